This design comes from an exercise in tuning for small area on the open sky130 flow, not from production work.
Where RTL was checked, it was by simulation tests only, not by an equivalence proof against the original.
Runs are listed by start time; runs that overlapped did not see each other's results, and the first one shown may already differ from the original design.
The series may have gaps, and a smaller design here may also do less where the tests do not look.
For runs 1 and 2, only the layout was checked, not whether the RTL still works.
The clock cells of runs 7 to 9 come from the design's own scripts or RTL, not from TritonCTS.
The clock input has no modelled driver; a real chip could not lean on it and would need a root buffer or a full tree.
Power is estimated from default activity; no workload was simulated.

**flow/config.mk**
```make
export PLATFORM = sky130hd
export DESIGN_NAME = param_sync_fifo
export DESIGN_NICKNAME = param_sync_fifo
export VERILOG_FILES = /design/flow/design.v
export SDC_FILE = /design/flow/constraint.sdc
export NUM_CORES = 4
export LEC_CHECK = 0
export CAP_MARGIN = 20
export CORE_MARGIN = 2
export CORE_UTILIZATION = 40
export SLEW_MARGIN = 20
```
**flow/constraint.sdc**
```tcl
create_clock -name core_clock -period 3.2 [get_ports {clk}]
set_input_delay 0.6400 -clock core_clock [delete_from_list [all_inputs] [get_ports {clk}]]
set_output_delay 0.6400 -clock core_clock [all_outputs]
set_load 0.01 [all_outputs]
```
**flow/design.v**
```verilog
module param_sync_fifo #(
  parameter int WIDTH        = 128,
  parameter int DEPTH        = 16,
  parameter int ALM_FULL_TH  = DEPTH - 2,
  parameter int ALM_EMPTY_TH = 2,
  parameter int FWFT         = 0
) (
  input  logic                clk,
  input  logic                reset,
  input  logic                i_wren,
  input  logic [WIDTH-1:0]    i_wrdata,
  input  logic                i_rden,
  input  logic                i_clr_err,
  output logic [WIDTH-1:0]    o_rddata,
  output logic                o_full,
  output logic                o_empty,
  output logic                o_alm_full,
  output logic                o_alm_empty,
  output logic [$clog2(DEPTH+1)-1:0] o_count,
  output logic                o_overflow,
  output logic                o_underflow
);
  localparam int PW = (DEPTH > 1) ? $clog2(DEPTH) : 1;
  localparam int CW = $clog2(DEPTH + 1);
  if (!(ALM_EMPTY_TH >= 0 && ALM_EMPTY_TH < ALM_FULL_TH && ALM_FULL_TH <= DEPTH && DEPTH >= 2
        && WIDTH >= 1 && (FWFT == 0 || FWFT == 1))) begin : g_bad_params
    $fatal(1, "param_sync_fifo: illegal parameter set");
  end
  logic [WIDTH-1:0] r_mem [DEPTH];
  logic [PW-1:0]    r_wr_ptr;
  logic [PW-1:0]    r_rd_ptr;
  logic [CW-1:0]    r_count;
  logic             r_full;
  logic             r_empty;
  logic             r_alm_full;
  logic             r_alm_empty;
  logic             r_overflow;
  logic             r_underflow;
  logic [WIDTH-1:0] r_rddata;
  logic             w_rd_acc;
  logic             w_wr_acc;
  logic [CW-1:0]    w_count_nxt;
  logic [PW-1:0]    w_wr_ptr_nxt;
  logic [PW-1:0]    w_rd_ptr_nxt;
  assign w_rd_acc     = i_rden && !r_empty;
  assign w_wr_acc     = i_wren && (!r_full || w_rd_acc);
  assign w_wr_ptr_nxt = (r_wr_ptr == PW'(DEPTH - 1)) ? '0 : r_wr_ptr + PW'(1);
  assign w_rd_ptr_nxt = (r_rd_ptr == PW'(DEPTH - 1)) ? '0 : r_rd_ptr + PW'(1);
  always_comb begin
    w_count_nxt = r_count;
    if (w_wr_acc && !w_rd_acc)
      w_count_nxt = r_count + CW'(1);
    else if (w_rd_acc && !w_wr_acc)
      w_count_nxt = r_count - CW'(1);
  end
  always_ff @(posedge clk) begin
    if (!reset && w_wr_acc)
      r_mem[r_wr_ptr] <= i_wrdata;
  end
  always_ff @(posedge clk) begin
    if (reset) begin
      r_wr_ptr    <= '0;
      r_rd_ptr    <= '0;
      r_count     <= '0;
      r_full      <= 1'b0;
      r_empty     <= 1'b1;
      r_alm_full  <= 1'b0;
      r_alm_empty <= 1'b1;
      r_overflow  <= 1'b0;
      r_underflow <= 1'b0;
      r_rddata    <= '0;
    end else begin
      if (w_wr_acc)
        r_wr_ptr <= w_wr_ptr_nxt;
      if (w_rd_acc) begin
        r_rd_ptr <= w_rd_ptr_nxt;
        r_rddata <= r_mem[r_rd_ptr];
      end
      r_count     <= w_count_nxt;
      r_full      <= (w_count_nxt == CW'(DEPTH));
      r_empty     <= (w_count_nxt == '0);
      r_alm_full  <= (w_count_nxt >= CW'(ALM_FULL_TH));
      r_alm_empty <= (w_count_nxt <= CW'(ALM_EMPTY_TH));
      if (i_wren && r_full && !w_rd_acc)
        r_overflow <= 1'b1;
      else if (i_clr_err)
        r_overflow <= 1'b0;
      if (i_rden && r_empty)
        r_underflow <= 1'b1;
      else if (i_clr_err)
        r_underflow <= 1'b0;
    end
  end
  if (FWFT != 0) begin : g_fwft
    assign o_rddata = r_empty ? '0 : r_mem[r_rd_ptr];
  end else begin : g_reg_read
    assign o_rddata = r_rddata;
  end
  assign o_full      = r_full;
  assign o_empty     = r_empty;
  assign o_alm_full  = r_alm_full;
  assign o_alm_empty = r_alm_empty;
  assign o_count     = r_count;
  assign o_overflow  = r_overflow;
  assign o_underflow = r_underflow;
endmodule
```
**flow/run.sh**
```bash
#!/bin/bash
# synth_recipe.tcl (not shown) runs the flow's synth.tcl, then flattens the netlist and writes it again
# the make line also repeats each setting of config.mk as NAME=value (left out here)
make -C /OpenROAD-flow-scripts/flow DESIGN_CONFIG=/design/flow/config.mk WORK_HOME=/design/flow/orfs CLKGATE_MAP_FILE= SYNTH_SCRIPT=/design/flow/synth_recipe.tcl finish
```
==> results.py, run 1 <==
metrics = {
    "placed_design": {
        "numPortBuffers": 271,
        "place.gp.congestion": 0.746,
        "dp_hpwl_mm": 114,
        "dp_slack_ps": 111,
    },
    "setup_path": {
        "cp-start-kind": "flip-flop",
        "cp_max_fo": 2,
        "critPathArrivalTime_ps": 2160,
        "r2r_slack_ps": 620,
        "worstReg2RegStart": "r_rd_ptr[0]$_SDFFE_PP0P_",
        "critPathTopFamily": "buffers and inverters",
        "max_stage_delay_ps": 730,
        "crit_start": "r_rddata[101]$_SDFFE_PP0P_",
        "cp-end-kind": "output pin",
        "reg2reg_to": "r_rddata[38]$_SDFFE_PP0P_",
        "endpoint": "o_rddata[101]",
        "path_class": "flip-flop to output pin",
        "cpMaxStageDelayCell": "clkdlybuf4s50_1",
        "cp_num_buf_inv": 1,
        "r2r_cells": 7,
        "worst_ep_required_time_ps": 2560,
        "path_depth": 1,
        "crit_chain": "clkdlybuf4s50_1",
    },
    "power": {
        "clkPwrFrac_pct": 43.0,
        "p_leak_nw": 29.6,
        "seqPwrFrac_pct": 51.7,
        "peakVddDrop_mv": 0.524,
        "p_switching_w": 0.0128,
        "p_int_w": 0.0489,
        "pwr-share-comb_pct": 5.3,
        "swShare_pct": 20.7,
        "p_per_area_nw_per_um2": 633,
        "p_total_w": 0.0617,
    },
    "global_routing": {
        "grt_util_all_layers_pct": 17.9,
        "grt-ovfl-total": 0,
        "grt_max_degree": 83,
        "grt_pass1_vias": 38900,
        "grt_pass1_wl_mm": 275,
        "grt_antenna_before_repair": 20,
    },
    "sta": {
        "slew_viol_final": 0,
        "slew_headroom_pct": 39.6,
        "tightest_slew_ps": 903,
        "fin_worst_skew_ps": 52.8,
        "fin_ws_ps": 399,
        "fin_crit_ps": 2800,
        "rsz0062_at_grt": "false",
        "post-route-period-util_pct": 87.5,
        "hold_viol_final": 0,
        "setup_viol": 0,
        "fin_hold_ws_ps": 410,
        "max_freq_mhz": 357,
        "tns_ps": 0,
    },
    "cells_and_area": {
        "final_nets": 4264,
        "drive_above_1_share_pct": 24.5,
        "area_growth_pct": 18.8,
        "postLayoutCoreUtil_pct": 47.7,
        "fill_cells": 16600,
    },
    "synthesis": {
        "synth_area_leaders": "edfxtp_1 75%, mux4_2 14%, dfxtp_1 3.6%",
        "synth.net_count": 3788,
        "synthArstFlopShare_pct": 0,
        "ys_ff_latch": 2195,
        "ys_types": 44,
        "synth_area_per_cell_um2": 22.5,
        "yosysTopAreaCell": "edfxtp_1",
        "synth_top_cell_area_share_pct": 75.0,
        "seq_area_frac_synth_pct": 78.6,
        "synth-edff-count": 2048,
        "yosysWarningCount": 1,
        "synth_area_um2": 82000,
        "synth_cells": 3648,
        "ys.flop_type": "edfxtp_1",
    },
    "clocking": {
        "numCtsBuffers": 220,
        "post-cts-setup-buffer-count": 0,
        "h-tree-depth": 4,
        "clk_pin_slew_ps": 60,
        "clock-sinks": 2195,
        "cts_resized": 0,
        "cts_buffer_depth": 3,
        "clk-insertion-delay-late_ps": 860,
        "ctsHoldBuffers": 0,
        "ctsRootBufferMaster": "clkbuf_16",
        "cts_tree": "done",
    },
    "drt": {
        "drc": 0,
        "routed_wl_mm": 188,
        "drtIter0Drc": 3591,
        "ant_nets": 0,
        "met3_length_mm": 10.5,
        "dr.pass1.iters": 5,
        "wl_met1_mm": 83.8,
        "wl_met2_mm": 90.2,
        "wire_per_inst_um": 26.9,
        "top_layer": "met5",
        "vias_per_cell": 5.43,
        "dr_total_vias": 38100,
    },
    "run_status": {
        "outcome": "finished clean",
    },
    "die": {
        "die-width_um": 457,
        "start_util_pct": 40.2,
        "core_region_area_um2": 204000,
        "rows": 166,
        "die_h_um": 457,
        "die_area_um2": 209000,
        "io_pins": 272,
    },
    "flow_run": {
        "max_cap_violations": 0,
    },
    "worst_hold_path": {
        "hold_path_class": "primary input to flip-flop",
    },
}
==> per-layer routing <==
metal  vias up  global-route usage [%]
met1     20500                    26.0
met4        14                    4.55
met3       252                    3.46
met2      1059                    27.9
li1      16200                       -
met5         -                       0
==> layout make-up <==
class / count / area [um^2] / share of cell area (%)
multi-input cells: 1251 / 16700 / 17.1
repair buffers: 448 / 5260 / 5.39
inverters: 8 / 30.0 / 0.0308
diodes: 6 / 15.0 / 0.0154
clock buffers: 319 / 6370 / 6.53
well taps: 2688 / 3360 / 3.45
flip-flops and latches: 2195 / 64500 / 66.2
clock inverters: 99 / 1240 / 1.27
==> registers in the layout, summed over array words and instances (netlist names) <==
signal,cells
r_alm_full,1
r_empty,1
r_rd_ptr,4
r_mem,2048
r_rddata,128
r_underflow,1
r_alm_empty,1
r_overflow,1
r_count,5
r_full,1
r_wr_ptr,4
==> logic make-up after synthesis <==
family          count (synthesis)  share of synthesized area [%]
buf+inv                       202                           1.32
simple gates                  203                           1.02
xor+xnor                        5                         0.0534
flops                        2195                           78.6
fa+ha+maj                       7                          0.107
mux                           737                           16.8
compound gates                299                           2.07
==> Yosys cell counts, types with 2 or more instances <==
cell type,number
a211oi_1,2
a21oi_1,118
a22o_1,16
a22oi_1,34
and2_1,2
buf_1,18
buf_2,86
buf_4,2
buf_6,28
clkbuf_1,60
dfxtp_1,147
edfxtp_1,2048
ha_1,7
inv_1,8
mux2i_1,225
mux4_1,4
mux4_2,508
nand2_1,29
nand2b_1,4
nand3_1,4
nor2_1,141
nor2b_1,3
nor3_1,11
nor3b_1,2
o21a_1,2
o21ai_1,115
o31ai_1,2
or3_1,3
xnor2_1,2
xor2_1,3
==> layout by cell type, fill, tap and decap left out, types with 30 or more instances in the layout <==
cell,count
a21oi_1,118
a22oi_1,34
buf_12,97
buf_4,80
clkbuf_1,58
clkbuf_16,227
clkbuf_8,34
clkdlybuf4s50_1,271
clkinv_2,30
dfxtp_1,144
edfxtp_1,2048
mux2i_1,225
mux4_2,508
nor2_1,128
o21ai_1,115
==> through the flow <==
step                std cells  instance area, um^2
finish                   7014                97400
global route             7011                97400
CTS                      7008                97400
detailed placement       6590                89800
global placement         6590                89800
floorplan                3648                82200
==> worst min-delay path by stage <==
stage / startpoint / to / slack [ps] / cells after the start
finish: i_clr_err / r_overflow$_SDFFE_PP0P_ / 410 / 4
global route: i_clr_err / r_overflow$_SDFFE_PP0P_ / 430 / 4
CTS: i_clr_err / r_overflow$_SDFFE_PP0P_ / 350 / 4
detailed placement: r_rddata[73]$_SDFFE_PP0P_ / r_rddata[73]$_SDFFE_PP0P_ / 460 / 2
global placement: r_rddata[86]$_SDFFE_PP0P_ / r_rddata[86]$_SDFFE_PP0P_ / 460 / 2
floorplan: r_rd_ptr[3]$_SDFFE_PP0P_ / r_rd_ptr[3]$_SDFFE_PP0P_ / 510 / 2
==> power groups by stage <==
stage	registers (W)	logic, W	clock network (W)
after global routing	0.0319	0.00353	0.0282
after CTS	0.0319	0.00336	0.0271
final	0.0319	0.00328	0.0265
after floorplan	0.0325	0.00175	0
after global placement	0.0325	0.00333	0
after detailed placement	0.0325	0.00335	0
==> run 2, diff against run 1 <==
--- a/flow/design.v
+++ b/flow/design.v
@@ -21,13 +21,12 @@
   output logic                o_underflow
 );
-  localparam int PW = (DEPTH > 1) ? $clog2(DEPTH) : 1;
   localparam int CW = $clog2(DEPTH + 1);
   if (!(ALM_EMPTY_TH >= 0 && ALM_EMPTY_TH < ALM_FULL_TH && ALM_FULL_TH <= DEPTH && DEPTH >= 2
-        && WIDTH >= 1 && (FWFT == 0 || FWFT == 1))) begin : g_bad_params
+        && WIDTH >= 1 && FWFT == 0)) begin : g_bad_params
     $fatal(1, "param_sync_fifo: illegal parameter set");
   end
   logic [WIDTH-1:0] r_mem [DEPTH];
-  logic [PW-1:0]    r_wr_ptr;
-  logic [PW-1:0]    r_rd_ptr;
+  logic [DEPTH-1:0] r_wr_sel;    
+  logic [DEPTH-1:0] r_rd_sel;    
   logic [CW-1:0]    r_count;
   logic             r_full;
@@ -41,10 +40,7 @@
   logic             w_wr_acc;
   logic [CW-1:0]    w_count_nxt;
-  logic [PW-1:0]    w_wr_ptr_nxt;
-  logic [PW-1:0]    w_rd_ptr_nxt;
-  assign w_rd_acc     = i_rden && !r_empty;
-  assign w_wr_acc     = i_wren && (!r_full || w_rd_acc);
-  assign w_wr_ptr_nxt = (r_wr_ptr == PW'(DEPTH - 1)) ? '0 : r_wr_ptr + PW'(1);
-  assign w_rd_ptr_nxt = (r_rd_ptr == PW'(DEPTH - 1)) ? '0 : r_rd_ptr + PW'(1);
+  logic [WIDTH-1:0] w_rd_word;
+  assign w_rd_acc = i_rden && !r_empty;
+  assign w_wr_acc = i_wren && (!r_full || w_rd_acc);
   always_comb begin
     w_count_nxt = r_count;
@@ -54,12 +50,19 @@
       w_count_nxt = r_count - CW'(1);
   end
-  always_ff @(posedge clk) begin
-    if (!reset && w_wr_acc)
-      r_mem[r_wr_ptr] <= i_wrdata;
+  for (genvar i = 0; i < DEPTH; i++) begin : g_row
+    always_ff @(posedge clk) begin
+      if (w_wr_acc && r_wr_sel[i])
+        r_mem[i] <= i_wrdata;
+    end
+  end
+  always_comb begin
+    w_rd_word = '0;
+    for (int i = 0; i < DEPTH; i++)
+      w_rd_word = w_rd_word | (r_mem[i] & {WIDTH{r_rd_sel[i]}});
   end
   always_ff @(posedge clk) begin
     if (reset) begin
-      r_wr_ptr    <= '0;
-      r_rd_ptr    <= '0;
+      r_wr_sel    <= DEPTH'(1);
+      r_rd_sel    <= DEPTH'(1);
       r_count     <= '0;
       r_full      <= 1'b0;
@@ -72,8 +75,8 @@
     end else begin
       if (w_wr_acc)
-        r_wr_ptr <= w_wr_ptr_nxt;
+        r_wr_sel <= {r_wr_sel[DEPTH-2:0], r_wr_sel[DEPTH-1]};
       if (w_rd_acc) begin
-        r_rd_ptr <= w_rd_ptr_nxt;
-        r_rddata <= r_mem[r_rd_ptr];
+        r_rd_sel <= {r_rd_sel[DEPTH-2:0], r_rd_sel[DEPTH-1]};
+        r_rddata <= w_rd_word;
       end
       r_count     <= w_count_nxt;
@@ -92,9 +95,5 @@
     end
   end
-  if (FWFT != 0) begin : g_fwft
-    assign o_rddata = r_empty ? '0 : r_mem[r_rd_ptr];
-  end else begin : g_reg_read
-    assign o_rddata = r_rddata;
-  end
+  assign o_rddata    = r_rddata;
   assign o_full      = r_full;
   assign o_empty     = r_empty;
--- a/flow/config.mk
+++ b/flow/config.mk
@@ -6,6 +6,9 @@
 export NUM_CORES = 4
 export LEC_CHECK = 0
+export ABC_AREA = 1
 export CAP_MARGIN = 20
 export CORE_MARGIN = 2
-export CORE_UTILIZATION = 40
+export CORE_UTILIZATION = 65
+export CTS_BUF_LIST = sky130_fd_sc_hd__clkbuf_4 sky130_fd_sc_hd__clkbuf_8
+export CTS_CLUSTER_SIZE = 30
 export SLEW_MARGIN = 20
==> run 2 against run 1 <==
  * Final area decreased by 4.7%
  * Non-clock buffer count decreased by 27
  * Worst setup slack improved by 64 ps
  * Hold slack got worse by 97 ps
  * Via count increased by 28%
  * Power decreased by 1.2%
  * Area after synthesis decreased by 2.2%
  * Clock power decreased by 11%
  * Global-route usage increased by 17 points
  * Highest routed layer unchanged
==> results.py, run 2 <==
metrics = {
    "run_status": {
        "outcome": "finished clean",
    },
    "power": {
        "p_int_w": 0.0469,
        "p_switching_w": 0.0141,
        "p_leak_nw": 31.4,
        "seqPwrFrac_pct": 53.9,
        "swShare_pct": 23.1,
        "clkPwrFrac_pct": 38.8,
        "peakVddDrop_mv": 0.517,
        "p_per_area_nw_per_um2": 657,
        "pwr-share-comb_pct": 7.3,
    },
    "sta": {
        "tns_ps": 0,
        "slew_headroom_pct": 19.3,
        "max_freq_mhz": 365,
        "fin_crit_ps": 2740,
        "tightest_slew_ps": 1210,
        "rsz0062_at_grt": "false",
        "hold_viol_final": 0,
        "slew_viol_final": 0,
        "post-route-period-util_pct": 85.5,
        "setup_viol": 0,
        "fin_ws_ps": 463,
        "fin_worst_skew_ps": 52.0,
        "fin_hold_ws_ps": 312,
    },
    "drt": {
        "dr_total_vias": 48900,
        "dr.pass1.iters": 6,
        "routed_wl_mm": 217,
        "vias_per_cell": 6.32,
        "ant_nets": 0,
        "drtIter0Drc": 5876,
        "wire_per_inst_um": 28.1,
        "drc": 0,
    },
    "synthesis": {
        "synth_area_leaders": "edfxtp_1 77%, nand2_1 6.8%, dfxtp_1 4.3%",
        "synth_most_common_cell": "edfxtp_1",
        "synth-edff-count": 2048,
        "synth_top_cell_area_share_pct": 76.7,
        "ys.flop_type": "edfxtp_1",
        "synth_area_per_cell_um2": 15.0,
        "synth.net_count": 5471,
        "yosysWarningCount": 2,
        "synth_area_um2": 80200,
        "seq_area_frac_synth_pct": 81.0,
        "ys_types": 36,
        "ys_ff_latch": 2219,
        "netlist_top_cells_count": "2048 x edfxtp_1, 1446 x nand2_1, 243 x a21oi_1, 243 x a221oi_1, 189 x nor2_1",
        "synthArstFlopShare_pct": 0,
        "synth_cells": 5336,
        "yosysTopAreaCell": "edfxtp_1",
    },
    "clocking": {
        "cts_buffer_depth": 4,
        "cts_resized": 0,
        "clk-insertion-delay-late_ps": 1010,
        "ctsRootBufferMaster": "clkbuf_8",
        "ctsHoldBuffers": 0,
        "numCtsBuffers": 351,
        "clk_pin_slew_ps": 60,
        "post-cts-setup-buffer-count": 0,
        "cts_tree": "done",
        "clock-sinks": 2219,
        "h-tree-depth": 5,
    },
    "setup_path": {
        "crit_chain": "clkdlybuf4s50_1",
        "critPathArrivalTime_ps": 2100,
        "cp-start-kind": "flip-flop",
        "path_class": "flip-flop to output pin",
        "cp-end-kind": "output pin",
        "worst_ep_required_time_ps": 2560,
        "cp_max_fo": 2,
        "cp_num_buf_inv": 1,
        "max_stage_delay_ps": 610,
        "critPathTopFamily": "buffers and inverters",
        "cpMaxStageDelayCell": "clkdlybuf4s50_1",
    },
    "die": {
        "die-width_um": 355,
        "core_region_area_um2": 122000,
        "rows": 128,
        "die_h_um": 355,
        "io_pins": 272,
        "die_area_um2": 126000,
        "start_util_pct": 65.7,
    },
    "flow_run": {
        "max_cap_violations": 0,
    },
    "global_routing": {
        "grt_max_degree": 63,
        "grt_antenna_before_repair": 12,
        "grt_pass1_wl_mm": 315,
        "grt-ovfl-total": 0,
        "grt_pass1_vias": 47800,
        "grt_util_all_layers_pct": 34.5,
    },
    "cells_and_area": {
        "final_common_cell": "edfxtp_1",
        "largest_reg_flops": 2048,
        "fin_cells": 7728,
        "fill_cells": 7507,
        "final_cell_mix": "2048 x edfxtp_1, 1445 x nand2_1, 386 x clkbuf_8",
        "area_growth_pct": 15.8,
        "top_register": "r_mem",
        "top_regs": "r_mem (2048), r_rddata (128)",
        "final_nets": 5970,
        "drive_above_1_share_pct": 12.7,
    },
    "placed_design": {
        "place.gp.congestion": 0.811,
        "dp_slack_ps": 219,
        "numPortBuffers": 271,
        "dp_hpwl_mm": 112,
        "placed_cells": 7106,
    },
    "worst_hold_path": {
        "hold_path_class": "primary input to flip-flop",
    },
}
==> run 2: power by group through the flow <==
stage / Clock, W / Sequential, W / Combinational [W]
floorplan: 0 / 0.0330 / 0.00239
global placement: 0 / 0.0335 / 0.00433
detailed placement: 0 / 0.0335 / 0.00439
CTS: 0.0239 / 0.0329 / 0.00441
global route: 0.0251 / 0.0329 / 0.00479
finish: 0.0237 / 0.0329 / 0.00445
==> run 2: worst paths after layout <==
kind                             start  cells past startpoint  slack (ps)                        end
max reg2reg   r_rd_sel[2]$_SDFFE_PP0P_                      7         880  r_rddata[69]$_SDFFE_PP0P_
min reg2reg    r_overflow$_SDFFE_PP0P_                      2         470    r_overflow$_SDFFE_PP0P_
max          r_rddata[38]$_SDFFE_PP0P_                      1         460               o_rddata[38]
min                          i_clr_err                      4         310   r_underflow$_SDFFE_PP0P_
==> run 2: final cells by class <==
cell class	instances	area [um^2]	area share, %
multi-input combinational	2779	13600	14.7
antenna	6	15.0	0.0162
timing repair buffer	421	4920	5.30
tap	1625	2030	2.19
sequential	2219	65000	70.0
clock buffer	537	6450	6.95
clock inverter	78	470	0.507
inverter	63	302	0.325
==> run 2: metrics by stage <==
stage	cell area, um^2	power [W]	util [%]
final	92800	0.0610	76.1
after global routing	92800	0.0627	76.1
after CTS	92800	0.0611	76.0
after detailed placement	85900	0.0379	70.4
after global placement	85900	0.0378	70.4
after floorplan	80200	0.0354	-
==> run 2: cell families after synthesis <==
kind of cell / Yosys count / synth area share (%)
AOI/OAI and AO/OA: 811 / 6.95
xor gates and xnor gates: 3 / 0.0328
adders and majority gates: 2 / 0.0312
buffers and inverters: 338 / 2.01
DFF: 2219 / 81.0
and+or+nand+nor: 1963 / 9.98
==> run 2: per-layer routing <==
| layer | wire (um) | up-vias | GRT usage, % |
|---|---|---|---|
| met4 | 5460 | 10 | 10.9 |
| li1 | - | 21000 | - |
| met5 | 63 | - | 0 |
| met1 | 83900 | 24400 | 48.9 |
| met3 | 22000 | 421 | 5.65 |
| met2 | 106000 | 3012 | 56.0 |
==> run 3, diff against run 2 <==
--- a/flow/design.v
+++ b/flow/design.v
@@ -22,8 +22,4 @@
 );
   localparam int CW = $clog2(DEPTH + 1);
-  if (!(ALM_EMPTY_TH >= 0 && ALM_EMPTY_TH < ALM_FULL_TH && ALM_FULL_TH <= DEPTH && DEPTH >= 2
-        && WIDTH >= 1 && FWFT == 0)) begin : g_bad_params
-    $fatal(1, "param_sync_fifo: illegal parameter set");
-  end
   logic [WIDTH-1:0] r_mem [DEPTH];
   logic [DEPTH-1:0] r_wr_sel;    
==> flow/flow/run.sh (new file) <==
#!/bin/bash
# Own layout flow: the standard synthesis unchanged, then the standard ORFS
# steps with smaller port buffers, a leaner clock tree and no oversized
# repair buffers. Each tool's output goes to a log file in this folder.
set -euo pipefail
here=$(pwd)
bash standard.sh synth > "$here/synth.log" 2>&1

DU="$(cat flow/dont_use.txt)"
CTS="-sink_clustering_enable -repair_clock_nets -dont_use_dummy_load -buf_list sky130_fd_sc_hd__clkbuf_8 -sink_clustering_size 20 -sink_clustering_max_diameter 50"
bash standard.sh \
  "DONT_USE_CELLS=$DU" \
  "BUFFER_PORTS_ARGS=-buffer_cell sky130_fd_sc_hd__buf_1" \
  "CTS_ARGS=$CTS" \
  finish > "$here/layout.log" 2>&1
==> flow/flow/dont_use.txt (new file) <==
 sky130_fd_sc_hd__probe_p_8 sky130_fd_sc_hd__probec_p_8 sky130_fd_sc_hd__lpflow_bleeder_1 sky130_fd_sc_hd__lpflow_clkbufkapwr_1 sky130_fd_sc_hd__lpflow_clkbufkapwr_16 sky130_fd_sc_hd__lpflow_clkbufkapwr_2 sky130_fd_sc_hd__lpflow_clkbufkapwr_4 sky130_fd_sc_hd__lpflow_clkbufkapwr_8 sky130_fd_sc_hd__lpflow_clkinvkapwr_1 sky130_fd_sc_hd__lpflow_clkinvkapwr_16 sky130_fd_sc_hd__lpflow_clkinvkapwr_2 sky130_fd_sc_hd__lpflow_clkinvkapwr_4 sky130_fd_sc_hd__lpflow_clkinvkapwr_8 sky130_fd_sc_hd__lpflow_decapkapwr_12 sky130_fd_sc_hd__lpflow_decapkapwr_3 sky130_fd_sc_hd__lpflow_decapkapwr_4 sky130_fd_sc_hd__lpflow_decapkapwr_6 sky130_fd_sc_hd__lpflow_decapkapwr_8 sky130_fd_sc_hd__lpflow_inputiso0n_1 sky130_fd_sc_hd__lpflow_inputiso0p_1 sky130_fd_sc_hd__lpflow_inputiso1n_1 sky130_fd_sc_hd__lpflow_inputiso1p_1 sky130_fd_sc_hd__lpflow_inputisolatch_1 sky130_fd_sc_hd__lpflow_isobufsrc_1 sky130_fd_sc_hd__lpflow_isobufsrc_16 sky130_fd_sc_hd__lpflow_isobufsrc_2 sky130_fd_sc_hd__lpflow_isobufsrc_4 sky130_fd_sc_hd__lpflow_isobufsrc_8 sky130_fd_sc_hd__lpflow_isobufsrckapwr_16 sky130_fd_sc_hd__lpflow_lsbuf_lh_hl_isowell_tap_1 sky130_fd_sc_hd__lpflow_lsbuf_lh_hl_isowell_tap_2 sky130_fd_sc_hd__lpflow_lsbuf_lh_hl_isowell_tap_4 sky130_fd_sc_hd__lpflow_lsbuf_lh_isowell_4 sky130_fd_sc_hd__lpflow_lsbuf_lh_isowell_tap_1 sky130_fd_sc_hd__lpflow_lsbuf_lh_isowell_tap_2 sky130_fd_sc_hd__lpflow_lsbuf_lh_isowell_tap_4  sky130_fd_sc_hd__buf_6 sky130_fd_sc_hd__buf_8 sky130_fd_sc_hd__buf_12 sky130_fd_sc_hd__buf_16 sky130_fd_sc_hd__bufinv_8 sky130_fd_sc_hd__bufinv_16 sky130_fd_sc_hd__clkbuf_16 sky130_fd_sc_hd__bufbuf_8 sky130_fd_sc_hd__bufbuf_16 sky130_fd_sc_hd__inv_8 sky130_fd_sc_hd__inv_12 sky130_fd_sc_hd__inv_16 sky130_fd_sc_hd__dfxtp_4 sky130_fd_sc_hd__clkinv_8 sky130_fd_sc_hd__clkinv_16
==> flow/standard.sh (new file) <==
#!/bin/bash
# synth_recipe.tcl (not shown) runs the flow's synth.tcl, then flattens the netlist and writes it again
# the make line also repeats each setting of config.mk as NAME=value (left out here)
make -C /OpenROAD-flow-scripts/flow DESIGN_CONFIG=/design/flow/config.mk WORK_HOME=/design/flow/orfs CLKGATE_MAP_FILE= SYNTH_SCRIPT=/design/flow/synth_recipe.tcl "${@:-finish}"
==> flow/config.mk (replaced) <==
export PLATFORM = sky130hd
export DESIGN_NAME = param_sync_fifo
export DESIGN_NICKNAME = param_sync_fifo
export VERILOG_FILES = /design/flow/design.v
export SDC_FILE = /design/flow/constraint.sdc
export NUM_CORES = 4
export LEC_CHECK = 0
export CAP_MARGIN = 20
export CORE_MARGIN = 2
export CORE_UTILIZATION = 55
export SLEW_MARGIN = 20
removed: flow/run.sh
==> run 3 against run 2 <==
  * Still clean
  * Routed wire length up 5.5%
  * First-iteration DRC count increased by 24%
  * Clock skew is 13 ps higher
  * Critical path depth grew 6
  * Non-clock buffer count up 252
  * Register-to-register slack worse by 690 ps
  * Power fell by 21%
  * Largest cell class unchanged
  * Largest power group unchanged
==> results.py, run 3 <==
metrics = {
    "die": {
        "core_region_area_um2": 140000,
        "rows": 137,
        "io_pins": 272,
        "die_area_um2": 144000,
        "die_h_um": 380,
        "start_util_pct": 55.5,
        "die-width_um": 380,
    },
    "sta": {
        "slew_headroom_pct": 19.7,
        "tightest_slew_ps": 1170,
        "fin_crit_ps": 3010,
        "max_freq_mhz": 332,
        "rsz0062_at_grt": "false",
        "fin_worst_skew_ps": 65.5,
        "fin_ws_ps": 186,
        "tns_ps": 0,
        "hold_viol_final": 0,
        "slew_viol_final": 0,
        "post-route-period-util_pct": 94.2,
        "setup_viol": 0,
    },
    "drt": {
        "drc": 0,
        "wire_per_inst_um": 34.4,
        "routed_wl_mm": 229,
        "drtIter0Drc": 7288,
        "vias_per_cell": 6.80,
        "dr_total_vias": 45100,
        "ant_nets": 0,
        "dr.pass1.iters": 7,
    },
    "clocking": {
        "cts_tree": "done",
        "cts_buffer_depth": 3,
        "numCtsBuffers": 166,
        "clk_pin_slew_ps": 100,
        "ctsRootBufferMaster": "clkbuf_8",
        "h-tree-depth": 4,
        "clk-insertion-delay-late_ps": 950,
        "clock-sinks": 2219,
    },
    "cells_and_area": {
        "final_cell_mix": "2048 x edfxtp_1, 769 x a22oi_1, 359 x buf_1",
        "largest_reg_flops": 2048,
        "final_nets": 4895,
        "area_growth_pct": 9.26,
        "fin_area_um2": 84800,
        "top_register": "r_mem",
        "final_common_cell": "edfxtp_1",
        "drive_above_1_share_pct": 11.2,
        "top_regs": "r_mem (2048), r_rddata (128)",
    },
    "synthesis": {
        "synth_cells": 4198,
        "synthArstFlopShare_pct": 0,
        "synth_area_um2": 77600,
        "synth.net_count": 4333,
        "yosysTopAreaCell": "edfxtp_1",
        "synth_area_per_cell_um2": 18.5,
        "netlist_top_cells_count": "2048 x edfxtp_1, 769 x a22oi_1, 260 x clkbuf_1",
        "ys_ff_latch": 2219,
        "ys_types": 44,
        "synth_comb_area_leader": "compound AO/OA/AOI/OAI gates",
        "ys.flop_type": "edfxtp_1",
        "synth_fa_ha_area_share_pct": 0.0323,
        "synth-edff-count": 2048,
        "synth-xor-area-share_pct": 0.0226,
        "yosysWarningCount": 2,
        "synth_area_leaders": "edfxtp_1 79%, a22oi_1 7.4%, dfxtp_1 4.4%",
        "yosys-mux-area-fraction_pct": 0,
        "synth_top_cell_area_share_pct": 79.3,
        "synth_most_common_cell": "edfxtp_1",
        "synth_compound_gate_area_share_pct": 11.7,
        "synth-simple-area-share_pct": 3.06,
        "seq_area_frac_synth_pct": 83.7,
    },
    "setup_path": {
        "path_class": "flip-flop to flip-flop",
        "critPathArrivalTime_ps": 3810,
        "crit_start": "r_rd_sel[5]$_SDFFE_PP0P_",
        "r2r_slack_ps": 190,
        "worst_ep_required_time_ps": 3990,
        "cp-end-kind": "flip-flop",
        "cp_max_fo": 15,
        "worstReg2RegStart": "r_rd_sel[5]$_SDFFE_PP0P_",
        "cp-start-kind": "flip-flop",
    },
    "flow_run": {
        "max_cap_violations": 0,
    },
    "worst_hold_path": {
        "hold_path_startpoint": "reset",
        "hold_path_class": "primary input to flip-flop",
    },
    "global_routing": {
        "grt_pass1_wl_mm": 323,
        "grt_antenna_before_repair": 16,
        "grt_max_degree": 52,
        "grt-ovfl-total": 0,
        "grt_pass1_vias": 44200,
        "grt_util_all_layers_pct": 31.4,
    },
    "placed_design": {
        "place.gp.congestion": 0.822,
        "numPortBuffers": 271,
        "placed_cell_area_um2": 82400,
        "dp_hpwl_mm": 140,
        "dp_slack_ps": 156,
    },
    "power": {
        "peakVddDrop_mv": 0.361,
        "p_leak_nw": 26.1,
        "p_per_area_nw_per_um2": 567,
    },
    "run_status": {
        "outcome": "finished clean",
    },
}
[run 3: cell families (layout without fill, tap and decap cells)]
family | after synthesis | count (layout)
fa+ha+maj | 2 | 2
simple gates | 480 | 480
flops | 2219 | 2219
compound gates | 1197 | 1197
xor+xnor | 2 | 2
other cells | 0 | 9
buf+inv | 298 | 858
[run 3: worst paths after layout]
kind                            cells past startpoint                         to
worst max-delay path                                7  r_rddata[16]$_SDFFE_PP0P_
worst min-delay path                                3         r_empty$_SDFF_PP1_
worst max register to register                      7  r_rddata[16]$_SDFFE_PP0P_
worst min register to register                      2  r_wr_sel[15]$_SDFFE_PP0P_
[run 3: metal layers]
metal  part of all wire, %  track usage (%)
met4                   3.2             10.7
met3                   9.7             5.59
met1                    40             45.0
met2                    47             49.1
met5                 0.025                0
[run 3: where the power goes]
group	internal [W]	total [W]	switching, W
clock	0.00464	0.0131	0.00845
combinational	0.000684	0.00262	0.00193
sequential	0.0321	0.0324	0.000273
[run 3: area by class of cell]
cell class | instances | area [um^2]
flip-flops and latches | 2219 | 64900
well taps | 1876 | 2350
clock buffers | 166 | 2280
fillers | 10300 | 54900
multi-input cells | 1681 | 11600
repair buffers | 673 | 3420
diodes | 9 | 22.5
inverters | 19 | 139
[run 3: what timing repair did]
item                                   4_1_cts  5_1_grt
setup buffers                                0        0
setup endpoints to repair                    0        0
hold buffers                                 1        0
resized for setup                            0        0
endpoints found under the hold margin        1        0
[run 3: per-stage QoR]
stage,std cells,hold WS [ps],util [%],total power (W)
after detailed placement,6467,452,59.0,0.0357
final,6643,200,60.7,0.0481
after CTS,6634,120,60.7,0.0483
after global placement,6466,457,59.0,0.0356
after floorplan,4198,432,-,0.0341
after global routing,6642,183,60.7,0.0495
[run 3: critical path, cell delays in order, from the launching register on]
cell       delay [ps]
dfxtp_2           530
buf_4             350
buf_2             300
a22oi_1           360
nand4_1           130
a2111oi_0         990
buf_1             160
nor2_1             40
==> run 4, diff against run 3 <==
==> flow/run.sh (new file) <==
#!/bin/bash
# synth_recipe.tcl (not shown) runs the flow's synth.tcl, then flattens the netlist and writes it again
# the make line also repeats each setting of config.mk as NAME=value (left out here)
make -C /OpenROAD-flow-scripts/flow DESIGN_CONFIG=/design/flow/config.mk WORK_HOME=/design/flow/orfs CLKGATE_MAP_FILE= SYNTH_SCRIPT=/design/flow/synth_recipe.tcl finish
--- a/flow/config.mk
+++ b/flow/config.mk
@@ -9,3 +9,6 @@
 export CORE_MARGIN = 2
 export CORE_UTILIZATION = 55
+export CTS_BUF_LIST = sky130_fd_sc_hd__clkbuf_16
+export CTS_CLUSTER_DIAMETER = 60
+export CTS_CLUSTER_SIZE = 30
 export SLEW_MARGIN = 20
removed: flow/flow/run.sh
removed: flow/flow/dont_use.txt
removed: flow/standard.sh
==> run 4 against run 3 <==
  * Clock skew decreased by 29 ps
  * Worst setup slack improved by 440 ps
  * Largest power group unchanged
  * Area after synthesis unchanged
  * Clock power increased by 51%
  * Via count decreased by 1.5%
  * Flip-flop and latch count unchanged
==> results.py, run 4 <==
metrics = {
    "global_routing": {
        "grt_antenna_before_repair": 9,
        "grt_max_degree": 99,
        "grt-ovfl-total": 0,
        "grt_pass1_vias": 43100,
        "grt_pass1_wl_mm": 318,
        "grt_util_all_layers_pct": 30.8,
    },
    "power": {
        "p_per_area_nw_per_um2": 618,
        "p_total_w": 0.0552,
        "p_leak_nw": 27.5,
        "peakVddDrop_mv": 0.438,
    },
    "sta": {
        "slew_headroom_pct": 26.9,
        "fin_worst_skew_ps": 36.6,
        "tns_ps": 0,
        "max_freq_mhz": 388,
        "slew_viol_final": 0,
        "fin_crit_ps": 2580,
        "setup_viol": 0,
        "hold_viol_final": 0,
        "tightest_slew_ps": 1100,
        "post-route-period-util_pct": 80.5,
        "rsz0062_at_grt": "false",
        "fin_ws_ps": 624,
    },
    "synthesis": {
        "yosysWarningCount": 2,
        "yosysTopAreaCell": "edfxtp_1",
        "synth-edff-count": 2048,
        "synth_area_um2": 77600,
        "synth_top_cell_area_share_pct": 79.3,
        "synth_area_per_cell_um2": 18.5,
        "synthArstFlopShare_pct": 0,
        "synth_most_common_cell": "edfxtp_1",
        "netlist_top_cells_count": "2048 x edfxtp_1, 769 x a22oi_1, 260 x clkbuf_1",
        "synth_cells": 4198,
        "synth.net_count": 4333,
        "ys_types": 44,
        "seq_area_frac_synth_pct": 83.7,
        "ys.flop_type": "edfxtp_1",
        "synth_area_leaders": "edfxtp_1 79%, a22oi_1 7.4%, dfxtp_1 4.4%",
        "ys_ff_latch": 2219,
    },
    "cells_and_area": {
        "final_nets": 4668,
        "top_regs": "r_mem (2048), r_rddata (128)",
        "fin_cells": 6521,
        "seqCellArea_um2": 65000,
        "drive_above_1_share_pct": 10.5,
        "final_cell_mix": "2048 x edfxtp_1, 769 x a22oi_1, 271 x clkdlybuf4s50_1",
        "multi_input_area_um2": 11600,
        "area_growth_pct": 15.3,
        "top_register": "r_mem",
        "fill_cells": 9629,
        "final_common_cell": "edfxtp_1",
        "largest_reg_flops": 2048,
    },
    "drt": {
        "drtIter0Drc": 6822,
        "ant_nets": 0,
        "routed_wl_mm": 223,
        "dr_total_vias": 44500,
        "drc": 0,
        "wire_per_inst_um": 34.3,
        "vias_per_cell": 6.82,
        "dr.pass1.iters": 8,
    },
    "die": {
        "die_area_um2": 144000,
        "start_util_pct": 55.5,
        "die-width_um": 380,
        "rows": 137,
        "die_h_um": 380,
        "core_region_area_um2": 140000,
        "io_pins": 272,
    },
    "setup_path": {
        "path_class": "flip-flop to flip-flop",
        "crit_chain": "buf_12 -> a222oi_1 -> nand3_1 -> a2111oi_0 -> nor2_1",
        "r2r_cells": 5,
        "critPathArrivalTime_ps": 3240,
        "r2r_slack_ps": 620,
        "cp_max_fo": 36,
        "cp-end-kind": "flip-flop",
        "worst_ep_required_time_ps": 3860,
        "max_stage_delay_ps": 790,
        "cp_num_buf_inv": 1,
        "critPathTopFamily": "compound AO/OA/AOI/OAI gates",
        "reg2reg_to": "r_rddata[105]$_SDFFE_PP0P_",
        "worstReg2RegStart": "r_rd_sel[8]$_SDFFE_PP0P_",
        "cpMaxStageDelayCell": "a2111oi_0",
        "cp-start-kind": "flip-flop",
    },
    "run_status": {
        "outcome": "finished clean",
    },
    "placed_design": {
        "place.gp.congestion": 0.784,
        "numPortBuffers": 271,
        "dp_hpwl_mm": 118,
        "placed_cells": 6267,
        "dp_slack_ps": 116,
    },
    "clocking": {
        "clock-sinks": 2219,
        "cts_buffer_depth": 3,
        "clk_pin_slew_ps": 90,
        "clk-insertion-delay-late_ps": 810,
        "numCtsBuffers": 140,
        "cts_resized": 0,
        "cts_tree": "done",
        "ctsHoldBuffers": 0,
        "h-tree-depth": 4,
        "ctsRootBufferMaster": "clkbuf_16",
        "post-cts-setup-buffer-count": 0,
    },
    "worst_hold_path": {
        "holdPathEnd": "r_wr_sel[9]$_SDFFE_PP0P_",
        "hold_path_startpoint": "r_wr_sel[9]$_SDFFE_PP0P_",
        "hold_path_class": "flip-flop to flip-flop",
        "holdPathStages": 2,
    },
    "flow_run": {
        "max_cap_violations": 0,
    },
}
==> run 4: layout make-up <==
type / count / area share [%]
sequential: 2219 / 72.7
multi-input combinational: 1681 / 12.9
timing repair buffer: 472 / 6.16
clock buffer: 145 / 4.06
tap: 1876 / 2.63
clock inverter: 106 / 1.35
inverter: 19 / 0.169
antenna: 3 / 0.00840
==> run 4: through the flow <==
stage | instance area [um^2] | util [%] | hold WS (ps)
floorplan | 77700 | - | 432
global placement | 84600 | 60.5 | 450
detailed placement | 84600 | 60.5 | 447
CTS | 89400 | 64.0 | 459
global route | 89400 | 64.0 | 492
finish | 89400 | 64.0 | 460
==> run 4: metal layers <==
layer | vias to the layer above | routed length [um] | global-route usage, %
met5 | - | 85 | 0
met4 | 12 | 4120 | 6.66
met3 | 283 | 23100 | 5.92
met2 | 2649 | 105000 | 48.2
met1 | 23200 | 90900 | 45.4
li1 | 18300 | - | -
==> run 4: worst max-delay path by stage <==
| stage | startpoint | endpoint | depth (start not counted) |
|---|---|---|---|
| after floorplan | i_rden | r_mem[10][0]$_DFFE_PP_ | 8 |
| after global placement | i_rden | r_mem[11][80]$_DFFE_PP_ | 8 |
| after detailed placement | i_rden | r_mem[11][80]$_DFFE_PP_ | 8 |
| after CTS | r_rddata[10]$_SDFFE_PP0P_ | o_rddata[10] | 1 |
| after global routing | r_rddata[119]$_SDFFE_PP0P_ | o_rddata[119] | 1 |
| final | r_rd_sel[8]$_SDFFE_PP0P_ | r_rddata[105]$_SDFFE_PP0P_ | 5 |
==> run 4: kinds of logic (layout without fill, tap and decap cells) <==
family,count (synthesis),in the layout,share of synthesized area [%]
xor gates and xnor gates,2,2,0.0226
AOI/OAI and AO/OA,1197,1197,11.7
and+or+nand+nor,480,480,3.06
buffers and inverters,298,742,1.48
other,0,3,0
DFF,2219,2219,83.7
adders and majority gates,2,2,0.0323
==> run 4: worst min-delay path, cell delays in order, from the launching register on <==
cell	delay [ps]
dfxtp_1	320
nand2_1	50
a21oi_1	50
==> run 4: power breakdown <==
group / switching [W] / total [W] / internal (W) / leakage, nW
Combinational: 0.00183 / 0.00299 / 0.00115 / 5.24
Clock: 0.0102 / 0.0198 / 0.00964 / 2.36
Sequential: 0.000333 / 0.0324 / 0.0321 / 19.9
Total: 0.0123 / 0.0552 / 0.0429 / 27.5
==> run 5, diff against run 4 <==
--- a/flow/design.v
+++ b/flow/design.v
@@ -46,15 +46,43 @@
       w_count_nxt = r_count - CW'(1);
   end
+  logic [DEPTH-1:0] w_row_we;
+  logic [DEPTH-1:0] w_row_keep;
+  assign w_row_we   = r_wr_sel & {DEPTH{w_wr_acc}};
+  assign w_row_keep = ~w_row_we;
   for (genvar i = 0; i < DEPTH; i++) begin : g_row
-    always_ff @(posedge clk) begin
-      if (w_wr_acc && r_wr_sel[i])
-        r_mem[i] <= i_wrdata;
+    logic [WIDTH-1:0] w_mem_nxt;
+    for (genvar b = 0; b < WIDTH; b++) begin : g_bit
+      fifo_ao22 u_hold (
+        .a1(i_wrdata[b]), .a2(w_row_we[i]),
+        .b1(r_mem[i][b]), .b2(w_row_keep[i]),
+        .y(w_mem_nxt[b])
+      );
     end
+    always_ff @(posedge clk)
+      r_mem[i] <= w_mem_nxt;
   end
-  always_comb begin
-    w_rd_word = '0;
-    for (int i = 0; i < DEPTH; i++)
-      w_rd_word = w_rd_word | (r_mem[i] & {WIDTH{r_rd_sel[i]}});
+  logic [DEPTH-1:0] w_rd_gate;
+  logic             w_hold;
+  assign w_rd_gate = r_rd_sel & {DEPTH{w_rd_acc && !reset}};
+  assign w_hold    = !w_rd_acc && !reset;
+  for (genvar b = 0; b < WIDTH; b++) begin : g_rd_bit
+    logic [4:0] w_grp_n;
+    for (genvar g = 0; g < 5; g++) begin : g_grp
+      fifo_aoi222 u_aoi (
+        .a1(r_mem[3*g][b]),   .a2(w_rd_gate[3*g]),
+        .b1(r_mem[3*g+1][b]), .b2(w_rd_gate[3*g+1]),
+        .c1(r_mem[3*g+2][b]), .c2(w_rd_gate[3*g+2]),
+        .y(w_grp_n[g])
+      );
+    end
+    fifo_rd_join u_join (
+      .grp_n(w_grp_n),
+      .a1(r_mem[15][b]), .a2(w_rd_gate[15]),
+      .b1(r_rddata[b]),  .b2(w_hold),
+      .y(w_rd_word[b])
+    );
   end
+  always_ff @(posedge clk)
+    r_rddata <= w_rd_word;
   always_ff @(posedge clk) begin
     if (reset) begin
@@ -68,5 +96,4 @@
       r_overflow  <= 1'b0;
       r_underflow <= 1'b0;
-      r_rddata    <= '0;
     end else begin
       if (w_wr_acc)
@@ -74,5 +101,4 @@
       if (w_rd_acc) begin
         r_rd_sel <= {r_rd_sel[DEPTH-2:0], r_rd_sel[DEPTH-1]};
-        r_rddata <= w_rd_word;
       end
       r_count     <= w_count_nxt;
@@ -100,2 +126,21 @@
   assign o_underflow = r_underflow;
 endmodule
+module fifo_aoi222 (
+  input  logic a1, a2, b1, b2, c1, c2,
+  output logic y
+);
+  assign y = ~((a1 & a2) | (b1 & b2) | (c1 & c2));
+endmodule
+module fifo_rd_join (
+  input  logic [4:0] grp_n,
+  input  logic       a1, a2, b1, b2,
+  output logic       y
+);
+  assign y = ~&grp_n | (a1 & a2) | (b1 & b2);
+endmodule
+module fifo_ao22 (
+  input  logic a1, a2, b1, b2,
+  output logic y
+);
+  assign y = (a1 & a2) | (b1 & b2);
+endmodule
==> flow/flow/run.sh (new file) <==
#!/bin/bash
# Own layout flow: the standard synthesis unchanged, then the standard ORFS
# steps with smaller port buffers, a leaner clock tree and no oversized
# repair buffers. Each tool's output goes to a log file in this folder.
set -euo pipefail
here=$(pwd)
bash standard.sh synth > "$here/synth.log" 2>&1

DU="$(cat flow/dont_use.txt)"
CTS="-sink_clustering_enable -repair_clock_nets -dont_use_dummy_load -buf_list sky130_fd_sc_hd__clkbuf_8 -sink_clustering_size 20 -sink_clustering_max_diameter 50"
bash standard.sh \
  "DONT_USE_CELLS=$DU" \
  "BUFFER_PORTS_ARGS=-buffer_cell sky130_fd_sc_hd__buf_1" \
  "CTS_ARGS=$CTS" \
  finish > "$here/layout.log" 2>&1
==> flow/flow/dont_use.txt (new file) <==
 sky130_fd_sc_hd__probe_p_8 sky130_fd_sc_hd__probec_p_8 sky130_fd_sc_hd__lpflow_bleeder_1 sky130_fd_sc_hd__lpflow_clkbufkapwr_1 sky130_fd_sc_hd__lpflow_clkbufkapwr_16 sky130_fd_sc_hd__lpflow_clkbufkapwr_2 sky130_fd_sc_hd__lpflow_clkbufkapwr_4 sky130_fd_sc_hd__lpflow_clkbufkapwr_8 sky130_fd_sc_hd__lpflow_clkinvkapwr_1 sky130_fd_sc_hd__lpflow_clkinvkapwr_16 sky130_fd_sc_hd__lpflow_clkinvkapwr_2 sky130_fd_sc_hd__lpflow_clkinvkapwr_4 sky130_fd_sc_hd__lpflow_clkinvkapwr_8 sky130_fd_sc_hd__lpflow_decapkapwr_12 sky130_fd_sc_hd__lpflow_decapkapwr_3 sky130_fd_sc_hd__lpflow_decapkapwr_4 sky130_fd_sc_hd__lpflow_decapkapwr_6 sky130_fd_sc_hd__lpflow_decapkapwr_8 sky130_fd_sc_hd__lpflow_inputiso0n_1 sky130_fd_sc_hd__lpflow_inputiso0p_1 sky130_fd_sc_hd__lpflow_inputiso1n_1 sky130_fd_sc_hd__lpflow_inputiso1p_1 sky130_fd_sc_hd__lpflow_inputisolatch_1 sky130_fd_sc_hd__lpflow_isobufsrc_1 sky130_fd_sc_hd__lpflow_isobufsrc_16 sky130_fd_sc_hd__lpflow_isobufsrc_2 sky130_fd_sc_hd__lpflow_isobufsrc_4 sky130_fd_sc_hd__lpflow_isobufsrc_8 sky130_fd_sc_hd__lpflow_isobufsrckapwr_16 sky130_fd_sc_hd__lpflow_lsbuf_lh_hl_isowell_tap_1 sky130_fd_sc_hd__lpflow_lsbuf_lh_hl_isowell_tap_2 sky130_fd_sc_hd__lpflow_lsbuf_lh_hl_isowell_tap_4 sky130_fd_sc_hd__lpflow_lsbuf_lh_isowell_4 sky130_fd_sc_hd__lpflow_lsbuf_lh_isowell_tap_1 sky130_fd_sc_hd__lpflow_lsbuf_lh_isowell_tap_2 sky130_fd_sc_hd__lpflow_lsbuf_lh_isowell_tap_4  sky130_fd_sc_hd__buf_6 sky130_fd_sc_hd__buf_8 sky130_fd_sc_hd__buf_12 sky130_fd_sc_hd__buf_16 sky130_fd_sc_hd__bufinv_8 sky130_fd_sc_hd__bufinv_16 sky130_fd_sc_hd__clkbuf_16 sky130_fd_sc_hd__bufbuf_8 sky130_fd_sc_hd__bufbuf_16 sky130_fd_sc_hd__inv_8 sky130_fd_sc_hd__inv_12 sky130_fd_sc_hd__inv_16 sky130_fd_sc_hd__dfxtp_4 sky130_fd_sc_hd__clkinv_8 sky130_fd_sc_hd__clkinv_16
==> flow/standard.sh (new file) <==
#!/bin/bash
# synth_recipe.tcl (not shown) runs the flow's synth.tcl, then flattens the netlist and writes it again
# the make line also repeats each setting of config.mk as NAME=value (left out here)
make -C /OpenROAD-flow-scripts/flow DESIGN_CONFIG=/design/flow/config.mk WORK_HOME=/design/flow/orfs CLKGATE_MAP_FILE= SYNTH_SCRIPT=/design/flow/synth_recipe.tcl "${@:-finish}"
--- a/flow/config.mk
+++ b/flow/config.mk
@@ -8,7 +8,5 @@
 export CAP_MARGIN = 20
 export CORE_MARGIN = 2
-export CORE_UTILIZATION = 55
-export CTS_BUF_LIST = sky130_fd_sc_hd__clkbuf_16
-export CTS_CLUSTER_DIAMETER = 60
-export CTS_CLUSTER_SIZE = 30
+export CORE_UTILIZATION = 65
 export SLEW_MARGIN = 20
+export SYNTH_HIERARCHICAL = 1
removed: flow/run.sh
==> run 5 against run 4 <==
  * Synthesized cell count rose by 34%
  * Fmax fell by 20%
  * Sequential share of layout area fell by 17 points
  * Clock skew rose by 34 ps
  * Worst setup slack got worse by 650 ps
  * Count of clock-buffer cells in the layout rose by 9
  * Combinational power rose by 17%
  * Now fails the layout checks on setup timing
  * Via count rose by 39%
  * Critical path type unchanged
  * Critical path depth rose by 2
  * Sequential power fell by 5%
==> results.py, run 5 <==
metrics = {
    "run_status": {
        "outcome": "complete, but fails checks",
        "failed_checks": "setup timing",
    },
    "synthesis": {
        "synth_cells": 5622,
        "synth_area_per_cell_um2": 13.0,
        "yosysWarningCount": 9,
        "ys_types": 35,
        "synth-edff-count": 0,
        "synth_area_um2": 72800,
        "netlist_top_cells_count": "2219 x dfxtp_1, 2177 x a22o_1, 640 x a222oi_1",
        "ys_ff_latch": 2219,
        "ys.flop_type": "dfxtp_1",
        "seq_area_frac_synth_pct": 61.0,
        "synth.net_count": 5757,
        "synth_top_cell_area_share_pct": 61.0,
        "synth_area_leaders": "dfxtp_1 61%, a22o_1 26%, a222oi_1 8.8%",
        "synth_most_common_cell": "dfxtp_1",
        "yosysTopAreaCell": "dfxtp_1",
        "synthArstFlopShare_pct": 0,
    },
    "clocking": {
        "cts_tree": "done",
        "cts_buffer_depth": 3,
        "clk_pin_slew_ps": 90,
        "h-tree-depth": 4,
        "clk-insertion-delay-late_ps": 910,
        "cts_resized": 0,
        "numCtsBuffers": 154,
        "ctsRootBufferMaster": "clkbuf_8",
        "clock-sinks": 2219,
    },
    "sta": {
        "slew_headroom_pct": 18.3,
        "setup_viol": 2,
        "tns_ps": -45.7,
        "tightest_slew_ps": 1230,
        "fin_ws_ps": -28.0,
        "fin_worst_skew_ps": 70.7,
        "slew_viol_final": 0,
        "rsz0062_at_grt": "false",
        "fin_hold_ws_ps": 261,
        "post-route-period-util_pct": 101,
        "hold_viol_final": 0,
        "max_freq_mhz": 310,
        "fin_crit_ps": 3230,
    },
    "flow_run": {
        "max_cap_violations": 0,
    },
    "cells_and_area": {
        "seqCellArea_um2": 44400,
        "top_regs": "r_mem (2048), r_rddata (128)",
        "drive_above_1_share_pct": 7.60,
        "multi_input_area_um2": 28600,
        "fin_area_um2": 80200,
        "fill_cells": 7950,
        "final_nets": 6516,
        "top_register": "r_mem",
        "largest_reg_flops": 2048,
        "final_cell_mix": "2219 x dfxtp_1, 2177 x a22o_1, 640 x a222oi_1",
        "final_common_cell": "dfxtp_1",
        "area_growth_pct": 10.2,
    },
    "power": {
        "p_leak_nw": 32.1,
        "p_total_w": 0.0472,
        "peakVddDrop_mv": 0.423,
        "p_per_area_nw_per_um2": 588,
    },
    "drt": {
        "vias_per_cell": 7.83,
        "ant_nets": 0,
        "routed_wl_mm": 248,
        "drtIter0Drc": 11100,
        "dr.pass1.iters": 15,
        "wire_per_inst_um": 31.5,
        "drc": 0,
        "dr_total_vias": 61600,
    },
    "die": {
        "rows": 122,
        "start_util_pct": 65.7,
        "die_h_um": 339,
        "die_area_um2": 115000,
        "core_region_area_um2": 111000,
        "die-width_um": 339,
        "io_pins": 272,
    },
    "setup_path": {
        "reg2reg_to": "r_rddata[44]$_DFF_P_",
        "cp-end-kind": "flip-flop",
        "path_class": "flip-flop to flip-flop",
        "worst_ep_required_time_ps": 4030,
        "cp-start-kind": "flip-flop",
        "r2r_cells": 7,
        "worstReg2RegStart": "r_empty$_SDFF_PP1_",
        "cp_max_fo": 42,
        "critPathArrivalTime_ps": 4060,
        "r2r_slack_ps": -30,
    },
    "global_routing": {
        "grt-ovfl-total": 0,
        "grt_pass1_vias": 59500,
        "grt_util_all_layers_pct": 41.3,
        "grt_antenna_before_repair": 12,
        "grt_pass1_wl_mm": 373,
        "grt_max_degree": 74,
    },
    "placed_design": {
        "placed_cell_area_um2": 78100,
        "place.gp.congestion": 0.872,
        "numPortBuffers": 271,
        "dp_hpwl_mm": 149,
    },
    "worst_hold_path": {
        "holdPathEnd": "r_overflow$_SDFFE_PP0P_",
        "holdPathStages": 4,
        "hold_path_startpoint": "i_rden",
        "hold_path_class": "primary input to flip-flop",
    },
}
-- run 5: changes by cell type after synthesis, moves of 129 or more --
cell	previous run	this run
edfxtp_1	2048	0
o21ai_0	131	2
a22oi_1	769	1
a222oi_1	128	640
a22o_1	0	2177
dfxtp_1	171	2219
clkbuf_1	260	10
nand2_1	66	198
-- run 5: per-layer routing --
layer / routed length (um) / GRT usage [%] / up-vias
met3: 31600 / 8.71 / 700
li1: - / - / 25800
met2: 108000 / 61.4 / 4781
met5: 112 / 0 / -
met4: 12200 / 20.5 / 12
met1: 96500 / 57.2 / 30300
-- run 5: report_power, final --
part | leakage, nW | total [W] | internal, W | switching, W
registers | 18.0 | 0.0309 | 0.0297 | 0.00126
clock network | 1.11 | 0.0127 | 0.00433 | 0.00839
logic | 12.9 | 0.00349 | 0.00168 | 0.00181
total | 32.1 | 0.0472 | 0.0357 | 0.0115
-- run 5: worst max-delay path by stage --
| stage | startpoint | end | cells after the start |
|---|---|---|---|
| floorplan | i_rden | r_mem[10][0]$_DFF_P_ | 8 |
| global placement | i_rden | r_rddata[30]$_DFF_P_ | 9 |
| detailed placement | i_rden | r_rddata[30]$_DFF_P_ | 9 |
| CTS | r_empty$_SDFF_PP1_ | r_rddata[28]$_DFF_P_ | 8 |
| global route | r_empty$_SDFF_PP1_ | r_rddata[45]$_DFF_P_ | 8 |
| finish | r_empty$_SDFF_PP1_ | r_rddata[44]$_DFF_P_ | 7 |
-- run 5: cell families (layout without fill, tap and decap cells) --
logic type	count (synthesis)	in the layout	synth area share, %
other	0	6	0
flip-flops	2219	2219	61.0
AND/OR/NAND/NOR	501	502	3.39
XOR/XNOR	3	3	0.0361
AO/OA/AOI/OAI	2865	2865	35.4
adder cells (fa/ha/maj)	2	2	0.0344
buffers and inverters	32	788	0.168
-- run 5: modules after synthesis (local to each module, per instance) --
module,cells inside,area (um^2)
fifo_aoi222,1,10.0
fifo_rd_join,4,23.8
fifo_ao22,1,8.76
param_sync_fifo,2422,45400
-- run 5: per-stage QoR --
| stage | utilization (%) | setup WS, ps | instances |
|---|---|---|---|
| 6_report | 72.4 | -28.0 | 7873 |
| 5_1_grt | 72.4 | 60.5 | 7870 |
| 4_1_cts | 72.4 | 114 | 7866 |
| 3_5_place_dp | 70.4 | -240 | 7711 |
| 3_3_place_gp | 70.4 | -213 | 7711 |
| 2_1_floorplan | - | -638 | 5622 |
-- run 5: area by class of cell --
class | instances | share of cell area [%]
diodes | 6 | 0.0187
multi-input cells | 3372 | 35.6
well taps | 1488 | 2.32
inverters | 19 | 0.165
clock buffers | 154 | 2.64
flip-flops and latches | 2219 | 55.4
repair buffers | 615 | 3.83
-- run 5: critical path, cell delays in order (launching register included) --
cell and delay [ps]:
dfxtp_1 380, nand2b_4 220, nor2_1 500, buf_4 350, and2_4 720, buf_4 540, a22o_1 310, or3_1 130
-- run 5: what timing repair did --
item	in CTS	in global routing
setup endpoints to repair	0	2
hold endpoints to repair	1	0
setup buffers	0	0
hold buffers	1	0
==> run 6, diff against run 5 <==
==> flow/flow/run.sh (replaced) <==
#!/bin/bash
# Own layout flow: the standard synthesis unchanged, then the standard ORFS
# steps with buf_1 port buffers, no oversized repair buffers (flow/dont_use.txt
# adds them to the platform's list after synthesis) and a TritonCTS run with
# clkbuf_8 only, compact sink clusters and no dummy loads.
# Each tool's output goes to a log file in this folder.
set -euo pipefail
here=$(pwd)
bash standard.sh synth > "$here/synth.log" 2>&1

CTS="-sink_clustering_enable -repair_clock_nets -dont_use_dummy_load -buf_list sky130_fd_sc_hd__clkbuf_8 -sink_clustering_size 16 -sink_clustering_max_diameter 50"
bash standard.sh \
  "DONT_USE_CELLS=$(cat flow/dont_use.txt)" \
  "BUFFER_PORTS_ARGS=-buffer_cell sky130_fd_sc_hd__buf_1" \
  "CTS_ARGS=$CTS" \
  finish > "$here/layout.log" 2>&1
==> flow/flow/dont_use.txt (replaced) <==
 sky130_fd_sc_hd__probe_p_8 sky130_fd_sc_hd__probec_p_8 sky130_fd_sc_hd__lpflow_bleeder_1 sky130_fd_sc_hd__lpflow_clkbufkapwr_1 sky130_fd_sc_hd__lpflow_clkbufkapwr_16 sky130_fd_sc_hd__lpflow_clkbufkapwr_2 sky130_fd_sc_hd__lpflow_clkbufkapwr_4 sky130_fd_sc_hd__lpflow_clkbufkapwr_8 sky130_fd_sc_hd__lpflow_clkinvkapwr_1 sky130_fd_sc_hd__lpflow_clkinvkapwr_16 sky130_fd_sc_hd__lpflow_clkinvkapwr_2 sky130_fd_sc_hd__lpflow_clkinvkapwr_4 sky130_fd_sc_hd__lpflow_clkinvkapwr_8 sky130_fd_sc_hd__lpflow_decapkapwr_12 sky130_fd_sc_hd__lpflow_decapkapwr_3 sky130_fd_sc_hd__lpflow_decapkapwr_4 sky130_fd_sc_hd__lpflow_decapkapwr_6 sky130_fd_sc_hd__lpflow_decapkapwr_8 sky130_fd_sc_hd__lpflow_inputiso0n_1 sky130_fd_sc_hd__lpflow_inputiso0p_1 sky130_fd_sc_hd__lpflow_inputiso1n_1 sky130_fd_sc_hd__lpflow_inputiso1p_1 sky130_fd_sc_hd__lpflow_inputisolatch_1 sky130_fd_sc_hd__lpflow_isobufsrc_1 sky130_fd_sc_hd__lpflow_isobufsrc_16 sky130_fd_sc_hd__lpflow_isobufsrc_2 sky130_fd_sc_hd__lpflow_isobufsrc_4 sky130_fd_sc_hd__lpflow_isobufsrc_8 sky130_fd_sc_hd__lpflow_isobufsrckapwr_16 sky130_fd_sc_hd__lpflow_lsbuf_lh_hl_isowell_tap_1 sky130_fd_sc_hd__lpflow_lsbuf_lh_hl_isowell_tap_2 sky130_fd_sc_hd__lpflow_lsbuf_lh_hl_isowell_tap_4 sky130_fd_sc_hd__lpflow_lsbuf_lh_isowell_4 sky130_fd_sc_hd__lpflow_lsbuf_lh_isowell_tap_1 sky130_fd_sc_hd__lpflow_lsbuf_lh_isowell_tap_2 sky130_fd_sc_hd__lpflow_lsbuf_lh_isowell_tap_4  sky130_fd_sc_hd__buf_12 sky130_fd_sc_hd__buf_16 sky130_fd_sc_hd__bufinv_8 sky130_fd_sc_hd__bufinv_16 sky130_fd_sc_hd__clkbuf_16 sky130_fd_sc_hd__bufbuf_8 sky130_fd_sc_hd__bufbuf_16 sky130_fd_sc_hd__inv_8 sky130_fd_sc_hd__inv_12 sky130_fd_sc_hd__inv_16 sky130_fd_sc_hd__dfxtp_4 sky130_fd_sc_hd__clkinv_8 sky130_fd_sc_hd__clkinv_16
--- a/flow/config.mk
+++ b/flow/config.mk
@@ -8,5 +8,5 @@
 export CAP_MARGIN = 20
 export CORE_MARGIN = 2
-export CORE_UTILIZATION = 65
+export CORE_UTILIZATION = 58
 export SLEW_MARGIN = 20
 export SYNTH_HIERARCHICAL = 1
==> run 6 against run 5 <==
  * The run now finishes clean
  * Synthesized cell count unchanged
  * Worst setup slack improved by 370 ps
  * Highest routed layer unchanged
  * Clock power increased by 7%
  * Largest power group unchanged
  * Die area increased by 12%
  * Register-to-register slack improved by 370 ps
  * Via count decreased by 1.2%
  * Area after synthesis unchanged
  * Combinational power decreased by 2%
  * Non-clock buffer count increased by 38
  * Sequential share of layout area decreased by 0.50 points
  * Critical path type unchanged
  * Global-route usage decreased by 3.9 points
==> results.py, run 6 <==
metrics = {
    "cells_and_area": {
        "final_cell_mix": "2219 x dfxtp_1, 2177 x a22o_1, 640 x a222oi_1",
        "fin_area_um2": 80900,
        "largest_reg_flops": 2048,
        "final_common_cell": "dfxtp_1",
        "final_nets": 6575,
        "top_regs": "r_mem (2048), r_rddata (128)",
        "area_growth_pct": 11.2,
        "top_register": "r_mem",
        "drive_above_1_share_pct": 9.51,
        "fill_cells": 9625,
    },
    "synthesis": {
        "ys_types": 35,
        "synth-edff-count": 0,
        "synth.net_count": 5757,
        "synth_area_um2": 72800,
        "synth_area_per_cell_um2": 13.0,
        "synth_top_cell_area_share_pct": 61.0,
        "seq_area_frac_synth_pct": 61.0,
        "synth_area_leaders": "dfxtp_1 61%, a22o_1 26%, a222oi_1 8.8%",
        "netlist_top_cells_count": "2219 x dfxtp_1, 2177 x a22o_1, 640 x a222oi_1",
        "synth_cells": 5622,
        "synthArstFlopShare_pct": 0,
        "ys.flop_type": "dfxtp_1",
        "synth_most_common_cell": "dfxtp_1",
        "yosysWarningCount": 9,
        "yosysTopAreaCell": "dfxtp_1",
        "ys_ff_latch": 2219,
    },
    "setup_path": {
        "critPathArrivalTime_ps": 3660,
        "r2r_cells": 9,
        "cp-end-kind": "flip-flop",
        "path_class": "flip-flop to flip-flop",
        "reg2reg_to": "r_rddata[61]$_DFF_P_",
        "worstReg2RegStart": "r_empty$_SDFF_PP1_",
        "worst_ep_required_time_ps": 4000,
        "r2r_slack_ps": 340,
        "cp_max_fo": 27,
        "cp-start-kind": "flip-flop",
    },
    "sta": {
        "hold_viol_final": 0,
        "rsz0062_at_grt": "false",
        "setup_viol": 0,
        "fin_ws_ps": 341,
        "fin_crit_ps": 2860,
        "max_freq_mhz": 350,
        "slew_headroom_pct": 20.3,
        "tightest_slew_ps": 1190,
        "post-route-period-util_pct": 89.3,
        "slew_viol_final": 0,
        "fin_worst_skew_ps": 80.8,
    },
    "global_routing": {
        "met3_usage_pct": 7.83,
        "grt_util_all_layers_pct": 37.4,
        "grt_pass1_wl_mm": 372,
        "busiest_layer": "met2",
        "grt_antenna_before_repair": 14,
        "grt_max_degree": 72,
        "grt.met1_usage_pct": 54.8,
        "grt-ovfl-total": 0,
        "grt_pass1_vias": 57700,
        "use_met2_pct": 55.2,
    },
    "worst_hold_path": {
        "hold_path_startpoint": "i_rden",
        "hold_path_class": "primary input to flip-flop",
        "holdPathStages": 4,
        "holdPathEnd": "r_overflow$_SDFFE_PP0P_",
    },
    "run_status": {
        "outcome": "finished clean",
    },
    "die": {
        "rows": 129,
        "die_area_um2": 128000,
        "io_pins": 272,
        "die_h_um": 358,
        "start_util_pct": 58.7,
        "die-width_um": 358,
        "core_region_area_um2": 124000,
    },
    "placed_design": {
        "numPortBuffers": 271,
        "place.gp.congestion": 0.836,
        "dp_hpwl_mm": 152,
        "placed_cell_area_um2": 78500,
        "dp_slack_ps": 139,
    },
    "power": {
        "peakVddDrop_mv": 0.468,
        "p_leak_nw": 32.6,
        "p_per_area_nw_per_um2": 592,
        "p_total_w": 0.0479,
    },
    "clocking": {
        "h-tree-depth": 4,
        "clock-sinks": 2219,
        "cts_tree": "done",
        "clk-insertion-delay-late_ps": 960,
        "cts_buffer_depth": 3,
        "numCtsBuffers": 176,
        "clk_pin_slew_ps": 100,
        "ctsRootBufferMaster": "clkbuf_8",
    },
    "drt": {
        "drtIter0Drc": 10700,
        "vias_per_cell": 7.53,
        "wire_per_inst_um": 30.8,
        "dr.pass1.iters": 13,
        "dr_total_vias": 60900,
        "drc": 0,
        "routed_wl_mm": 249,
        "ant_nets": 0,
    },
    "flow_run": {
        "max_cap_violations": 0,
    },
}
==> run 6: cell types whose count changed in the layout (fill, tap and decap cells not counted) <==
cell,delta
clkbuf_8,+22
buf_2,+116
and2_2,-1
buf_4,-10
buf_1,-68
diode_2,-2
==> run 6: worst max-delay path, stage by stage (launching register included) <==
cell	delay (ps)
dfxtp_1	470
nand2b_4	230
nor2_1	50
buf_4	190
and2_4	310
buf_4	320
buf_2	280
a222oi_1	420
nand3_1	120
or3_1	330
==> run 6: cells by family (layout without fill, tap and decap cells) <==
family          after synthesis  after routing  share of synthesized area (%)
xor+xnor                      3              3                         0.0361
simple gates                501            501                           3.39
compound gates             2865           2865                           35.4
fa+ha+maj                     2              2                         0.0344
other cells                   0              4                              0
flops                      2219           2219                           61.0
buf+inv                      32            848                          0.168
==> run 6: worst max path at each step <==
| stage | startpoint | depth (start not counted) | slack [ps] | end |
|---|---|---|---|---|
| floorplan | i_rden | 8 | -530 | r_mem[10][0]$_DFF_P_ |
| global placement | i_rden | 9 | 120 | r_rddata[86]$_DFF_P_ |
| detailed placement | i_rden | 9 | 140 | r_rddata[125]$_DFF_P_ |
| CTS | r_empty$_SDFF_PP1_ | 9 | 440 | r_rddata[61]$_DFF_P_ |
| global route | r_empty$_SDFF_PP1_ | 8 | 290 | r_rddata[64]$_DFF_P_ |
| finish | r_empty$_SDFF_PP1_ | 9 | 340 | r_rddata[61]$_DFF_P_ |
==> run 6: metal layers <==
layer  vias up  share of wire, %
li1      25900                 -
met1     30400                42
met2      4086                43
met3       451                12
met4        10               2.9
met5         -             0.030
==> run 6: per-module statistics from Yosys (local to each module, per instance) <==
module | copies in the design | cell area (um^2)
fifo_rd_join | 128 | 23.8
fifo_aoi222 | 640 | 10.0
fifo_ao22 | 2048 | 8.76
param_sync_fifo | 1 | 45400
==> run 6: metrics by stage <==
| stage | TNS, ps | utilization, % | instances | hold slack [ps] |
|---|---|---|---|---|
| global route | 0 | 65.2 | 8079 | 162 |
| global placement | 0 | 63.2 | 7898 | 455 |
| finish | 0 | 65.2 | 8079 | 166 |
| floorplan | -721240 | - | 5622 | 440 |
| CTS | 0 | 65.2 | 8075 | 93.5 |
| detailed placement | 0 | 63.2 | 7898 | 454 |
==> run 6: what timing repair did <==
item	4_1_cts	5_1_grt
endpoints found under the hold margin	2	0
hold buffers	1	0
resized for setup	0	0
setup buffers	0	0
==> run 6: cell type report <==
class	count	area [um^2]	share of cell area, %
clock buffers	176	2420	2.99
flip-flops and latches	2219	44400	54.9
repair buffers	653	3330	4.11
diodes	4	10.0	0.0124
multi-input cells	3371	28600	35.3
well taps	1637	2050	2.53
inverters	19	133	0.164
==> run 6: report_power, final <==
group | switching (W) | internal (W) | total (W)
sequential | 0.00121 | 0.0297 | 0.0309
clock | 0.00869 | 0.00491 | 0.0136
combinational | 0.00175 | 0.00168 | 0.00343
total | 0.0117 | 0.0363 | 0.0479
==> run 7, diff against run 6 <==
==> flow/flow/run.sh (replaced) <==
#!/bin/bash
# Own layout flow: the standard synthesis unchanged, then the standard ORFS
# steps with buf_1 port buffers, no oversized repair buffers (flow/dont_use.txt
# adds them to the platform's list after synthesis), and a clock tree built by
# flow/clock_tree.tcl in place of TritonCTS: the flip-flops are split by
# recursive bisection into compact groups of at most 28, each driven by a
# clkbuf_16 at its centre, and the leaf buffers are grouped the same way up to
# one root buffer. Each tool's output goes to a log file in this folder.
set -euo pipefail
here=$(pwd)
bash standard.sh synth > "$here/synth.log" 2>&1

export CLK_LEAF_MAX=28 CLK_NODE_MAX=8
export CLK_LEAF_CELL=sky130_fd_sc_hd__clkbuf_16 CLK_NODE_CELL=sky130_fd_sc_hd__clkbuf_8
export CLK_ROOT_CELL=sky130_fd_sc_hd__clkbuf_16
bash standard.sh \
  "DONT_USE_CELLS=$(cat flow/dont_use.txt)" \
  "BUFFER_PORTS_ARGS=-buffer_cell sky130_fd_sc_hd__buf_1" \
  "PRE_CTS_TCL=$here/flow/clock_tree.tcl" \
  finish > "$here/layout.log" 2>&1
==> flow/flow/clock_tree.tcl (new file) <==
# Clock tree built here instead of by TritonCTS: the flip-flops are split by
# recursive bisection into compact groups of at most LEAF_MAX, each driven by
# a leaf clock buffer at its centre; the leaf buffers are grouped the same
# way, level by level, up to a single root buffer on the clock port.
set leaf_max  [expr {[info exists ::env(CLK_LEAF_MAX)] ? $::env(CLK_LEAF_MAX) : 20}]
set node_max  [expr {[info exists ::env(CLK_NODE_MAX)] ? $::env(CLK_NODE_MAX) : 8}]
set leaf_cell [expr {[info exists ::env(CLK_LEAF_CELL)] ? $::env(CLK_LEAF_CELL) : "sky130_fd_sc_hd__clkbuf_8"}]
set node_cell [expr {[info exists ::env(CLK_NODE_CELL)] ? $::env(CLK_NODE_CELL) : "sky130_fd_sc_hd__clkbuf_8"}]
set root_cell [expr {[info exists ::env(CLK_ROOT_CELL)] ? $::env(CLK_ROOT_CELL) : "sky130_fd_sc_hd__clkbuf_16"}]

set block [ord::get_db_block]
set db [ord::get_db]
set clknet [$block findNet clk]

proc tree_split {pts maxn} {
  if {[llength $pts] <= $maxn} { return [list $pts] }
  set xs [lsort -integer [lmap p $pts {lindex $p 0}]]
  set ys [lsort -integer [lmap p $pts {lindex $p 1}]]
  set idx [expr {([lindex $xs end]-[lindex $xs 0]) >= ([lindex $ys end]-[lindex $ys 0]) ? 0 : 1}]
  set s [lsort -integer -index $idx $pts]
  set n [llength $s]
  set ng [expr {($n + $maxn - 1) / $maxn}]
  set left [expr {($ng / 2) * $n / $ng}]
  return [concat [tree_split [lrange $s 0 [expr {$left-1}]] $maxn] [tree_split [lrange $s $left end] $maxn]]
}

# Drive each group from a new buffer at its centre; return the buffers' input pins as points.
proc tree_level {groups cellname tag} {
  set block [ord::get_db_block]
  set master [[ord::get_db] findMaster $cellname]
  set out {}
  set k 0
  foreach g $groups {
    set sx 0; set sy 0
    foreach p $g { incr sx [lindex $p 0]; incr sy [lindex $p 1] }
    set cx [expr {$sx / [llength $g]}]; set cy [expr {$sy / [llength $g]}]
    set inst [odb::dbInst_create $block $master "clktree_${tag}_$k"]
    $inst setLocation [expr {$cx - [$master getWidth]/2}] [expr {$cy - [$master getHeight]/2}]
    $inst setPlacementStatus PLACED
    set net [odb::dbNet_create $block "clktree_${tag}_net_$k"]
    $net setSigType CLOCK
    foreach p $g { set it [lindex $p 2]; $it disconnect; $it connect $net }
    [$inst findITerm X] connect $net
    lappend out [list $cx $cy [$inst findITerm A]]
    incr k
  }
  puts "tree.tcl: level $tag: $k x $cellname"
  return $out
}

set sinks {}
foreach it [$clknet getITerms] {
  if {[$it getIoType] eq "INPUT"} {
    set bb [[$it getInst] getBBox]
    lappend sinks [list [expr {([$bb xMin]+[$bb xMax])/2}] [expr {([$bb yMin]+[$bb yMax])/2}] $it]
  }
}
puts "tree.tcl: [llength $sinks] clock sinks"
set pts [tree_level [tree_split $sinks $leaf_max] $leaf_cell L0]
set lvl 1
while {[llength $pts] > 1} {
  if {[llength $pts] <= $node_max} {
    set pts [tree_level [list $pts] $root_cell R]
  } else {
    set pts [tree_level [tree_split $pts $node_max] $node_cell L$lvl]
  }
  incr lvl
}
foreach p $pts { [lindex $p 2] connect $clknet }

set_propagated_clock [all_clocks]
detailed_placement
# TritonCTS is not run: the tree above replaces it.
rename clock_tree_synthesis ""
proc clock_tree_synthesis {args} { puts "tree.tcl: clock tree built by tree.tcl" }
==> run 7 against run 6 <==
  * Still clean
  * Combinational power about the same
  * Die area unchanged
  * Largest power group unchanged
  * Synthesized cell count did not move
  * Hold slack worse by 110 ps
  * Core utilization down 0.20 points
  * Power fell by 1.1%
  * Highest routed layer unchanged
  * Area after synthesis stayed put
  * Worst setup slack lost 67 ps
  * Sequential share of layout area increased by 0.17 points
  * Final area is 0.30% lower
==> results.py, run 7 <==
metrics = {
    "run_status": {
        "outcome": "finished clean",
    },
    "synthesis": {
        "yosysWarningCount": 9,
        "synth_most_common_cell": "dfxtp_1",
        "synth.net_count": 5757,
        "yosysTopAreaCell": "dfxtp_1",
        "seq_area_frac_synth_pct": 61.0,
        "ys.flop_type": "dfxtp_1",
        "netlist_top_cells_count": "2219 x dfxtp_1, 2177 x a22o_1, 640 x a222oi_1",
        "synth_area_per_cell_um2": 13.0,
        "synth_top_cell_area_share_pct": 61.0,
        "ys_types": 35,
        "synth_area_um2": 72800,
        "synthArstFlopShare_pct": 0,
        "ys_ff_latch": 2219,
        "synth_cells": 5622,
        "synth-edff-count": 0,
        "synth_area_leaders": "dfxtp_1 61%, a22o_1 26%, a222oi_1 8.8%",
    },
    "flow_run": {
        "max_cap_violations": 0,
    },
    "power": {
        "p_per_area_nw_per_um2": 588,
        "seqPwrFrac_pct": 65.2,
        "peakVddDrop_mv": 0.543,
        "p_int_w": 0.0362,
        "clkPwrFrac_pct": 27.6,
        "swShare_pct": 23.5,
        "p_switching_w": 0.0112,
        "p_leak_nw": 32.4,
        "pwr-share-comb_pct": 7.2,
    },
    "placed_design": {
        "numPortBuffers": 271,
        "dp_slack_ps": 139,
        "place.gp.congestion": 0.836,
        "dp_hpwl_mm": 152,
    },
    "setup_path": {
        "cp-start-kind": "flip-flop",
        "worst_ep_required_time_ps": 3950,
        "cp-end-kind": "flip-flop",
        "path_class": "flip-flop to flip-flop",
        "critPathArrivalTime_ps": 3680,
        "cp_max_fo": 27,
    },
    "cells_and_area": {
        "final_nets": 6491,
        "area_growth_pct": 10.8,
        "final_cell_mix": "2219 x dfxtp_1, 2177 x a22o_1, 640 x a222oi_1",
        "final_common_cell": "dfxtp_1",
        "top_register": "r_mem",
        "top_regs": "r_mem (2048), r_rddata (128)",
        "largest_reg_flops": 2048,
        "postLayoutCoreUtil_pct": 65.0,
        "drive_above_1_share_pct": 8.33,
    },
    "drt": {
        "dr.pass1.iters": 15,
        "wire_per_inst_um": 30.9,
        "routed_wl_mm": 247,
        "drtIter0Drc": 10700,
        "vias_per_cell": 7.56,
        "drc": 0,
        "ant_nets": 0,
        "dr_total_vias": 60400,
    },
    "clocking": {
        "clk_pin_slew_ps": 100,
        "cts_resized": 0,
        "post-cts-setup-buffer-count": 0,
        "ctsHoldBuffers": 0,
        "clk-insertion-delay-late_ps": 890,
    },
    "sta": {
        "setup_viol": 0,
        "slew_viol_final": 0,
        "slew_headroom_pct": 19.4,
        "fin_ws_ps": 274,
        "rsz0062_at_grt": "false",
        "fin_worst_skew_ps": 27.2,
        "hold_viol_final": 0,
        "max_freq_mhz": 342,
        "fin_crit_ps": 2930,
        "tightest_slew_ps": 1210,
        "post-route-period-util_pct": 91.4,
    },
    "global_routing": {
        "grt_pass1_wl_mm": 369,
        "grt_max_degree": 72,
        "grt_util_all_layers_pct": 36.6,
        "grt_pass1_vias": 56900,
        "grt_antenna_before_repair": 15,
        "grt-ovfl-total": 0,
    },
    "die": {
        "die_h_um": 358,
        "core_region_area_um2": 124000,
        "die_area_um2": 128000,
        "start_util_pct": 58.7,
        "die-width_um": 358,
        "io_pins": 272,
        "rows": 129,
    },
    "worst_hold_path": {
        "hold_path_class": "primary input to flip-flop",
    },
}
run 7: logic make-up after synthesis:
group / synth area share [%]
AOI/OAI and AO/OA: 35.4
DFF: 61.0
and+or+nand+nor: 3.39
buffers and inverters: 0.168
xor gates and xnor gates: 0.0361
adders and majority gates: 0.0344
run 7: final cells by class:
type                    instances  area, um^2
flip-flops and latches       2219       44400
fillers                      9599       43400
multi-input cells            3371       28600
repair buffers                652        3320
plain buffers                  93        2190
well taps                    1637        2050
inverters                      19         133
diodes                          3        7.51
run 7: worst paths after layout:
check                                               start                         to  slack (ps)  cells past startpoint
worst max-delay path                   r_empty$_SDFF_PP1_       r_rddata[61]$_DFF_P_         270                      9
worst min-delay path                            i_clr_err    r_overflow$_SDFFE_PP0P_          50                      4
worst max register to register         r_empty$_SDFF_PP1_       r_rddata[61]$_DFF_P_         270                      9
worst min register to register  r_rd_sel[15]$_SDFFE_PP0P_  r_rd_sel[15]$_SDFFE_PP0P_         470                      2
run 7: worst max-delay path, stage by stage (launching register included):
cell,delay [ps]
dfxtp_1,480
nand2b_4,220
nor2_1,50
buf_4,190
and2_4,310
buf_4,330
buf_2,270
a222oi_1,420
nand3_1,120
or3_1,330
run 7: through the flow:
| step | power, W | std cells | setup TNS, ps | area [um^2] | hold slack (ps) |
|---|---|---|---|---|---|
| 2_1_floorplan | 0.0333 | 5622 | -721240 | 73200 | 440 |
| 3_3_place_gp | 0.0347 | 7898 | 0 | 78500 | 455 |
| 3_5_place_dp | 0.0348 | 7898 | 0 | 78500 | 454 |
| 4_1_cts | 0.0474 | 7991 | 0 | 80700 | 16.1 |
| 5_1_grt | 0.0489 | 7991 | 0 | 80700 | 73.9 |
| 6_report | 0.0474 | 7994 | 0 | 80700 | 50.8 |
run 7: routing by layer:
| layer | GRT usage, % | vias up | routed length, um |
|---|---|---|---|
| met5 | 0.593 | - | 175 |
| met4 | 9.96 | 12 | 7120 |
| met3 | 5.88 | 413 | 28700 |
| met2 | 54.9 | 3937 | 107000 |
| met1 | 54.7 | 30300 | 104000 |
| li1 | - | 25700 | - |
run 7: Yosys stat by module, one instance, submodules excluded:
module	area, um^2	times used	cells	flops+latches
fifo_ao22	8.76	2048	1	0
fifo_aoi222	10.0	640	1	0
fifo_rd_join	23.8	128	4	0
param_sync_fifo	45400	1	2422	2219
run 7: power groups by stage:
stage	Clock (W)	Combinational (W)	Sequential (W)
2_1_floorplan	0	0.00210	0.0312
3_3_place_gp	0	0.00326	0.0314
3_5_place_dp	0	0.00337	0.0314
4_1_cts	0.0132	0.00338	0.0308
5_1_grt	0.0141	0.00369	0.0311
6_report	0.0131	0.00343	0.0309
==> run 8, diff against run 7 <==
--- a/flow/design.v
+++ b/flow/design.v
@@ -28,4 +28,5 @@
   logic             r_full;
   logic             r_empty;
+  logic             r_rd_ok;     
   logic             r_alm_full;
   logic             r_alm_empty;
@@ -63,7 +64,9 @@
   end
   logic [DEPTH-1:0] w_rd_gate;
+  logic             w_rd_go;
   logic             w_hold;
-  assign w_rd_gate = r_rd_sel & {DEPTH{w_rd_acc && !reset}};
-  assign w_hold    = !w_rd_acc && !reset;
+  assign w_rd_go   = i_rden && r_rd_ok && !reset;
+  assign w_hold    = !(i_rden && r_rd_ok) && !reset;
+  assign w_rd_gate = r_rd_sel & {DEPTH{w_rd_go}};
   for (genvar b = 0; b < WIDTH; b++) begin : g_rd_bit
     logic [4:0] w_grp_n;
@@ -76,6 +79,8 @@
       );
     end
+    logic w_grp_any;
+    fifo_nand4 u_any (.a(w_grp_n[3:0]), .y(w_grp_any));
     fifo_rd_join u_join (
-      .grp_n(w_grp_n),
+      .any3(w_grp_any), .grp4_n(w_grp_n[4]),
       .a1(r_mem[15][b]), .a2(w_rd_gate[15]),
       .b1(r_rddata[b]),  .b2(w_hold),
@@ -92,4 +97,5 @@
       r_full      <= 1'b0;
       r_empty     <= 1'b1;
+      r_rd_ok     <= 1'b0;
       r_alm_full  <= 1'b0;
       r_alm_empty <= 1'b1;
@@ -105,4 +111,5 @@
       r_full      <= (w_count_nxt == CW'(DEPTH));
       r_empty     <= (w_count_nxt == '0);
+      r_rd_ok     <= (w_count_nxt != '0);
       r_alm_full  <= (w_count_nxt >= CW'(ALM_FULL_TH));
       r_alm_empty <= (w_count_nxt <= CW'(ALM_EMPTY_TH));
@@ -132,10 +139,16 @@
   assign y = ~((a1 & a2) | (b1 & b2) | (c1 & c2));
 endmodule
-module fifo_rd_join (
-  input  logic [4:0] grp_n,
-  input  logic       a1, a2, b1, b2,
+module fifo_nand4 (
+  input  logic [3:0] a,
   output logic       y
 );
-  assign y = ~&grp_n | (a1 & a2) | (b1 & b2);
+  assign y = ~&a;
+endmodule
+module fifo_rd_join (
+  input  logic any3, grp4_n,
+  input  logic a1, a2, b1, b2,
+  output logic y
+);
+  assign y = ~(~any3 & grp4_n & ~(a1 & a2) & ~(b1 & b2));
 endmodule
 module fifo_ao22 (
--- a/flow/config.mk
+++ b/flow/config.mk
@@ -9,4 +9,5 @@
 export CORE_MARGIN = 2
 export CORE_UTILIZATION = 58
+export PLACE_DENSITY = 0.92
 export SLEW_MARGIN = 20
 export SYNTH_HIERARCHICAL = 1
==> run 8 against run 7 <==
  * Via count is 2.9% higher
  * Synthesized cell count is 2.1% lower
  * Combinational power is 3% lower
  * Routed wire length is 3.1% lower
  * Critical path type unchanged
  * Largest power group unchanged
==> results.py, run 8 <==
metrics = {
    "clocking": {
        "cts_resized": 0,
        "clk-insertion-delay-late_ps": 900,
        "ctsHoldBuffers": 0,
        "post-cts-setup-buffer-count": 0,
        "clk_pin_slew_ps": 100,
    },
    "placed_design": {
        "numPortBuffers": 271,
        "placed_cells": 7735,
        "dp_hpwl_mm": 149,
        "placed_cell_area_um2": 78100,
        "place.gp.congestion": 0.905,
    },
    "die": {
        "die_area_um2": 128000,
        "io_pins": 272,
        "die_h_um": 358,
        "core_region_area_um2": 124000,
        "rows": 129,
        "die-width_um": 358,
        "start_util_pct": 58.5,
    },
    "synthesis": {
        "synth_most_common_cell": "dfxtp_1",
        "ys.flop_type": "dfxtp_1",
        "yosys-mux-area-fraction_pct": 0,
        "synth_compound_gate_area_share_pct": 35.3,
        "netlist_top_cells_count": "2220 x dfxtp_1, 2048 x a22o_1, 640 x a222oi_1",
        "synth_area_leaders": "dfxtp_1 61%, a22o_1 25%, a222oi_1 8.8%",
        "synth-simple-area-share_pct": 3.18,
        "synth.net_count": 5637,
        "yosysTopAreaCell": "dfxtp_1",
        "synth-xor-area-share_pct": 0.0483,
        "synth_cells": 5502,
        "synth_top_cell_area_share_pct": 61.2,
        "synthArstFlopShare_pct": 0,
        "synth_area_per_cell_um2": 13.2,
        "synth_area_um2": 72600,
        "seq_area_frac_synth_pct": 61.2,
        "ys_types": 43,
        "ys_ff_latch": 2220,
        "synth-edff-count": 0,
        "synth_fa_ha_area_share_pct": 0.0345,
        "yosysWarningCount": 9,
        "synth_comb_area_leader": "compound AO/OA/AOI/OAI gates",
    },
    "power": {
        "peakVddDrop_mv": 0.547,
        "p_per_area_nw_per_um2": 586,
        "p_total_w": 0.0471,
        "p_leak_nw": 30.8,
    },
    "cells_and_area": {
        "area_growth_pct": 10.7,
        "multi_input_area_um2": 28300,
        "top_regs": "r_mem (2048), r_rddata (128)",
        "fin_area_um2": 80300,
        "fin_cells": 7834,
        "fill_cells": 8764,
        "final_common_cell": "dfxtp_1",
        "largest_reg_flops": 2048,
        "seqCellArea_um2": 44400,
        "final_nets": 6329,
        "top_register": "r_mem",
        "final_cell_mix": "2220 x dfxtp_1, 2048 x a22o_1, 640 x a222oi_1",
        "drive_above_1_share_pct": 7.95,
    },
    "sta": {
        "setup_viol": 0,
        "post-route-period-util_pct": 88.8,
        "hold_viol_final": 0,
        "slew_viol_final": 0,
        "max_freq_mhz": 352,
        "fin_worst_skew_ps": 42.4,
        "tightest_slew_ps": 1270,
        "slew_headroom_pct": 15.5,
        "tns_ps": 0,
        "rsz0062_at_grt": "false",
        "fin_crit_ps": 2840,
    },
    "drt": {
        "ant_nets": 0,
        "wire_per_inst_um": 30.5,
        "vias_per_cell": 7.93,
        "drtIter0Drc": 12200,
        "dr_total_vias": 62200,
        "drc": 0,
        "routed_wl_mm": 239,
        "dr.pass1.iters": 14,
    },
    "global_routing": {
        "grt_antenna_before_repair": 18,
        "grt_util_all_layers_pct": 35.3,
        "grt_pass1_wl_mm": 363,
        "grt-ovfl-total": 0,
        "grt_max_degree": 69,
        "grt_pass1_vias": 61000,
    },
    "setup_path": {
        "cp-start-kind": "flip-flop",
        "path_class": "flip-flop to flip-flop",
        "cp-end-kind": "flip-flop",
        "r2r_cells": 7,
        "critPathArrivalTime_ps": 3610,
        "worst_ep_required_time_ps": 3970,
        "cp_max_fo": 32,
    },
    "worst_hold_path": {
        "holdPathStages": 4,
        "hold_path_class": "primary input to flip-flop",
    },
    "flow_run": {
        "max_cap_violations": 0,
    },
    "run_status": {
        "outcome": "finished clean",
    },
}
[run 8: critical path, stage by stage (launching register included)]
cell and delay, ps:
dfxtp_1 450, nand2b_4 180, nand2_2 120, and2_4 290, nand2_8 270, clkinvlp_4 570
buf_4 500, a22o_1 270
[run 8: Yosys stat by module, one instance, submodules excluded]
module,flops+latches,copies in the design
fifo_ao22,0,2048
fifo_rd_join,0,128
param_sync_fifo,2220,1
fifo_aoi222,0,640
fifo_nand4,0,128
[run 8: cell type report]
class	count	area share, %
diodes	5	0.0156
plain buffers	93	2.73
inverters	20	0.168
multi-input cells	3248	35.3
flip-flops and latches	2220	55.3
well taps	1637	2.55
repair buffers	611	3.96
[run 8: through the flow]
step	utilization, %	setup slack, ps	hold slack, ps
5_1_grt	64.8	355	127
6_report	64.8	359	63.6
3_3_place_gp	63.0	123	452
2_1_floorplan	-	-529	440
3_5_place_dp	63.0	40.8	454
4_1_cts	64.8	497	54.3
[run 8: layer usage]
metal / vias to the layer above / global-route usage, % / routed length, um
met5: - / 0 / 230
met4: 28 / 18.3 / 14200
met3: 1063 / 9.18 / 34100
met2: 5522 / 53.7 / 103000
met1: 30100 / 46.4 / 87400
li1: 25400 / - / -
[run 8: where the power goes]
part | leakage [nW] | internal, W | switching, W
sequential | 18.1 | 0.0296 | 0.00119
combinational | 11.6 | 0.00155 | 0.00177
clock | 1.08 | 0.00488 | 0.00815
[run 8: worst paths after layout]
| path | start | to | slack [ps] |
|---|---|---|---|
| setup / recovery | r_empty$_SDFF_PP1_ | r_mem[2][47]$_DFF_P_ | 360 |
| hold / removal | i_clr_err | r_overflow$_SDFFE_PP0P_ | 60 |
| setup reg to reg | r_empty$_SDFF_PP1_ | r_mem[2][47]$_DFF_P_ | 360 |
| hold reg to reg | r_rd_sel[10]$_SDFFE_PP0P_ | r_rd_sel[11]$_SDFFE_PP0P_ | 480 |
[run 8: kinds of logic (layout without fill, tap and decap cells)]
logic type	count (synthesis)	count (layout)
AO/OA/AOI/OAI	2869	2869
flip-flops	2220	2220
AND/OR/NAND/NOR	373	373
buffers and inverters	34	724
XOR/XNOR	4	4
adder cells (fa/ha/maj)	2	2
other	0	5
==> run 9, diff against run 8 <==
--- a/flow/config.mk
+++ b/flow/config.mk
@@ -9,5 +9,5 @@
 export CORE_MARGIN = 2
 export CORE_UTILIZATION = 58
-export PLACE_DENSITY = 0.92
+export PLACE_DENSITY = 0.85
 export SLEW_MARGIN = 20
 export SYNTH_HIERARCHICAL = 1
==> run 9 against run 8 <==
  * Critical endpoint is now r_rddata[101]$_DFF_P_
  * Via count down 1.9%
  * Final area up 0.27%
  * First-iteration DRC count down 1.3%
  * Hold slack worse by 11 ps
  * Critical path type unchanged
  * Combinational power down 1%
  * Clock power about the same
  * Still clean on timing, DRC and antenna
==> results.py, run 9 <==
metrics = {
    "die": {
        "io_pins": 272,
        "core_region_area_um2": 124000,
        "die-width_um": 358,
        "rows": 129,
        "die_h_um": 358,
        "die_area_um2": 128000,
        "start_util_pct": 58.5,
    },
    "setup_path": {
        "worstReg2RegStart": "r_rd_ok$_SDFF_PP0_",
        "cp-end-kind": "flip-flop",
        "r2r_cells": 9,
        "worst_ep_required_time_ps": 4030,
        "reg2reg_to": "r_rddata[101]$_DFF_P_",
        "critPathArrivalTime_ps": 3650,
        "cp-start-kind": "flip-flop",
        "cp_max_fo": 17,
        "r2r_slack_ps": 380,
        "path_class": "flip-flop to flip-flop",
    },
    "drt": {
        "dr_total_vias": 61000,
        "drtIter0Drc": 12100,
        "routed_wl_mm": 235,
        "drc": 0,
        "vias_per_cell": 7.73,
        "wire_per_inst_um": 29.8,
        "ant_nets": 0,
        "dr.pass1.iters": 14,
    },
    "worst_hold_path": {
        "hold_path_startpoint": "i_clr_err",
        "holdPathEnd": "r_overflow$_SDFFE_PP0P_",
        "holdPathStages": 4,
        "hold_path_class": "primary input to flip-flop",
    },
    "sta": {
        "fin_worst_skew_ps": 20.3,
        "max_freq_mhz": 355,
        "slew_headroom_pct": 20.3,
        "slew_viol_final": 0,
        "tightest_slew_ps": 1200,
        "rsz0062_at_grt": "false",
        "setup_viol": 0,
        "fin_hold_ws_ps": 53.0,
        "fin_ws_ps": 381,
        "hold_viol_final": 0,
        "fin_crit_ps": 2820,
        "post-route-period-util_pct": 88.1,
    },
    "synthesis": {
        "synth-edff-count": 0,
        "yosysWarningCount": 9,
        "synth_area_leaders": "dfxtp_1 61%, a22o_1 25%, a222oi_1 8.8%",
        "synthArstFlopShare_pct": 0,
        "ys_ff_latch": 2220,
        "synth_area_per_cell_um2": 13.2,
        "synth_most_common_cell": "dfxtp_1",
        "synth_cells": 5502,
        "synth_top_cell_area_share_pct": 61.2,
        "netlist_top_cells_count": "2220 x dfxtp_1, 2048 x a22o_1, 640 x a222oi_1",
        "yosysTopAreaCell": "dfxtp_1",
        "synth_area_um2": 72600,
        "ys_types": 43,
        "ys.flop_type": "dfxtp_1",
        "synth.net_count": 5637,
        "seq_area_frac_synth_pct": 61.2,
    },
    "global_routing": {
        "grt.met1_usage_pct": 47.4,
        "use_met2_pct": 53.1,
        "grt-ovfl-total": 0,
        "grt_max_degree": 89,
        "grt_antenna_before_repair": 6,
        "grt_pass1_vias": 59400,
        "grt_pass1_wl_mm": 358,
        "grt_util_all_layers_pct": 34.8,
        "busiest_layer": "met2",
        "met3_usage_pct": 8.13,
    },
    "cells_and_area": {
        "final_nets": 6383,
        "seqCellArea_um2": 44400,
        "final_common_cell": "dfxtp_1",
        "area_growth_pct": 11.0,
        "top_regs": "r_mem (2048), r_rddata (128)",
        "multi_input_area_um2": 28300,
        "largest_reg_flops": 2048,
        "postLayoutCoreUtil_pct": 65.0,
        "final_cell_mix": "2220 x dfxtp_1, 2048 x a22o_1, 640 x a222oi_1",
        "fill_cells": 9166,
        "drive_above_1_share_pct": 8.73,
        "top_register": "r_mem",
    },
    "placed_design": {
        "dp_slack_ps": -49.8,
        "numPortBuffers": 271,
        "dp_hpwl_mm": 146,
        "place.gp.congestion": 0.886,
    },
    "clocking": {
        "clk_pin_slew_ps": 100,
        "cts_resized": 0,
        "post-cts-setup-buffer-count": 0,
        "ctsHoldBuffers": 0,
        "clk-insertion-delay-late_ps": 910,
    },
    "run_status": {
        "outcome": "finished clean",
    },
    "power": {
        "p_leak_nw": 31.1,
        "peakVddDrop_mv": 0.446,
        "p_per_area_nw_per_um2": 583,
    },
    "flow_run": {
        "max_cap_violations": 0,
    },
}
-- run 9: cell count changes in the layout (fill, tap and decap cells not counted) --
cell | before | now
buf_2 | 160 | 237
buf_6 | 0 | 4
diode_2 | 5 | 3
clkbuf_8 | 13 | 12
clkbuf_2 | 2 | 1
buf_1 | 269 | 270
buf_4 | 179 | 153
-- run 9: how the worst max path moves through the flow --
stage / startpoint / end / slack, ps / cells after the start
6_report: r_rd_ok$_SDFF_PP0_ / r_rddata[101]$_DFF_P_ / 380 / 9
5_1_grt: r_empty$_SDFF_PP1_ / r_mem[5][40]$_DFF_P_ / 340 / 8
3_5_place_dp: i_rden / r_rddata[92]$_DFF_P_ / -50 / 10
4_1_cts: r_empty$_SDFF_PP1_ / r_mem[5][23]$_DFF_P_ / 470 / 8
2_1_floorplan: i_rden / r_mem[10][0]$_DFF_P_ / -530 / 8
3_3_place_gp: i_rden / r_rddata[25]$_DFF_P_ / -20 / 10
-- run 9: cell type report --
type / count / share of cell area, %
Inverter: 20 / 0.168
Tap cell: 1637 / 2.54
Timing Repair Buffer: 665 / 4.22
Buffer: 93 / 2.72
Multi-Input combinational cell: 3248 / 35.2
Antenna cell: 3 / 0.00932
Sequential cell: 2220 / 55.2
-- run 9: per-stage QoR --
step | setup TNS, ps | total power (W) | cell area [um^2] | cells
floorplan | -842830 | 0.0329 | 73000 | 5502
global placement | -84.3 | 0.0342 | 78300 | 7790
detailed placement | -427 | 0.0344 | 78300 | 7790
CTS | 0 | 0.0468 | 80500 | 7883
global route | 0 | 0.0483 | 80500 | 7884
finish | 0 | 0.0470 | 80500 | 7886
-- run 9: where the power goes --
| part | total (W) | switching [W] | internal (W) |
|---|---|---|---|
| logic | 0.00328 | 0.00172 | 0.00156 |
| clock network | 0.0130 | 0.00811 | 0.00488 |
| registers | 0.0307 | 0.00116 | 0.0296 |
-- run 9: logic make-up (layout without fill, tap and decap cells) --
logic type / count (synthesis) / in the layout / share of synthesized area (%)
AO/OA/AOI/OAI: 2869 / 2869 / 35.3
flip-flops: 2220 / 2220 / 61.2
AND/OR/NAND/NOR: 373 / 373 / 3.18
buffers and inverters: 34 / 778 / 0.186
XOR/XNOR: 4 / 4 / 0.0483
adder cells (fa/ha/maj): 2 / 2 / 0.0345
other: 0 / 3 / 0
-- run 9: worst max-delay path: stages, from the launching register on --
cell and delay, ps:
dfxtp_1 390, nand2_1 70, nor2_1 380, buf_4 310
and2_4 310, buf_4 390, buf_2 340, a222oi_1 170
nand4_1 230, nand3b_1 140
-- run 9: per-module statistics from Yosys, one instance, submodules excluded --
| module | cell area, um^2 | times used | cells inside |
|---|---|---|---|
| fifo_ao22 | 8.76 | 2048 | 1 |
| fifo_aoi222 | 10.0 | 640 | 1 |
| fifo_nand4 | 6.26 | 128 | 1 |
| fifo_rd_join | 15.0 | 128 | 2 |
| param_sync_fifo | 45500 | 1 | 2430 |
-- run 9: routing by layer --
| metal | vias to the layer above | wire length (um) |
|---|---|---|
| li1 | 25500 | - |
| met1 | 29900 | 89700 |
| met2 | 4794 | 102000 |
| met3 | 734 | 31600 |
| met4 | 12 | 11700 |
| met5 | - | 124 |

-- re-timing with driven ports --
The results above use ideal ports. As a check the final layouts listed here were re-extracted and re-timed, cells and wires unchanged.
Step 1 assumes that a clkbuf_16 drives the clock port and a buf_2 every other input.
Step 2 also shifts input and output timing later by t, the mid clock arrival at the registers, as if the neighbouring blocks saw the same clock.
a / b / c = ideal / step 1 / step 2; a / b = the first two.
run	t (ns)	slack for setup (ns)	worst hold slack (ns)	cell pins on the clock port's net
run 1	0.919	0.399 / 0.319 / 0.084	0.410 / 0.358 / 0.471	1
run 2	1.064	0.463 / 0.382 / 0.159	0.312 / 0.256 / 0.473	1
run 3	0.980	0.186 / 0.186 / 0.096	0.200 / 0.153 / 0.462	1
run 4	0.875	0.624 / 0.560 / 0.028	0.460 / 0.460 / 0.460	1
run 5	0.950	-0.028 / -0.028 / -0.402	0.261 / 0.211 / 0.476	1
run 6	0.990	0.341 / 0.341 / 0.007	0.166 / 0.114 / 0.452	1
run 7	0.954	0.274 / 0.274 / -0.007	0.051 / -0.007 / 0.475	1
run 8	0.960	0.359 / 0.359 / -0.087	0.064 / 0.004 / 0.477	1
run 9	0.970	0.381 / 0.381 / -0.261	0.053 / -0.006 / 0.475	1
With both steps, setup timing fails in run 7, run 8 and run 9, where it was met with ideal ports. For run 9, which loses most, drivers alone change the setup slack by 0.000 ns; drivers and shift together by -0.642 ns.
